What follows belongs to an exercise in optimizing a design on an open flow for small area; a production flow would make more cautious choices.
Only simulation tests tie the RTL to the original design; equivalence was not proved.
Runs are listed by start time; runs that overlapped did not see each other's results, and the first one shown may already differ from the original design.
Not every run is shown, and edits may drop behaviour that the tests do not exercise.
The flow treats the clock pin as an ideal source, which a real chip does not have.
Power figures rest on the tool's default switching activity, not on a simulated workload.

--- flow/config.mk ---
export PLATFORM = sky130hd
export DESIGN_NAME = mips_register_file
export DESIGN_NICKNAME = mips_register_file
export VERILOG_FILES = /design/flow/design.v
export SDC_FILE = /design/flow/constraint.sdc
export NUM_CORES = 4
export LEC_CHECK = 0
export CAP_MARGIN = 20
export CORE_MARGIN = 2
export CORE_UTILIZATION = 35
export SLEW_MARGIN = 20
--- flow/constraint.sdc ---
create_clock -name core_clock -period 8.0 [get_ports {clk}]
set_input_delay 1.6000 -clock core_clock [delete_from_list [all_inputs] [get_ports {clk}]]
set_output_delay 1.6000 -clock core_clock [all_outputs]
set_load 0.01 [all_outputs]
--- flow/design.v ---
module mips_register_file #(
    parameter int DATA_WIDTH = 32,
    parameter int ADDR_WIDTH = 5
) (
    input  logic                  clk,
    input  logic                  rst_n,
    input  logic [ADDR_WIDTH-1:0] rs,
    input  logic [ADDR_WIDTH-1:0] rt,
    input  logic [ADDR_WIDTH-1:0] rd,
    input  logic                  regWrite,
    input  logic [DATA_WIDTH-1:0] writeData,
    output logic [DATA_WIDTH-1:0] readData1,
    output logic [DATA_WIDTH-1:0] readData2
);
    localparam int DEPTH = 2 ** ADDR_WIDTH;
    logic [DATA_WIDTH-1:0] regs [DEPTH];
    logic                  wr_en;
    logic [DATA_WIDTH-1:0] stored1;
    logic [DATA_WIDTH-1:0] stored2;
    assign wr_en = regWrite && (rd != '0);
    always_ff @(posedge clk or negedge rst_n) begin
        if (!rst_n) begin
            for (int i = 0; i < DEPTH; i++) begin
                regs[i] <= '0;
            end
        end else if (wr_en) begin
            regs[rd] <= writeData;
        end
    end
    always_comb begin
        stored1 = '0;
        stored2 = '0;
        if (rs != '0) stored1 = regs[rs];
        if (rt != '0) stored2 = regs[rt];
    end
    assign readData1 = stored1;
    assign readData2 = stored2;
endmodule
--- flow/run.sh ---
#!/bin/bash
# synth_recipe.tcl (not shown) runs the flow's synth.tcl, then flattens the netlist and writes it again
# the make line also repeats each setting of config.mk as NAME=value (left out here)
make -C /OpenROAD-flow-scripts/flow DESIGN_CONFIG=/design/flow/config.mk WORK_HOME=/design/flow/orfs CLKGATE_MAP_FILE= SYNTH_SCRIPT=/design/flow/synth_recipe.tcl finish
==> results of run 1 <==
[layout by cell type (no fill, tap or decap), types with 10 or more instances in the layout]
cell | netlist | layout
nand4_1 | 109 | 109
a32oi_1 | 29 | 29
clkinv_2 | 0 | 21
dfrtp_1 | 992 | 992
nor2_4 | 0 | 70
and4_1 | 10 | 10
o21ai_0 | 30 | 30
nor2_1 | 123 | 69
o22ai_1 | 16 | 16
nor3_1 | 61 | 60
buf_4 | 25 | 211
clkbuf_16 | 0 | 113
buf_2 | 155 | 15
a222oi_1 | 27 | 27
bufinv_16 | 0 | 18
or4_1 | 21 | 21
nand2_2 | 1 | 13
mux2i_1 | 89 | 89
mux2_2 | 1026 | 1026
a221oi_1 | 51 | 51
a31oi_1 | 13 | 13
a32o_1 | 10 | 10
nand3_1 | 46 | 44
clkbuf_8 | 0 | 21
a2111oi_0 | 11 | 11
and3_1 | 12 | 12
nand2_1 | 188 | 176
a21oi_1 | 51 | 51
a22oi_1 | 642 | 642
clkbuf_1 | 167 | 21
diode_2 | 0 | 25
nand3b_1 | 10 | 10
buf_12 | 0 | 18
nor2b_1 | 21 | 13
a22o_1 | 43 | 43
clkdlybuf4s50_1 | 0 | 94
nor4_1 | 14 | 13
[worst max-delay path, stage by stage]
cell             delay, ps
buf_2                  360
nand3b_1              1100
nor2_4                 760
buf_4                  560
nand2_1                400
o31ai_2                420
a221oi_1               120
nand4_1                220
clkdlybuf4s50_1        560
[cells in the mapped netlist, types with 25 or more instances]
library cell and count:
a32oi_1 29, a21oi_1 51, mux2i_1 89, nand3_1 46, o21ai_0 30, nand2_1 188, nand4_1 109, a22oi_1 642
nor3_1 61, a22o_1 43, buf_1 57, mux2_2 1026, a222oi_1 27, buf_4 25, a221oi_1 51, dfrtp_1 992
clkbuf_1 167, nor2_1 123, buf_2 155
[final cells by class]
cell class	count	area (µm²)	share of cell area, %
tap	1890	2365	4.061
timing repair buffer	339	2975	5.110
multi-input combinational	2786	24090	41.36
antenna	25	62.56	0.1074
clock buffer	155	3196	5.488
sequential	992	24820	42.63
clock inverter	46	699.4	1.201
inverter	6	22.52	0.03868
[metrics by stage]
step / instance area (µm²) / std cells / total power [µW] / hold slack, ps / setup slack [ps]
after floorplan: 50100 / 4189 / 8052 / 488.6 / 3098
after global placement: 54220 / 6009 / 9302 / 503.5 / 624.7
after detailed placement: 54240 / 6010 / 9369 / 518.3 / 791.5
after CTS: 58130 / 6211 / 14890 / 532.0 / 787.5
after global routing: 58180 / 6218 / 15390 / 544.7 / 627.2
final: 58230 / 6239 / 15060 / 536.2 / 210.8
[cell families (layout without fill, tap and decap cells)]
group | count (synthesis) | count (layout)
AO/OA/AOI/OAI | 975 | 975
buffers and inverters | 411 | 546
flip-flops | 992 | 992
multiplexers | 1118 | 1118
other | 0 | 25
AND/OR/NAND/NOR | 693 | 693
[power breakdown]
| group | leakage [µW] | switching, µW | internal (µW) | total (µW) |
|---|---|---|---|---|
| Sequential | 0.0127 | 1100 | 6000 | 7100 |
| Clock | 0.00191 | 2240 | 3340 | 5590 |
| Combinational | 0.0101 | 1210 | 1160 | 2370 |
| Total | 0.0247 | 4550 | 10500 | 15100 |
[worst paths after layout]
check / start / to / slack, ps / cells after the start
hold reg to reg: regs[9][23]$_DFFE_PN0P_ / regs[9][23]$_DFFE_PN0P_ / 540 / 1
setup / recovery: rs[2] / readData1[17] / 210 / 9
min in group asynchronous: rst_n / regs[18][23]$_DFFE_PN0P_ / 920 / 1
setup reg to reg: regs[20][16]$_DFFE_PN0P_ / regs[20][16]$_DFFE_PN0P_ / 6990 / 1
max in group asynchronous: rst_n / regs[31][2]$_DFFE_PN0P_ / 5300 / 3
hold / removal: regs[9][23]$_DFFE_PN0P_ / regs[9][23]$_DFFE_PN0P_ / 540 / 1
[per-layer routing]
metal / wire (µm) / vias to the layer above / part of all wire (%)
met5: 539 / - / 0.19
met4: 25650 / 38 / 9.2
met3: 44640 / 1684 / 16
met2: 107400 / 4844 / 39
met1: 99680 / 23215 / 36
li1: - / 16269 / -
==> metrics.cfg, run 1 <==
[synthesis]
syn_nets = 4239
ys_ff_latch = 992
ys_top_cells_by_area = dfrtp_1 50%, mux2_2 23%, a22oi_1 9.6%
synth_edf_count = 0
async_flop_share_pct = 100.0
yosys.area.top_type = dfrtp_1
ys_seq_area_share_pct = 49.55
synth-compound-area-share_pct = 14.75
synth.distinct_cells = 68
syn_area_per_cell_um2 = 11.96
yosysTopAreaCellShare_pct = 49.55
synth_comb_area_leader = multiplexers
ys.flop_type = dfrtp_1
synthAdderAreaFrac_pct = 0
synthesis.instances = 4189
ys_warn_count = 2
synth-xor-area-share_pct = 0
synthSimpleGateAreaFrac_pct = 7.095
synthMuxAreaShare_pct = 24.95
syn-cell-area_um2 = 50100

[detailed_routing]
drt_iter0_drc = 9446
num_vias = 46050
wl_per_cell_um = 44.54
avgViaCountPerCell = 7.381
drc = 0
wirelength_um = 277900
ant_nets = 0
first_pass_iters = 19

[worst_hold_path]
hp-class = flop to flop

[floorplan]
die_x_um = 382.4
die_h_um = 382.4
pin_count = 114
die-area_um2 = 146200
rows = 138
initial_core_util_pct = 35.34
coreArea_um2 = 141800

[placed_design]
numPortBuffers = 113
gp_congestion = 1.026
hpwl_um = 171400

[finish]
fin_nets = 4285
max_flop_register = regs
top_regs = regs (992)
nFillCells = 13309
area_growth_pct = 16.22
utilization_pct = 41.08
largest_register_ff_count = 992
drive_gt1_share_pct = 36.40

[timing]
setup_viol = 0
max_slew_margin_pct = 8.096
post-route-period-util_pct = 97.37
tns_ps = 0
fin_skew_ps = 0
period_needed_ps = 7789
hold_viol = 0
rsz0062_at_grt = false
worst_pin_slew_ps = 1373
max_freq_ghz = 0.1284
drv_slew = 0

[global_routing]
met3_usage_pct = 18.07
busiest_layer = met2
grt_use_met1_pct = 45.58
grt_max_degree = 178
grt_pass1_wl_um = 372600
grt_remaining_overflow = 0
met2_usage_pct = 49.19
track_usage_pct = 36.87
grt_pass1_vias = 43217
antenna_found_initial = 26

[setup_path]
crit_fanout = 25
arrival_ps = 6190
cp-start-kind = input pin
worstSetupPathType = input pin to primary output
endpoint_kind = primary output
cp.required_ps = 6400

[clocking]
cts_buffers = 110
clk_latency_ps = 750
cts_hold_buf = 0
htreeDepth = 3
cts_resized = 0
tritoncts = built
cts_root_buf = clkbuf_16
path_clk_slew_ps = 60
cts_setup_buffers = 0
clockBufferDepth = 3
cts.sinks = 992

[run_status]
status = complete, no violations

[pwr]
p_leak_uw = 0.02471
peakVddDrop_uv = 164.7
power.density_nw_per_um2 = 258.6

[run]
drv_cap = 0

==> run 2, diff against run 1 <==
==> flow/design.v (replaced) <==
module rf_aoi222 (
    input  logic a0, b0, a1, b1, a2, b2,
    output logic y
);
    assign y = ~((a0 & b0) | (a1 & b1) | (a2 & b2));
endmodule
module mips_register_file #(
    parameter int DATA_WIDTH = 32,
    parameter int ADDR_WIDTH = 5
) (
    input  logic                  clk,
    input  logic                  rst_n,
    input  logic [ADDR_WIDTH-1:0] rs,
    input  logic [ADDR_WIDTH-1:0] rt,
    input  logic [ADDR_WIDTH-1:0] rd,
    input  logic                  regWrite,
    input  logic [DATA_WIDTH-1:0] writeData,
    output logic [DATA_WIDTH-1:0] readData1,
    output logic [DATA_WIDTH-1:0] readData2
);
    localparam int DEPTH = 2 ** ADDR_WIDTH;
    localparam int NGRP  = (DEPTH - 1) / 3;    
    logic [DATA_WIDTH-1:0] regs [1:DEPTH-1];
    logic [DEPTH-1:1]      valid;
    logic [DEPTH-1:1]      we;
    logic [DEPTH-1:1]      sel1;
    logic [DEPTH-1:1]      sel2;
    always_comb begin
        for (int i = 1; i < DEPTH; i++) begin
            we[i]   = regWrite && (rd == i[ADDR_WIDTH-1:0]);
            sel1[i] = valid[i] && (rs == i[ADDR_WIDTH-1:0]);
            sel2[i] = valid[i] && (rt == i[ADDR_WIDTH-1:0]);
        end
    end
    always_ff @(posedge clk or negedge rst_n) begin
        if (!rst_n) begin
            valid <= '0;
        end else begin
            valid <= valid | we;
        end
    end
    always_ff @(posedge clk) begin
        for (int i = 1; i < DEPTH; i++) begin
            if (we[i]) regs[i] <= writeData;
        end
    end
    logic [NGRP:0] n1 [DATA_WIDTH];
    logic [NGRP:0] n2 [DATA_WIDTH];
    for (genvar b = 0; b < DATA_WIDTH; b++) begin : g_bit
        for (genvar g = 0; g < NGRP; g++) begin : g_grp
            rf_aoi222 u_p1 (
                .a0(sel1[3*g+1]), .b0(regs[3*g+1][b]),
                .a1(sel1[3*g+2]), .b1(regs[3*g+2][b]),
                .a2(sel1[3*g+3]), .b2(regs[3*g+3][b]),
                .y (n1[b][g])
            );
            rf_aoi222 u_p2 (
                .a0(sel2[3*g+1]), .b0(regs[3*g+1][b]),
                .a1(sel2[3*g+2]), .b1(regs[3*g+2][b]),
                .a2(sel2[3*g+3]), .b2(regs[3*g+3][b]),
                .y (n2[b][g])
            );
        end
        assign n1[b][NGRP] = ~(sel1[DEPTH-1] & regs[DEPTH-1][b]);
        assign n2[b][NGRP] = ~(sel2[DEPTH-1] & regs[DEPTH-1][b]);
        assign readData1[b] = ~&n1[b];
        assign readData2[b] = ~&n2[b];
    end
endmodule
==> flow/flow/run.sh (new file) <==
#!/bin/bash
# The standard layout, with two changes: port buffers are the smallest buffer cell, and
# clock tree synthesis clusters up to 24 sinks within 60 um and inserts no dummy loads.
set -euo pipefail
export BUFFER_PORTS_ARGS="-buffer_cell sky130_fd_sc_hd__buf_1"
export CTS_ARGS="-sink_clustering_enable -repair_clock_nets -sink_clustering_size 24 -sink_clustering_max_diameter 60 -dont_use_dummy_load"
bash standard.sh finish > standard.log 2>&1
==> flow/standard.sh (new file) <==
#!/bin/bash
# synth_recipe.tcl (not shown) runs the flow's synth.tcl, then flattens the netlist and writes it again
# the make line also repeats each setting of config.mk as NAME=value (left out here)
make -C /OpenROAD-flow-scripts/flow DESIGN_CONFIG=/design/flow/config.mk WORK_HOME=/design/flow/orfs CLKGATE_MAP_FILE= SYNTH_SCRIPT=/design/flow/synth_recipe.tcl "${@:-finish}"
--- a/flow/config.mk
+++ b/flow/config.mk
@@ -9,3 +9,5 @@
 export CORE_MARGIN = 2
-export CORE_UTILIZATION = 35
+export CORE_UTILIZATION = 40
 export SLEW_MARGIN = 20
+export SYNTH_HIERARCHICAL = 1
+export SYNTH_MINIMUM_KEEP_SIZE = 0
removed: flow/run.sh
==> run 2 against run 1 <==
Still clean. Sequential power is 15% lower. Sequential cell count is 31 higher. Total power is 34% lower. Cell area is 24% lower. Clock skew stayed put.
==> metrics.cfg, run 2 <==
[run_status]
status = complete, no violations

[synthesis]
syn-cell-area_um2 = 39900  ; -20%
ys_seq_area_share_pct = 76.59  ; +27 points
ys_warn_count = 13  ; +11
yosysTopAreaCellShare_pct = 74.65  ; +25 points
yosys.cell_count.top_type = edfxtp_1
synth.distinct_cells = 26  ; -62%
ys.flop_type = edfxtp_1
synth_edf_count = 992  ; +992
yosys.area.top_type = edfxtp_1
syn_area_per_cell_um2 = 18.98  ; +59%
netlist_top_cells_count = 992 x edfxtp_1, 640 x a222oi_1, 129 x nand4_1, 68 x nand2_1, 64 x a2111o_1
syn_nets = 2152  ; -49%
async_flop_share_pct = 3.030  ; -97 points
synthesis.instances = 2102  ; -50%
ys_ff_latch = 1023  ; +3.1%
ys_top_cells_by_area = edfxtp_1 75%, a222oi_1 16%, nand4_1 2.0%

[finish]
mostFrequentLayoutCells = 992 x edfxtp_1, 640 x a222oi_1, 129 x nand4_1
top_regs = regs (992), valid (31)
largest_register_ff_count = 992  ; unchanged
max_flop_register = regs
final_common_cell = edfxtp_1
drive_gt1_share_pct = 10.93  ; -25 points
fin_nets = 2395  ; -44%
area_growth_pct = 11.29
utilization_pct = 45.06  ; +4.0 points

[timing]
drv_slew = 0  ; unchanged
max_freq_ghz = 0.1592  ; +24%
max_slew_margin_pct = 15.49  ; +7.4 points
period_needed_ps = 6280  ; -1509 ps
setup_viol = 0  ; unchanged
worst_hold_slack_ps = 485.1  ; -51.13 ps
fin_skew_ps = 0  ; unchanged
hold_viol = 0  ; unchanged
tns_ps = 0  ; unchanged
rsz0062_at_grt = false
worst_pin_slew_ps = 1268  ; -105.9 ps
post-route-period-util_pct = 78.50  ; -19 points
final.setup.worst_slack_ps = 1720  ; +1509 ps

[clocking]
cts_setup_buffers = 0  ; unchanged
path_clk_slew_ps = 60  ; about the same
clockBufferDepth = 3  ; unchanged
cts_hold_buf = 0  ; unchanged
tritoncts = built
clk_latency_ps = 620  ; -130 ps
htreeDepth = 3  ; unchanged
cts_root_buf = clkbuf_16
cts.sinks = 1023  ; +3.1%
cts_resized = 0  ; unchanged
cts_buffers = 67  ; -39%

[floorplan]
die-area_um2 = 102300  ; -30%
initial_core_util_pct = 40.49  ; +5.1 points
pin_count = 114  ; unchanged
die_h_um = 319.9  ; -16%
rows = 115  ; -17%
die_x_um = 319.9  ; -16%
coreArea_um2 = 98560  ; -30%

[setup_path]
cp_slowest_cell = and4_2
path_cells = buf_1 > nor2b_1 > and4_2 > buf_4 > a222oi_1 > nand4_1 > a2111o_1 > buf_1
crit_fanout = 24  ; -4.0%
cp-start-kind = input pin
worstSetupPathType = input pin to primary output
cp_common_cell = buf_1
arrival_ps = 4680  ; -1510 ps
cp_slowest_stage_delay_ps = 1060  ; -40 ps
endpoint_kind = primary output
cp.required_ps = 6400  ; about the same

[worst_hold_path]
hp-class = flop to flop

[global_routing]
track_usage_pct = 28.28  ; -8.6 points
grt_max_degree = 34  ; -81%
grt_pass1_vias = 28474  ; -34%
grt_remaining_overflow = 0  ; unchanged
antenna_found_initial = 3  ; -88%
grt_pass1_wl_um = 207400  ; -44%

[placed_design]
preCtsSetupSlack_ps = 1946  ; +1155 ps
numPortBuffers = 113  ; unchanged
hpwl_um = 81390  ; -53%
gp_congestion = 1.005  ; -2.0%

[detailed_routing]
avgViaCountPerCell = 7.909  ; +7.2%
ant_nets = 0  ; unchanged
wl_per_cell_um = 41.15  ; -7.6%
drt_iter0_drc = 8241  ; -13%
drc = 0  ; unchanged
first_pass_iters = 10  ; -9
wirelength_um = 149500  ; -46%
num_vias = 28733  ; -38%

[pwr]
power.density_nw_per_um2 = 222.7  ; -14%
p_total_uw = 9891  ; -34%
peakVddDrop_uv = 142.5  ; -14%
p_leak_uw = 0.01375  ; -44%

[run]
drv_cap = 0  ; unchanged

==> run 2: per-stage QoR <==
| step | instances | instance area (µm²) |
|---|---|---|
| global placement | 3559 | 42650 |
| global route | 3631 | 44410 |
| detailed placement | 3561 | 42670 |
| CTS | 3628 | 44350 |
| floorplan | 2102 | 39900 |
| finish | 3633 | 44410 |
==> run 2: kinds of logic (layout without fill, tap and decap cells) <==
logic type	count (synthesis)	after routing	synth area share, %
buf+inv	14	255	0.3386
other cells	0	3	0
flops	1023	1023	76.59
compound gates	719	719	18.14
simple gates	346	346	4.926
==> run 2: per-layer routing <==
layer | global-route usage (%) | routed length (µm) | vias to the layer above | share of wire (%)
met4 | 11.65 | 6653 | 4 | 4.5
met1 | 37.62 | 51390 | 14558 | 34
li1 | - | - | 10936 | -
met3 | 8.732 | 24430 | 407 | 16
met5 | 0 | 24 | - | 0.016
met2 | 43.20 | 67000 | 2828 | 45
==> run 2: path summary, 6_finish.rpt <==
| kind | start | endpoint | slack [ps] | depth (start not counted) |
|---|---|---|---|---|
| min in group asynchronous | rst_n | valid[5]$_DFF_PN0_ | 1070 | 1 |
| hold reg to reg | valid[26]$_DFF_PN0_ | valid[26]$_DFF_PN0_ | 490 | 1 |
| hold / removal | valid[26]$_DFF_PN0_ | valid[26]$_DFF_PN0_ | 490 | 1 |
| setup reg to reg | valid[29]$_DFF_PN0_ | valid[29]$_DFF_PN0_ | 7170 | 1 |
| max in group asynchronous | rst_n | valid[14]$_DFF_PN0_ | 6350 | 1 |
| setup / recovery | rt[4] | readData2[2] | 1720 | 8 |
==> run 2: modules after synthesis, one instance, submodules excluded <==
module / flip-flops and latches / area (µm²) / cells
mips_register_file: 1023 / 33500 / 1462
rf_aoi222: 0 / 10.01 / 1
==> run 2: cell type report <==
type | instances | area, µm²
fill | 8457 | 54150
sequential | 1023 | 30560
multi-input combinational | 1065 | 9522
clock buffer | 67 | 1677
tap | 1287 | 1610
timing repair buffer | 188 | 1031
antenna | 3 | 7.507
==> run 2: where the power goes <==
group	internal (µW)	switching, µW	total (µW)
Sequential	5970	56.7	6030
Clock	1490	1690	3180
Combinational	187	501	688
==> run 2: critical path, delay by kind of cell <==
family | cells | cell delay [ps]
AND/OR/NAND/NOR | 3 | 1820
buffers and inverters | 3 | 790
AO/OA/AOI/OAI | 2 | 430
==> run 3, diff against run 2 <==
==> flow/flow/run.sh (replaced) <==
#!/bin/bash
# The standard layout, with two changes: port buffers are the smallest buffer cell, and
# clock tree synthesis clusters up to 30 sinks within 50 um and inserts no dummy loads.
set -euo pipefail
export BUFFER_PORTS_ARGS="-buffer_cell sky130_fd_sc_hd__buf_1"
export CTS_ARGS="-sink_clustering_enable -repair_clock_nets -sink_clustering_size 30 -sink_clustering_max_diameter 50 -dont_use_dummy_load"
bash standard.sh finish > standard.log 2>&1
==> run 3 against run 2 <==
Clock power up 15%. Sequential share of layout area down 0.70 points. Cell count up 0.47%. Maximum frequency down 0.33%. Sequential cell count unchanged. Largest cell class unchanged. Highest routed layer unchanged.
==> metrics.cfg, run 3 <==
[run_status]
status = complete, no violations

[pwr]
seq_power_share_pct = 58.0  ; -2.9 points
p_leak_uw = 0.01398  ; +1.7%
combPwrFrac_pct = 6.6  ; -0.4 points
pwr-share-clk_pct = 35.4  ; +3.3 points
power.density_nw_per_um2 = 231.6  ; +4.0%
swShare_pct = 22.37  ; -0.34 points
peakVddDrop_uv = 145.1  ; +1.8%
power.switching_uw = 2325  ; +3.5%
internal_power_uw = 8068  ; +5.5%

[synthesis]
async_flop_share_pct = 3.030  ; unchanged
synth.distinct_cells = 26  ; unchanged
ys_seq_area_share_pct = 76.59  ; unchanged
ys_ff_latch = 1023  ; unchanged
netlist_top_cells_count = 992 x edfxtp_1, 640 x a222oi_1, 129 x nand4_1, 68 x nand2_1, 64 x a2111o_1
syn-cell-area_um2 = 39900  ; unchanged
ys_top_cells_by_area = edfxtp_1 75%, a222oi_1 16%, nand4_1 2.0%
ys_warn_count = 13  ; unchanged
syn_nets = 2152  ; unchanged
yosys.area.top_type = edfxtp_1
syn_area_per_cell_um2 = 18.98  ; unchanged
yosysTopAreaCellShare_pct = 74.65  ; unchanged
synthesis.instances = 2102  ; unchanged
yosys.cell_count.top_type = edfxtp_1
ys.flop_type = edfxtp_1
synth_edf_count = 992  ; unchanged

[clocking]
cts_hold_buf = 0  ; unchanged
tritoncts = built
cts_root_buf = clkbuf_16
htreeDepth = 3  ; unchanged
clk_latency_ps = 630  ; about the same
cts_buffers = 87  ; +30%
path_clk_slew_ps = 50  ; about the same
cts_setup_buffers = 0  ; unchanged
cts.sinks = 1023  ; unchanged
clockBufferDepth = 3  ; unchanged
cts_resized = 0  ; unchanged

[detailed_routing]
wl_per_cell_um = 40.97  ; -0.44%
drc = 0  ; unchanged
wirelength_um = 149500  ; about the same
num_vias = 28815  ; +0.29%
first_pass_iters = 13  ; +3
avgViaCountPerCell = 7.895  ; -0.18%
ant_nets = 0  ; unchanged
drt_iter0_drc = 7822  ; -5.1%

[setup_path]
worstSetupPathType = input pin to primary output
arrival_ps = 4700  ; +20 ps
cp.required_ps = 6400  ; about the same
endpoint_kind = primary output
cp-start-kind = input pin
crit_fanout = 32  ; +33%

[finish]
nFillCells = 8435  ; -0.26%
fin_nets = 2413  ; +0.75%
multi_input_area_um2 = 9523  ; about the same
layoutNonFillerInstCount = 3650  ; +0.47%
top_regs = regs (992), valid (31)
area_growth_pct = 12.44
final_common_cell = edfxtp_1
largest_register_ff_count = 992  ; unchanged
max_flop_register = regs
drive_gt1_share_pct = 11.61  ; +0.68 points
ff_latch_area_um2 = 30560  ; unchanged
mostFrequentLayoutCells = 992 x edfxtp_1, 640 x a222oi_1, 129 x nand4_1

[timing]
setup_viol = 0  ; unchanged
tns_ps = 0  ; unchanged
post-route-period-util_pct = 78.76  ; +0.26 points
drv_slew = 0  ; unchanged
max_freq_ghz = 0.1587  ; -0.33%
worst_pin_slew_ps = 1245  ; -22.95 ps
rsz0062_at_grt = false
fin_skew_ps = 0  ; unchanged
hold_viol = 0  ; unchanged
period_needed_ps = 6301  ; +21.05 ps
max_slew_margin_pct = 17.02  ; +1.5 points

[global_routing]
grt_max_degree = 34  ; unchanged
grt_pass1_wl_um = 207400  ; about the same
grt_pass1_vias = 28628  ; +0.54%
track_usage_pct = 28.28  ; about the same
grt_remaining_overflow = 0  ; unchanged
antenna_found_initial = 3  ; unchanged

[floorplan]
coreArea_um2 = 98560  ; unchanged
rows = 115  ; unchanged
pin_count = 114  ; unchanged
die_h_um = 319.9  ; unchanged
initial_core_util_pct = 40.49  ; unchanged
die-area_um2 = 102300  ; unchanged
die_x_um = 319.9  ; unchanged

[run]
drv_cap = 0  ; unchanged

[worst_hold_path]
hp-class = flop to flop

[placed_design]
numPortBuffers = 113  ; unchanged
numPlacedInstances = 3561  ; unchanged
hpwl_um = 81390  ; unchanged
gp_congestion = 1.005  ; unchanged

==> run 3: cell counts after synthesis <==
Identical to the previous run, type by type.
==> run 3: power groups by stage <==
stage | clock [µW] | combinational, µW | sequential, µW
6_report | 3670 | 686 | 6030
5_1_grt | 3880 | 701 | 6040
4_1_cts | 3700 | 658 | 6030
3_5_place_dp | 0 | 656 | 6140
3_3_place_gp | 0 | 645 | 6130
2_1_floorplan | 0 | 277 | 6120
==> run 3: kinds of logic after synthesis <==
logic type	after synthesis	share of synthesized area (%)
DFF	1023	76.59
AOI/OAI and AO/OA	719	18.14
and+or+nand+nor	346	4.926
buffers and inverters	14	0.3386
==> run 3: layer usage <==
layer,vias up,wire length (µm),track usage (%),part of all wire [%]
met1,14522,51470,37.51,34
li1,10973,-,-,-
met4,4,7716,12.85,5.2
met3,488,24520,8.751,16
met5,-,24,0,0.016
met2,2828,65800,42.76,44
==> run 3: per-stage QoR <==
stage | area (µm²) | total power, µW | setup slack (ps) | hold WS (ps) | utilization [%]
global route | 44870 | 10620 | 1656 | 502.1 | 45.52
finish | 44870 | 10390 | 1699 | 482.8 | 45.52
global placement | 42650 | 6779 | 1965 | 456.2 | 43.27
CTS | 44850 | 10390 | 1933 | 477.1 | 45.50
detailed placement | 42670 | 6796 | 1946 | 463.7 | 43.29
floorplan | 39900 | 6400 | 3127 | 439.3 | -
==> run 3: modules after synthesis, one instance, submodules excluded <==
module	cells	area (µm²)	times used	flip-flops and latches
mips_register_file	1462	33500	1	1023
rf_aoi222	1	10.01	640	0
==> run 3: final timing paths <==
kind                                startpoint                  end  slack, ps  cells past startpoint
min reg2reg                valid[23]$_DFF_PN0_  valid[23]$_DFF_PN0_        480                      1
max in group asynchronous                rst_n  valid[28]$_DFF_PN0_       6350                      1
max reg2reg                valid[29]$_DFF_PN0_  valid[29]$_DFF_PN0_       7170                      1
min in group asynchronous                rst_n   valid[1]$_DFF_PN0_       1050                      1
max                                      rs[4]        readData1[26]       1700                      7
min                        valid[23]$_DFF_PN0_  valid[23]$_DFF_PN0_        480                      1
==> run 3: area by class of cell <==
cell class	count	area share (%)
Sequential cell	1023	68.12
Multi-Input combinational cell	1065	21.22
Clock buffer	87	4.852
Tap cell	1287	3.589
Timing Repair Buffer	186	2.208
Antenna cell	2	0.01115
==> run 3: worst max-delay path, stage by stage <==
cell	delay, ps
buf_1	260
nor2b_1	550
and4_2	1150
a222oi_1	300
nand4_1	250
a2111o_1	340
buf_1	200
==> run 4, diff against run 3 <==
--- a/flow/design.v
+++ b/flow/design.v
@@ -5,2 +5,14 @@
     assign y = ~((a0 & b0) | (a1 & b1) | (a2 & b2));
+endmodule
+module rf_nor2 (
+    input  logic a, b,
+    output logic y
+);
+    assign y = ~(a | b);
+endmodule
+module rf_and3 (
+    input  logic a, b, c,
+    output logic y
+);
+    assign y = a & b & c;
 endmodule
@@ -27,8 +39,20 @@
     logic [DEPTH-1:1]      sel2;
+    logic [7:0] wr_hi_n, rs_hi, rt_hi;
+    logic [3:0] wr_lo_n, rs_lo, rt_lo;
     always_comb begin
-        for (int i = 1; i < DEPTH; i++) begin
-            we[i]   = regWrite && (rd == i[ADDR_WIDTH-1:0]);
-            sel1[i] = valid[i] && (rs == i[ADDR_WIDTH-1:0]);
-            sel2[i] = valid[i] && (rt == i[ADDR_WIDTH-1:0]);
+        for (int h = 0; h < 8; h++) begin
+            wr_hi_n[h] = !(regWrite && (rd[4:2] == 3'(h)));
+            rs_hi[h]   = (rs[4:2] == 3'(h));
+            rt_hi[h]   = (rt[4:2] == 3'(h));
         end
+        for (int l = 0; l < 4; l++) begin
+            wr_lo_n[l] = !(rd[1:0] == 2'(l));
+            rs_lo[l]   = (rs[1:0] == 2'(l));
+            rt_lo[l]   = (rt[1:0] == 2'(l));
+        end
+    end
+    for (genvar i = 1; i < DEPTH; i++) begin : g_dec
+        rf_nor2 u_we (.a(wr_hi_n[i/4]), .b(wr_lo_n[i%4]), .y(we[i]));
+        rf_and3 u_s1 (.a(valid[i]), .b(rs_hi[i/4]), .c(rs_lo[i%4]), .y(sel1[i]));
+        rf_and3 u_s2 (.a(valid[i]), .b(rt_hi[i/4]), .c(rt_lo[i%4]), .y(sel2[i]));
     end
==> flow/flow/run.sh (replaced) <==
#!/bin/bash
# The standard layout, with two changes: port buffers are the smallest buffer cell, and
# clock tree synthesis clusters up to 28 sinks within 80 um and inserts no dummy loads.
set -euo pipefail
export BUFFER_PORTS_ARGS="-buffer_cell sky130_fd_sc_hd__buf_1"
export CTS_ARGS="-sink_clustering_enable -repair_clock_nets -sink_clustering_size 28 -sink_clustering_max_diameter 80 -dont_use_dummy_load"
bash standard.sh finish > standard.log 2>&1
==> run 4 against run 3 <==
Synthesized cell count fell by 0.57%. Synthesized area down 0.45%. Critical path depth unchanged. Setup slack better by 170 ps. Maximum frequency grew 2.8%. Cell count down 1.6%. Non-clock buffer count is 12 lower. Global-route usage decreased by 1.7 points. Die area shrank 0.44%. Critical path type unchanged. Largest power group unchanged.
==> metrics.cfg, run 4 <==
[global_routing]
grt_max_degree = 34  ; unchanged
grt_pass1_wl_um = 195900  ; -5.6%
grt_remaining_overflow = 0  ; unchanged
antenna_found_initial = 8  ; +5
grt_pass1_vias = 27168  ; -5.1%
track_usage_pct = 26.61  ; -1.7 points

[pwr]
swShare_pct = 22.66  ; +0.29 points
p_leak_uw = 0.01345  ; -3.8%
combPwrFrac_pct = 7.1  ; +0.5 points
pwr-share-clk_pct = 27.7  ; -7.7 points
seq_power_share_pct = 65.2  ; +7.2 points
peakVddDrop_uv = 193.7  ; +34%
power.switching_uw = 2092  ; -10%
p_total_uw = 9234  ; -11%
internal_power_uw = 7142  ; -11%
power.density_nw_per_um2 = 211.8  ; -8.5%

[detailed_routing]
wl_per_cell_um = 39.52  ; -3.5%
wirelength_um = 141900  ; -5.1%
drc = 0  ; unchanged
avgViaCountPerCell = 7.806  ; -1.1%
num_vias = 28023  ; -2.7%
drt_iter0_drc = 7015  ; -10%
ant_nets = 0  ; unchanged
first_pass_iters = 17  ; +4

[setup_path]
r2r_slack_ps = 7190  ; +20 ps
rr_worst_depth = 1  ; unchanged
crit_fanout = 32  ; unchanged
cp.required_ps = 6400  ; about the same
cp-start-kind = input pin
endpoint_kind = primary output
worstReg2RegStart = valid[13]$_DFF_PN0_
timing.rr.end = valid[13]$_DFF_PN0_
arrival_ps = 4530  ; -170 ps
worstSetupPathType = input pin to primary output

[finish]
drive_gt1_share_pct = 10.25  ; -1.4 points
ff_latch_area_um2 = 30560  ; unchanged
multi_input_area_um2 = 9417  ; -1.1%
layoutNonFillerInstCount = 3590  ; -1.6%
largest_register_ff_count = 992  ; unchanged
mostFrequentLayoutCells = 992 x edfxtp_1, 640 x a222oi_1, 129 x nand4_1
area_growth_pct = 9.739
max_flop_register = regs
final_common_cell = edfxtp_1
nFillCells = 8503  ; +0.81%
top_regs = regs (992), valid (31)
fin_nets = 2354  ; -2.4%

[placed_design]
preCtsSetupSlack_ps = 1952  ; +5.850 ps
gp_congestion = 0.8468  ; -16%
hpwl_um = 78040  ; -4.1%
numPortBuffers = 113  ; unchanged
numPlacedInstances = 3545  ; -0.45%

[clocking]
cts_hold_buf = 0  ; unchanged
cts_buffers = 44  ; -49%
tritoncts = built
cts_setup_buffers = 0  ; unchanged
clk_latency_ps = 630  ; about the same
path_clk_slew_ps = 100  ; +50 ps
clockBufferDepth = 3  ; unchanged
htreeDepth = 2  ; -1
cts_root_buf = clkbuf_16
cts_resized = 0  ; unchanged
cts.sinks = 1023  ; unchanged

[synthesis]
yosysTopAreaCellShare_pct = 74.99  ; +0.34 points
synth_edf_count = 992  ; unchanged
syn-cell-area_um2 = 39730  ; -0.45%
ys_top_cells_by_area = edfxtp_1 75%, a222oi_1 16%, nand4_1 2.0%
ys_ff_latch = 1023  ; unchanged
synth.distinct_cells = 18  ; -31%
yosys.area.top_type = edfxtp_1
ys.flop_type = edfxtp_1
ys_seq_area_share_pct = 76.94  ; +0.34 points
ys_warn_count = 13  ; unchanged
yosys.cell_count.top_type = edfxtp_1
async_flop_share_pct = 3.030  ; unchanged
syn_nets = 2140  ; -0.56%
netlist_top_cells_count = 992 x edfxtp_1, 640 x a222oi_1, 129 x nand4_1, 69 x nand2_1
syn_area_per_cell_um2 = 19.01  ; +0.12%
synthesis.instances = 2090  ; -0.57%

[timing]
max_freq_ghz = 0.1631  ; +2.8%
final.setup.worst_slack_ps = 1870  ; +170.4 ps
tns_ps = 0  ; unchanged
drv_slew = 0  ; unchanged
max_slew_margin_pct = 15.33  ; -1.7 points
hold_viol = 0  ; unchanged
period_needed_ps = 6130  ; -170.4 ps
fin_skew_ps = 0  ; unchanged
rsz0062_at_grt = false
worst_pin_slew_ps = 1270  ; +25.35 ps
post-route-period-util_pct = 76.63  ; -2.1 points
setup_viol = 0  ; unchanged

[worst_hold_path]
min_from = valid[12]$_DFF_PN0_
hold_depth = 1  ; unchanged
hold_end = valid[12]$_DFF_PN0_
hp-class = flop to flop

[floorplan]
coreArea_um2 = 98420  ; -0.15%
die_x_um = 319.1  ; -0.22%
rows = 115  ; unchanged
initial_core_util_pct = 40.36  ; -0.12 points
die_h_um = 319.1  ; -0.22%
die-area_um2 = 101900  ; -0.44%
pin_count = 114  ; unchanged

[run]
drv_cap = 0  ; unchanged

[run_status]
status = complete, no violations

==> run 4: power groups by stage <==
stage          Clock [µW]  Combinational [µW]  Sequential (µW)
3_5_place_dp            0                 637             6140
3_3_place_gp            0                 625             6130
6_report             2560                 657             6020
4_1_cts              2570                 639             6020
2_1_floorplan           0                 273             6120
5_1_grt              2740                 675             6030
==> run 4: worst max-delay path: stages <==
cell and delay [ps]:
buf_1 140, nor2b_1 640, and3_2 1050, a222oi_1 330, nand4_1 330, a2111o_1 140
buf_1 270
==> run 4: logic make-up (layout without fill, tap and decap cells) <==
| kind of cell | after synthesis | in the layout | synth area share, % |
|---|---|---|---|
| DFF | 1023 | 1023 | 76.94 |
| buffers and inverters | 6 | 218 | 0.1228 |
| other | 0 | 1 | 0 |
| and+or+nand+nor | 357 | 357 | 4.998 |
| AOI/OAI and AO/OA | 704 | 704 | 17.94 |
==> run 4: how the worst max path moves through the flow <==
stage / cells past startpoint / start / endpoint / slack (ps)
floorplan: 5 / rs[0] / readData1[0] / 3280
CTS: 8 / rs[2] / readData1[20] / 1940
global placement: 8 / rs[2] / readData1[20] / 2030
detailed placement: 8 / rs[2] / readData1[20] / 1950
global route: 7 / rs[2] / readData1[18] / 1850
finish: 7 / rs[0] / readData1[15] / 1870
==> run 4: metal layers <==
| layer | wire length [µm] | global-route usage [%] | part of all wire [%] | up-vias |
|---|---|---|---|---|
| li1 | - | - | - | 10819 |
| met5 | 72 | 0 | 0.051 | - |
| met2 | 65090 | 42.15 | 46 | 2627 |
| met3 | 20730 | 6.376 | 15 | 420 |
| met4 | 6093 | 11.08 | 4.3 | 10 |
| met1 | 49900 | 35.22 | 35 | 14147 |
==> run 4: cell type report <==
class                      instances  share of cell area, %
tap                             1287                  3.694
multi-input combinational       1061                  21.60
timing repair buffer             174                  2.064
clock buffer                      44                  2.526
sequential                      1023                  70.11
antenna                            1               0.005740
==> run 4: stage by stage <==
| stage | cell area, µm² | hold WS [ps] | utilization (%) |
|---|---|---|---|
| 2_1_floorplan | 39730 | 443.7 | - |
| 3_3_place_gp | 42470 | 458.5 | 43.15 |
| 3_5_place_dp | 42480 | 464.8 | 43.16 |
| 4_1_cts | 43580 | 491.0 | 44.28 |
| 5_1_grt | 43590 | 509.5 | 44.29 |
| 6_report | 43590 | 491.0 | 44.29 |
==> run 4: Yosys stat by module (local to each module, per instance) <==
module	cells inside	flip-flops and latches	times used
mips_register_file	1357	1023	1
rf_and3	1	0	62
rf_nor2	1	0	31
rf_aoi222	1	0	640
==> run 5, diff against run 4 <==
==> flow/flow/run.sh (replaced) <==
#!/bin/bash
# The standard layout, with two changes: port buffers are the smallest buffer cell, and
# clock tree synthesis uses clkbuf_8 buffers, clusters up to 16 sinks within 80 um and
# inserts no dummy loads.
set -euo pipefail
export BUFFER_PORTS_ARGS="-buffer_cell sky130_fd_sc_hd__buf_1"
export CTS_ARGS="-sink_clustering_enable -repair_clock_nets -sink_clustering_size 16 -sink_clustering_max_diameter 80 -buf_list sky130_fd_sc_hd__clkbuf_8 -dont_use_dummy_load"
bash standard.sh finish > standard.log 2>&1
==> run 5 against run 4 <==
Maximum frequency increased by 0.29%. Clock power decreased by 5%. Setup slack improved by 18 ps. Global-route usage increased by 0.28 points. Still clean. Largest cell class unchanged. Synthesized area unchanged. Count of clock-buffer cells in the layout increased by 29. Register-to-register slack about the same. Cell area decreased by 0.19%.
==> metrics.cfg, run 5 <==
[synthesis]
syn_area_per_cell_um2 = 19.01  ; unchanged
netlist_top_cells_count = 992 x edfxtp_1, 640 x a222oi_1, 129 x nand4_1, 69 x nand2_1
syn_nets = 2140  ; unchanged
yosys.cell_count.top_type = edfxtp_1
syn-cell-area_um2 = 39730  ; unchanged
synth_edf_count = 992  ; unchanged
synth_comb_area_leader = compound AO/OA/AOI/OAI gates
yosysTopAreaCellShare_pct = 74.99  ; unchanged
ys_top_cells_by_area = edfxtp_1 75%, a222oi_1 16%, nand4_1 2.0%
synth-compound-area-share_pct = 17.94  ; unchanged
synth.distinct_cells = 18  ; unchanged
ys_warn_count = 13  ; unchanged
synthesis.instances = 2090  ; unchanged
synthMuxAreaShare_pct = 0  ; unchanged
ys_ff_latch = 1023  ; unchanged
yosys.area.top_type = edfxtp_1
synthAdderAreaFrac_pct = 0  ; unchanged
ys_seq_area_share_pct = 76.94  ; unchanged
ys.flop_type = edfxtp_1
async_flop_share_pct = 3.030  ; unchanged
synth-xor-area-share_pct = 0  ; unchanged
synthSimpleGateAreaFrac_pct = 4.998  ; unchanged

[finish]
final_common_cell = edfxtp_1
utilization_pct = 44.21  ; -0.085 points
max_flop_register = regs
top_regs = regs (992), valid (31)
fin_nets = 2383  ; +1.2%
drive_gt1_share_pct = 11.37  ; +1.1 points
area_growth_pct = 9.528
mostFrequentLayoutCells = 992 x edfxtp_1, 640 x a222oi_1, 129 x nand4_1
largest_register_ff_count = 992  ; unchanged
layoutNonFillerInstCount = 3624  ; +0.95%

[clocking]
cts.sinks = 1023  ; unchanged
tritoncts = built
cts_buffers = 73  ; +66%
cts_resized = 0  ; unchanged
htreeDepth = 3  ; +1
clk_latency_ps = 720  ; +90 ps
cts_setup_buffers = 0  ; unchanged
clockBufferDepth = 3  ; unchanged
path_clk_slew_ps = 100  ; about the same
cts_root_buf = clkbuf_8
cts_hold_buf = 0  ; unchanged

[detailed_routing]
ant_nets = 0  ; unchanged
first_pass_iters = 13  ; -4
drc = 0  ; unchanged
wirelength_um = 143200  ; +0.89%
drt_iter0_drc = 7223  ; +3.0%
num_vias = 28141  ; +0.42%
avgViaCountPerCell = 7.765  ; -0.52%
wl_per_cell_um = 39.50  ; about the same

[setup_path]
worstReg2RegStart = valid[13]$_DFF_PN0_
cp-start-kind = input pin
rr_worst_depth = 1  ; unchanged
endpoint_kind = primary output
worstSetupPathType = input pin to primary output
cp.required_ps = 6400  ; about the same
timing.rr.end = valid[13]$_DFF_PN0_
r2r_slack_ps = 7190  ; about the same
arrival_ps = 4510  ; -20 ps
crit_fanout = 32  ; unchanged

[timing]
period_needed_ps = 6113  ; -17.88 ps
max_freq_ghz = 0.1636  ; +0.29%
worst_pin_slew_ps = 1243  ; -27.34 ps
rsz0062_at_grt = false
fin_skew_ps = 0  ; unchanged
hold_viol = 0  ; unchanged
setup_viol = 0  ; unchanged
post-route-period-util_pct = 76.41  ; -0.22 points
drv_slew = 0  ; unchanged
max_slew_margin_pct = 17.16  ; +1.8 points
tns_ps = 0  ; unchanged

[floorplan]
initial_core_util_pct = 40.36  ; unchanged
die_h_um = 319.1  ; unchanged
rows = 115  ; unchanged
die_x_um = 319.1  ; unchanged
die-area_um2 = 101900  ; unchanged
coreArea_um2 = 98420  ; unchanged
pin_count = 114  ; unchanged

[global_routing]
track_usage_pct = 26.89  ; +0.28 points
grt_max_degree = 34  ; unchanged
grt_pass1_wl_um = 197000  ; +0.56%
grt_pass1_vias = 27423  ; +0.94%
antenna_found_initial = 9  ; +1
grt_remaining_overflow = 0  ; unchanged

[placed_design]
hpwl_um = 78040  ; unchanged
numPortBuffers = 113  ; unchanged
gp_congestion = 0.8468  ; unchanged
numPlacedInstances = 3545  ; unchanged

[worst_hold_path]
hold_depth = 1  ; unchanged
hold_end = valid[12]$_DFF_PN0_
min_from = valid[12]$_DFF_PN0_
hp-class = flop to flop

[run_status]
status = complete, no violations

[pwr]
peakVddDrop_uv = 108.3  ; -44%
power.density_nw_per_um2 = 209.5  ; -1.1%
p_leak_uw = 0.01343  ; -0.13%
p_total_uw = 9114  ; -1.3%

[run]
drv_cap = 0  ; unchanged

[run 5: cell types whose count changed in the layout (fill, tap and decap cells not counted), sizes merged]
cell / before / now
clkbuf: 54 / 83
diode: 1 / 6
[run 5: critical path, cell delays in order]
cell,delay (ps)
buf_1,140
nor2b_1,650
and3_2,990
a222oi_1,270
nand4_1,260
a2111o_1,330
buf_1,200
[run 5: cell type report]
type | instances | area [µm²]
Fill cell | 8523 | 54910
Sequential cell | 1023 | 30560
Multi-Input combinational cell | 1061 | 9417
Tap cell | 1287 | 1610
Clock buffer | 73 | 1005
Timing Repair Buffer | 174 | 899.6
Antenna cell | 6 | 15.01
[run 5: worst max-delay path by stage]
stage,start,to,slack [ps],depth (start not counted)
after floorplan,rs[0],readData1[0],3280,5
after global placement,rs[2],readData1[20],2030,8
after detailed placement,rs[2],readData1[20],1950,8
after CTS,rs[2],readData1[20],1940,8
after global routing,rs[2],readData1[13],1850,7
final,rt[1],readData2[0],1890,7
[run 5: metal layers]
layer  routed length, µm  vias to the layer above  track usage, %
li1                    -                    10863               -
met1               50940                    14292           35.47
met2               65220                     2557           42.07
met3               20770                      423           6.789
met4                6170                        6           12.08
met5                  44                        -               0
[run 5: logic make-up (layout without fill, tap and decap cells)]
| family | after synthesis | count (layout) |
|---|---|---|
| DFF | 1023 | 1023 |
| AOI/OAI and AO/OA | 704 | 704 |
| and+or+nand+nor | 357 | 357 |
| buffers and inverters | 6 | 247 |
| other | 0 | 6 |
[run 5: through the flow]
stage / area (µm²) / hold slack [ps] / setup slack [ps]
5_1_grt: 43500 / 510.9 / 1855
3_5_place_dp: 42480 / 464.8 / 1952
3_3_place_gp: 42470 / 458.5 / 2026
6_report: 43510 / 497.4 / 1887
2_1_floorplan: 39730 / 443.7 / 3276
4_1_cts: 43480 / 491.7 / 1935
[run 5: Yosys stat by module, one instance, submodules excluded]
module,flops+latches,cell area (µm²),copies in the design
rf_nor2,0,3.754,31
rf_aoi222,0,10.01,640
rf_and3,0,6.256,62
mips_register_file,1023,32820,1
[run 5: report_power, final]
group          internal, µW  switching [µW]  total, µW
Combinational           184             474        658
Sequential             5970            52.1       6020
Clock                   823            1610       2440
Total                  6970            2140       9110
==> run 6, diff against run 5 <==
==> flow/flow/run.sh (replaced) <==
#!/bin/bash
# The standard layout, with three changes: port buffers are the smallest buffer cell; clock
# tree synthesis uses clkbuf_8 buffers, clusters up to 16 sinks within 80 um and inserts no
# dummy loads; and after clock tree synthesis, combinational cells that placement-time repair
# sized up are sized back down wherever slews stay under 0.5 ns and setup slack over 1 ns.
set -euo pipefail
export BUFFER_PORTS_ARGS="-buffer_cell sky130_fd_sc_hd__buf_1"
export CTS_ARGS="-sink_clustering_enable -repair_clock_nets -sink_clustering_size 16 -sink_clustering_max_diameter 80 -buf_list sky130_fd_sc_hd__clkbuf_8 -dont_use_dummy_load"
bash standard.sh cts > standard_cts.log 2>&1
R=orfs/results/sky130hd/mips_register_file/base
cp $R/4_cts.odb $R/4_cts_before_downsize.odb
ODB=$R/4_cts_before_downsize.odb SDC=$R/4_cts.sdc OUT=$R/4_cts.odb SLEW_LIM=0.5 SETUP_LIM=1.0 \
  openroad -threads ${NUM_CORES:-4} -no_init -exit flow/downsize.tcl > downsize.log 2>&1
touch $R/4_cts.odb
bash standard.sh finish > standard.log 2>&1
==> flow/flow/downsize.tcl (new file) <==
# Downsize combinational cells whose output load is light, keeping slews and slack safe.
read_liberty $::env(FLOW_HOME)/platforms/sky130hd/lib/sky130_fd_sc_hd__tt_025C_1v80.lib
read_db $::env(ODB)
read_sdc $::env(SDC)
source $::env(FLOW_HOME)/platforms/sky130hd/setRC.tcl
estimate_parasitics -placement
set lib [lindex [get_libs *] 0]
proc area {} { return [sta::format_area [rsz::design_area] 0] }
puts "D: before area [area] slewv [sta::max_slew_violation_count] capv [sta::max_capacitance_violation_count] setup [worst_slack -max] hold [worst_slack -min]"
set n 0
foreach oi [[ord::get_db_block] getInsts] {
  set m [[$oi getMaster] getName]
  set inst [get_cells [$oi getName]]
  if {![regexp {^(sky130_fd_sc_hd__[a-z0-9]+)_([0-9]+)$} $m -> base sz]} continue
  if {$sz <= 1} continue
  if {[regexp {clkbuf|clkinv|df|edf|tap|fill|decap|conb|diode|dly} $base]} continue
  set cands {}
  foreach s {0 1 2 4} { if {$s < $sz && [llength [get_lib_cells -quiet */${base}_$s]]} { lappend cands ${base}_$s } }
  foreach c $cands {
    set name [$oi getName]
    replace_cell $name $c
    set ok 1
    foreach p [get_pins -of_objects $inst -filter "direction==output"] {
      set net [get_nets -of_objects $p]
      foreach q [concat $p [get_pins -of_objects $net -filter "direction==input"]] {
        foreach e {rise fall} { if {[get_property $q slew_max_$e] > $::env(SLEW_LIM)} { set ok 0 } }
      }
    }
    if {$ok && ([sta::max_slew_violation_count] > 0 || [sta::max_capacitance_violation_count] > 0 || [worst_slack -max] < $::env(SETUP_LIM))} { set ok 0 }
    if {$ok} { puts "D: $name $m -> $c"; incr n; break } else { replace_cell $name $m }
  }
}
puts "D: after area [area] slewv [sta::max_slew_violation_count] capv [sta::max_capacitance_violation_count] setup [worst_slack -max] hold [worst_slack -min] changed $n"
if {[info exists ::env(OUT)]} { write_db $::env(OUT) }
==> run 6 against run 5 <==
Clock power barely moved. Clock skew did not move. Largest power group unchanged. Cell count barely moved. Maximum frequency shrank 0.24%. Non-clock buffer count did not move. Critical path type unchanged. Die area is the same. Combinational power down 3%.
==> metrics.cfg, run 6 <==
[run_status]
status = complete, no violations

[finish]
utilization_pct = 43.99  ; -0.22 points
final_common_cell = edfxtp_1
max_flop_register = regs
mostFrequentLayoutCells = 992 x edfxtp_1, 640 x a222oi_1, 129 x nand4_1
area_growth_pct = 8.973
largest_register_ff_count = 992  ; unchanged
fin_nets = 2383  ; unchanged
drive_gt1_share_pct = 8.966  ; -2.4 points
top_regs = regs (992), valid (31)

[setup_path]
endpoint_kind = primary output
cp-start-kind = input pin
crit_fanout = 32  ; unchanged
cp.required_ps = 6400  ; about the same
arrival_ps = 4530  ; +20 ps
worstSetupPathType = input pin to primary output

[pwr]
internal_power_uw = 6963  ; -0.15%
power.density_nw_per_um2 = 210.1  ; +0.30%
seq_power_share_pct = 66.2  ; +0.2 points
pwr-share-clk_pct = 26.8  ; about the same
combPwrFrac_pct = 7.1  ; about the same
p_leak_uw = 0.01337  ; -0.47%
swShare_pct = 23.44  ; -0.044 points
power.switching_uw = 2132  ; -0.40%
peakVddDrop_uv = 109.1  ; +0.78%

[floorplan]
rows = 115  ; unchanged
die_x_um = 319.1  ; unchanged
die-area_um2 = 101900  ; unchanged
die_h_um = 319.1  ; unchanged
coreArea_um2 = 98420  ; unchanged
initial_core_util_pct = 40.36  ; unchanged
pin_count = 114  ; unchanged

[placed_design]
hpwl_um = 78040  ; unchanged
numPortBuffers = 113  ; unchanged
gp_congestion = 0.8468  ; unchanged

[timing]
fin_skew_ps = 0  ; unchanged
setup_viol = 0  ; unchanged
tns_ps = 0  ; unchanged
drv_slew = 0  ; unchanged
worst_pin_slew_ps = 1220  ; -22.22 ps
max_freq_ghz = 0.1632  ; -0.24%
period_needed_ps = 6127  ; +14.74 ps
post-route-period-util_pct = 76.59  ; +0.18 points
hold_viol = 0  ; unchanged
max_slew_margin_pct = 18.64  ; +1.5 points
rsz0062_at_grt = false

[synthesis]
ys.flop_type = edfxtp_1
synthesis.instances = 2090  ; unchanged
synth_edf_count = 992  ; unchanged
yosys.area.top_type = edfxtp_1
synth.distinct_cells = 18  ; unchanged
netlist_top_cells_count = 992 x edfxtp_1, 640 x a222oi_1, 129 x nand4_1, 69 x nand2_1
ys_seq_area_share_pct = 76.94  ; unchanged
syn_area_per_cell_um2 = 19.01  ; unchanged
ys_ff_latch = 1023  ; unchanged
syn-cell-area_um2 = 39730  ; unchanged
syn_nets = 2140  ; unchanged
ys_top_cells_by_area = edfxtp_1 75%, a222oi_1 16%, nand4_1 2.0%
async_flop_share_pct = 3.030  ; unchanged
yosysTopAreaCellShare_pct = 74.99  ; unchanged
ys_warn_count = 13  ; unchanged
yosys.cell_count.top_type = edfxtp_1

[clocking]
clk_latency_ps = 720  ; about the same
cts_hold_buf = 0  ; unchanged
cts_resized = 0  ; unchanged
path_clk_slew_ps = 100  ; about the same
clockBufferDepth = 3  ; unchanged
cts_buffers = 73  ; unchanged
cts.sinks = 1023  ; unchanged
cts_setup_buffers = 0  ; unchanged
cts_root_buf = clkbuf_8
htreeDepth = 3  ; unchanged
tritoncts = built

[detailed_routing]
drc = 0  ; unchanged
ant_nets = 0  ; unchanged
avgViaCountPerCell = 7.782  ; +0.21%
wl_per_cell_um = 39.42  ; -0.21%
drt_iter0_drc = 7306  ; +1.1%
first_pass_iters = 14  ; +1
num_vias = 28193  ; +0.18%
wirelength_um = 142800  ; -0.24%

[global_routing]
grt_remaining_overflow = 0  ; unchanged
grt_pass1_vias = 27372  ; -0.19%
grt_pass1_wl_um = 196900  ; about the same
grt_max_degree = 34  ; unchanged
antenna_found_initial = 9  ; unchanged
track_usage_pct = 26.89  ; about the same

[run]
drv_cap = 0  ; unchanged

[worst_hold_path]
hp-class = flop to flop

-- run 6: area by class of cell --
type / count / area, µm²
timing repair buffer: 174 / 862.1
tap: 1287 / 1610
sequential: 1023 / 30560
fill: 8558 / 55130
antenna: 5 / 12.51
multi-input combinational: 1061 / 9236
clock buffer: 73 / 1005
-- run 6: kinds of logic after synthesis --
kind of cell / after synthesis / synth area share [%]
flops: 1023 / 76.94
compound gates: 704 / 17.94
simple gates: 357 / 4.998
buf+inv: 6 / 0.1228
-- run 6: worst paths after layout --
check | cells after the start | slack (ps) | end | startpoint
max in group asynchronous | 1 | 6510 | valid[18]$_DFF_PN0_ | rst_n
worst max register to register | 1 | 7250 | valid[13]$_DFF_PN0_ | valid[13]$_DFF_PN0_
worst min-delay path | 1 | 500 | valid[16]$_DFF_PN0_ | valid[16]$_DFF_PN0_
min in group asynchronous | 1 | 950 | valid[15]$_DFF_PN0_ | rst_n
worst min register to register | 1 | 500 | valid[16]$_DFF_PN0_ | valid[16]$_DFF_PN0_
worst max-delay path | 7 | 1870 | readData1[13] | rs[2]
-- run 6: per-module statistics from Yosys (local to each module, per instance) --
| module | flops+latches | cells inside | area (µm²) |
|---|---|---|---|
| rf_nor2 | 0 | 1 | 3.754 |
| rf_and3 | 0 | 1 | 6.256 |
| mips_register_file | 1023 | 1357 | 32820 |
| rf_aoi222 | 0 | 1 | 10.01 |
-- run 6: through the flow --
stage	cell area, µm²	setup slack, ps	std cells	power [µW]	hold slack (ps)
3_5_place_dp	42480	1952	3545	6774	464.8
5_1_grt	43280	1788	3620	9306	518.2
2_1_floorplan	39730	3276	2090	6396	443.7
6_report	43290	1873	3623	9095	496.3
4_1_cts	43480	1935	3618	9105	491.7
3_3_place_gp	42470	2026	3544	6755	458.5
-- run 6: routing by layer --
metal / up-vias / track usage [%] / routed length [µm]
met3: 442 / 6.674 / 20920
met2: 2655 / 42.04 / 64670
met5: - / 0 / 65
li1: 10873 / - / -
met1: 14215 / 35.65 / 50780
met4: 8 / 11.88 / 6375
-- run 6: critical path, cell delays in order --
cell      delay (ps)
buf_1            260
nor3b_1          500
and3_2          1040
a222oi_1         340
nand4_1          370
a2111o_1         210
buf_1            180
-- run 6: power groups by stage --
stage	logic, µW	registers, µW	clock network, µW
2_1_floorplan	273	6120	0
3_5_place_dp	637	6140	0
6_report	641	6020	2440
5_1_grt	659	6030	2620
3_3_place_gp	625	6130	0
4_1_cts	639	6010	2450
==> run 7, diff against run 6 <==
==> flow/flow/run.sh (replaced) <==
#!/bin/bash
# The standard layout, with three changes: port buffers are the smallest buffer cell; clock
# tree synthesis uses clkbuf_8 buffers, clusters up to 17 sinks within 80 um and inserts no
# dummy loads; and after clock tree synthesis, combinational cells that placement-time repair
# sized up are sized back down wherever slews stay under 0.8 ns and setup slack over 1 ns.
set -euo pipefail
export BUFFER_PORTS_ARGS="-buffer_cell sky130_fd_sc_hd__buf_1"
export CTS_ARGS="-sink_clustering_enable -repair_clock_nets -sink_clustering_size 17 -sink_clustering_max_diameter 80 -buf_list sky130_fd_sc_hd__clkbuf_8 -dont_use_dummy_load"
bash standard.sh cts > standard_cts.log 2>&1
R=orfs/results/sky130hd/mips_register_file/base
cp $R/4_cts.odb $R/4_cts_before_downsize.odb
ODB=$R/4_cts_before_downsize.odb SDC=$R/4_cts.sdc OUT=$R/4_cts.odb SLEW_LIM=0.8 SETUP_LIM=1.0 \
  openroad -threads ${NUM_CORES:-4} -no_init -exit flow/downsize.tcl > downsize.log 2>&1
touch $R/4_cts.odb
bash standard.sh finish > standard.log 2>&1
==> run 7 against run 6 <==
Still clean. Non-clock buffer count increased by 2. Worst hold slack improved by 7.2 ps. Setup slack got worse by 220 ps. Combinational power about the same. Synthesized area unchanged.
==> metrics.cfg, run 7 <==
[timing]
setup_viol = 0  ; unchanged
rsz0062_at_grt = false
max_slew_margin_pct = 17.98  ; -0.66 points
worst_hold_slack_ps = 503.5  ; +7.198 ps
fin_skew_ps = 0  ; unchanged
tns_ps = 0  ; unchanged
hold_viol = 0  ; unchanged
drv_slew = 0  ; unchanged
post-route-period-util_pct = 79.37  ; +2.8 points
period_needed_ps = 6349  ; +222.0 ps
max_freq_ghz = 0.1575  ; -3.5%
worst_pin_slew_ps = 1230  ; +9.885 ps

[detailed_routing]
ant_nets = 0  ; unchanged
wirelength_um = 142800  ; about the same
drt_iter0_drc = 7098  ; -2.8%
wl_per_cell_um = 39.46  ; about the same
num_vias = 28063  ; -0.46%
avgViaCountPerCell = 7.754  ; -0.35%
drc = 0  ; unchanged
first_pass_iters = 13  ; -1

[setup_path]
r2r_slack_ps = 7240  ; about the same
worstReg2RegStart = valid[13]$_DFF_PN0_
crit_fanout = 17  ; -47%
endpoint_kind = primary output
cp.required_ps = 6400  ; about the same
cp_common_cell = buf_1
worstSetupPathType = input pin to primary output
cp_slowest_cell = and3_1
cp_slowest_stage_delay_ps = 1020  ; -20 ps
cp-start-kind = input pin
arrival_ps = 4750  ; +220 ps
timing.rr.end = valid[13]$_DFF_PN0_
rr_worst_depth = 1  ; unchanged
path_cells = buf_1 > nor3b_1 > and3_1 > buf_1 > a222oi_1 > nand2_1 > a2111o_1 > buf_1

[pwr]
p_leak_uw = 0.01334  ; -0.23%
internal_power_uw = 6929  ; -0.49%
peakVddDrop_uv = 96.65  ; -11%
swShare_pct = 23.32  ; -0.12 points
combPwrFrac_pct = 7.1  ; about the same
seq_power_share_pct = 66.6  ; +0.4 points
pwr-share-clk_pct = 26.3  ; -0.5 points
power.density_nw_per_um2 = 209.2  ; -0.40%
power.switching_uw = 2107  ; -1.2%

[synthesis]
netlist_top_cells_count = 992 x edfxtp_1, 640 x a222oi_1, 129 x nand4_1, 69 x nand2_1
yosys.area.top_type = edfxtp_1
synthAdderAreaFrac_pct = 0  ; unchanged
ys_top_cells_by_area = edfxtp_1 75%, a222oi_1 16%, nand4_1 2.0%
synth_comb_area_leader = compound AO/OA/AOI/OAI gates
yosys.cell_count.top_type = edfxtp_1
synth.distinct_cells = 18  ; unchanged
ys_ff_latch = 1023  ; unchanged
synthesis.instances = 2090  ; unchanged
synth_edf_count = 992  ; unchanged
syn_area_per_cell_um2 = 19.01  ; unchanged
syn_nets = 2140  ; unchanged
ys_seq_area_share_pct = 76.94  ; unchanged
synth-compound-area-share_pct = 17.94  ; unchanged
syn-cell-area_um2 = 39730  ; unchanged
synthMuxAreaShare_pct = 0  ; unchanged
async_flop_share_pct = 3.030  ; unchanged
synthSimpleGateAreaFrac_pct = 4.998  ; unchanged
yosysTopAreaCellShare_pct = 74.99  ; unchanged
synth-xor-area-share_pct = 0  ; unchanged
ys.flop_type = edfxtp_1
ys_warn_count = 13  ; unchanged

[floorplan]
initial_core_util_pct = 40.36  ; unchanged
rows = 115  ; unchanged
pin_count = 114  ; unchanged
die_h_um = 319.1  ; unchanged
coreArea_um2 = 98420  ; unchanged
die_x_um = 319.1  ; unchanged
die-area_um2 = 101900  ; unchanged

[placed_design]
numPlacedInstances = 3545  ; unchanged
hpwl_um = 78040  ; unchanged
gp_congestion = 0.8468  ; unchanged
placed_area_um2 = 42480  ; unchanged
numPortBuffers = 113  ; unchanged

[finish]
top_regs = regs (992), valid (31)
mostFrequentLayoutCells = 992 x edfxtp_1, 640 x a222oi_1, 129 x nand4_1
nFillCells = 8599  ; +0.48%
fin_nets = 2382  ; -0.042%
area_growth_pct = 8.699
max_flop_register = regs
final_common_cell = edfxtp_1
largest_register_ff_count = 992  ; unchanged
fin_area_um2 = 43180  ; -0.25%
layoutNonFillerInstCount = 3619  ; -0.11%
drive_gt1_share_pct = 8.798  ; -0.17 points

[global_routing]
antenna_found_initial = 9  ; unchanged
grt_pass1_vias = 27344  ; -0.10%
grt_remaining_overflow = 0  ; unchanged
track_usage_pct = 26.85  ; -0.037 points
grt_pass1_wl_um = 196800  ; about the same
grt_max_degree = 34  ; unchanged

[clocking]
clockBufferDepth = 3  ; unchanged
cts_setup_buffers = 0  ; unchanged
cts_root_buf = clkbuf_8
path_clk_slew_ps = 120  ; +20 ps
tritoncts = built
cts.sinks = 1023  ; unchanged
cts_hold_buf = 0  ; unchanged
cts_buffers = 70  ; -4.1%
clk_latency_ps = 710  ; about the same
cts_resized = 0  ; unchanged
htreeDepth = 3  ; unchanged

[worst_hold_path]
hold_end = valid[30]$_DFF_PN0_
min_from = valid[30]$_DFF_PN0_
hp-class = flop to flop
hold_depth = 1  ; unchanged

[run_status]
status = complete, no violations

[run]
drv_cap = 0  ; unchanged

-- run 7: cell count changes in the layout (fill, tap and decap cells not counted), moves of 2 or more --
cell | previous run | this run
buf_1 | 103 | 105
buf_2 | 13 | 41
buf_4 | 48 | 18
clkbuf_8 | 73 | 70
diode_2 | 5 | 2
nor2_2 | 0 | 6
nor2_4 | 7 | 1
-- run 7: critical path: cells and delay by family --
| family | cells | cell delay (ps) |
|---|---|---|
| AO/OA/AOI/OAI | 2 | 450 |
| AND/OR/NAND/NOR | 3 | 1580 |
| buffers and inverters | 3 | 1100 |
-- run 7: power groups by stage --
stage	combinational [µW]	clock, µW	sequential (µW)
after floorplan	273	0	6120
after global placement	625	0	6130
after detailed placement	637	0	6140
after CTS	639	2390	6010
after global routing	655	2570	6030
final	639	2380	6020
-- run 7: logic make-up (layout without fill, tap and decap cells) --
| logic type | after synthesis | after routing |
|---|---|---|
| DFF | 1023 | 1023 |
| buffers and inverters | 6 | 246 |
| and+or+nand+nor | 357 | 357 |
| other | 0 | 2 |
| AOI/OAI and AO/OA | 704 | 704 |
-- run 7: how the worst max path moves through the flow --
stage	from	slack, ps	end
global placement	rs[2]	2030	readData1[20]
global route	rt[2]	1630	readData2[6]
finish	rt[2]	1650	readData2[6]
detailed placement	rs[2]	1950	readData1[20]
floorplan	rs[0]	3280	readData1[0]
CTS	rs[2]	1940	readData1[20]
-- run 7: modules after synthesis, one instance, submodules excluded --
module | flops+latches | cell area, µm²
rf_nor2 | 0 | 3.754
rf_aoi222 | 0 | 10.01
mips_register_file | 1023 | 32820
rf_and3 | 0 | 6.256
-- run 7: cell type report --
cell class	count	area [µm²]	area share, %
Clock buffer	70	963.4	2.231
Antenna cell	2	5.005	0.01159
Tap cell	1287	1610	3.729
Timing Repair Buffer	176	832.0	1.927
Sequential cell	1023	30560	70.78
Multi-Input combinational cell	1061	9206	21.32
-- run 7: metal layers --
metal,GRT usage (%),part of all wire [%],vias to the layer above
met5,0,0.050,-
met1,35.46,35,14181
met2,42.43,46,2602
met3,6.408,15,404
met4,11.67,4.2,10
li1,-,-,10866
-- run 7: metrics by stage --
stage               total power, µW  setup WS, ps  utilization (%)
finish                         9035          1651            43.87
detailed placement             6774          1952            43.16
CTS                            9047          1942            44.14
floorplan                      6396          3276                -
global placement               6755          2026            43.15
global route                   9254          1634            43.87
==> run 8, diff against run 7 <==
--- a/flow/flow/run.sh
+++ b/flow/flow/run.sh
@@ -4,3 +4,3 @@
 # dummy loads; and after clock tree synthesis, combinational cells that placement-time repair
-# sized up are sized back down wherever slews stay under 0.8 ns and setup slack over 1 ns.
+# sized up are sized back down wherever slews stay under 1.0 ns and setup slack over 1 ns.
 set -euo pipefail
@@ -11,3 +11,3 @@
 cp $R/4_cts.odb $R/4_cts_before_downsize.odb
-ODB=$R/4_cts_before_downsize.odb SDC=$R/4_cts.sdc OUT=$R/4_cts.odb SLEW_LIM=0.8 SETUP_LIM=1.0 \
+ODB=$R/4_cts_before_downsize.odb SDC=$R/4_cts.sdc OUT=$R/4_cts.odb SLEW_LIM=1.0 SETUP_LIM=1.0 \
   openroad -threads ${NUM_CORES:-4} -no_init -exit flow/downsize.tcl > downsize.log 2>&1
==> run 8 against run 7 <==
Sequential power is essentially flat. Worst hold slack gained 2.0 ps. Global-route usage is essentially flat. Largest power group unchanged. Maximum frequency shrank 0.14%.
==> metrics.cfg, run 8 <==
[run_status]
status = complete, no violations

[setup_path]
crit_family = simple AND/OR/NAND/NOR gates
crit_buf_inv = 3  ; unchanged
arrival_ps = 4760  ; about the same
cp_common_cell = buf_1
cp.required_ps = 6400  ; about the same
rr_worst_depth = 1  ; unchanged
r2r_slack_ps = 7250  ; about the same
timing.rr.end = valid[13]$_DFF_PN0_
worstSetupPathType = input pin to primary output
cp_slowest_cell = and3_1
path_cells = buf_1 > nor3b_1 > and3_1 > buf_1 > a222oi_1 > nand2_1 > a2111o_1 > buf_1
cp-start-kind = input pin
crit_fanout = 17  ; unchanged
worstReg2RegStart = valid[13]$_DFF_PN0_
cp_slowest_stage_delay_ps = 1010  ; about the same
endpoint_kind = primary output

[global_routing]
grt_max_degree = 34  ; unchanged
grt_pass1_wl_um = 196800  ; about the same
grt_pass1_vias = 27358  ; +0.051%
track_usage_pct = 26.84  ; about the same
grt_remaining_overflow = 0  ; unchanged
antenna_found_initial = 9  ; unchanged

[timing]
fin_skew_ps = 0  ; unchanged
max_slew_margin_pct = 19.32  ; +1.3 points
setup_viol = 0  ; unchanged
hold_viol = 0  ; unchanged
rsz0062_at_grt = false
period_needed_ps = 6358  ; +8.890 ps
max_freq_ghz = 0.1573  ; -0.14%
post-route-period-util_pct = 79.48  ; +0.11 points
worst_pin_slew_ps = 1210  ; -20.12 ps
drv_slew = 0  ; unchanged
tns_ps = 0  ; unchanged

[synthesis]
synthSimpleGateAreaFrac_pct = 4.998  ; unchanged
ys_seq_area_share_pct = 76.94  ; unchanged
ys_warn_count = 13  ; unchanged
async_flop_share_pct = 3.030  ; unchanged
ys.flop_type = edfxtp_1
synth-xor-area-share_pct = 0  ; unchanged
synth_comb_area_leader = compound AO/OA/AOI/OAI gates
synthAdderAreaFrac_pct = 0  ; unchanged
synthesis.instances = 2090  ; unchanged
syn_nets = 2140  ; unchanged
netlist_top_cells_count = 992 x edfxtp_1, 640 x a222oi_1, 129 x nand4_1, 69 x nand2_1
syn_area_per_cell_um2 = 19.01  ; unchanged
synth-compound-area-share_pct = 17.94  ; unchanged
synth.distinct_cells = 18  ; unchanged
yosysTopAreaCellShare_pct = 74.99  ; unchanged
ys_ff_latch = 1023  ; unchanged
synthMuxAreaShare_pct = 0  ; unchanged
syn-cell-area_um2 = 39730  ; unchanged
ys_top_cells_by_area = edfxtp_1 75%, a222oi_1 16%, nand4_1 2.0%
yosys.area.top_type = edfxtp_1
synth_edf_count = 992  ; unchanged
yosys.cell_count.top_type = edfxtp_1

[detailed_routing]
drc = 0  ; unchanged
first_pass_iters = 17  ; +4
wirelength_um = 142700  ; about the same
wl_per_cell_um = 39.32  ; -0.35%
drt_iter0_drc = 7157  ; +0.83%
num_vias = 28091  ; +0.10%
ant_nets = 0  ; unchanged
avgViaCountPerCell = 7.741  ; -0.18%

[floorplan]
rows = 115  ; unchanged
coreArea_um2 = 98420  ; unchanged
initial_core_util_pct = 40.36  ; unchanged
pin_count = 114  ; unchanged
die_h_um = 319.1  ; unchanged
die_x_um = 319.1  ; unchanged
die-area_um2 = 101900  ; unchanged

[finish]
area_growth_pct = 9.181
fin_nets = 2390  ; +0.34%
largest_register_ff_count = 992  ; unchanged
drive_gt1_share_pct = 9.025  ; +0.23 points
final_common_cell = edfxtp_1
top_regs = regs (992), valid (31)
max_flop_register = regs
layoutNonFillerInstCount = 3629  ; +0.28%
utilization_pct = 44.07  ; +0.19 points
fin_area_um2 = 43370  ; +0.44%
mostFrequentLayoutCells = 992 x edfxtp_1, 640 x a222oi_1, 129 x nand4_1

[clocking]
cts_root_buf = clkbuf_8
cts.sinks = 1023  ; unchanged
path_clk_slew_ps = 120  ; about the same
clockBufferDepth = 3  ; unchanged
cts_setup_buffers = 0  ; unchanged
clk_latency_ps = 710  ; about the same
tritoncts = built
htreeDepth = 3  ; unchanged
cts_resized = 0  ; unchanged
cts_buffers = 70  ; unchanged
cts_hold_buf = 0  ; unchanged

[pwr]
internal_power_uw = 6930  ; about the same
p_leak_uw = 0.01341  ; +0.57%
swShare_pct = 23.29  ; -0.028 points
combPwrFrac_pct = 7.1  ; about the same
power.density_nw_per_um2 = 208.3  ; -0.46%
peakVddDrop_uv = 97.17  ; +0.53%
seq_power_share_pct = 66.6  ; about the same
pwr-share-clk_pct = 26.3  ; about the same
power.switching_uw = 2104  ; -0.14%

[worst_hold_path]
hold_depth = 1  ; unchanged
hp-class = flop to flop
hold_end = valid[30]$_DFF_PN0_
min_from = valid[30]$_DFF_PN0_

[placed_design]
hpwl_um = 78040  ; unchanged
placed_area_um2 = 42480  ; unchanged
numPortBuffers = 113  ; unchanged
gp_congestion = 0.8468  ; unchanged
numPlacedInstances = 3545  ; unchanged

[run]
drv_cap = 0  ; unchanged

run 8: through the flow:
step / total power [µW] / setup slack, ps / hold WS (ps)
floorplan: 6396 / 3276 / 443.7
global placement: 6755 / 2026 / 458.5
detailed placement: 6774 / 1952 / 464.8
CTS: 9047 / 1942 / 492.0
global route: 9256 / 1675 / 519.9
finish: 9034 / 1642 / 505.4
run 8: worst max path at each step:
stage | slack [ps] | to | cells after the start | startpoint
6_report | 1640 | readData2[6] | 8 | rt[2]
5_1_grt | 1670 | readData2[6] | 8 | rt[2]
4_1_cts | 1940 | readData1[20] | 8 | rs[2]
3_5_place_dp | 1950 | readData1[20] | 8 | rs[2]
3_3_place_gp | 2030 | readData1[20] | 8 | rs[2]
2_1_floorplan | 3280 | readData1[0] | 5 | rs[0]
run 8: power groups by stage:
| stage | Combinational, µW | Clock (µW) | Sequential [µW] |
|---|---|---|---|
| after CTS | 639 | 2390 | 6010 |
| after global routing | 657 | 2570 | 6030 |
| after global placement | 625 | 0 | 6130 |
| final | 639 | 2380 | 6020 |
| after detailed placement | 637 | 0 | 6140 |
| after floorplan | 273 | 0 | 6120 |
run 8: kinds of logic after synthesis:
group	count (synthesis)
AO/OA/AOI/OAI	704
buffers and inverters	6
flip-flops	1023
AND/OR/NAND/NOR	357
run 8: routing by layer:
layer,GRT usage [%],wire [µm],part of all wire [%],up-vias
met1,35.34,50180,35,14165
li1,-,-,-,10881
met3,6.484,21120,15,415
met4,11.81,5842,4.1,10
met2,42.39,65480,46,2620
met5,0,73,0.051,-
run 8: layout make-up:
class / instances / area [µm²]
Clock buffer: 70 / 963.4
Timing Repair Buffer: 184 / 1026
Sequential cell: 1023 / 30560
Multi-Input combinational cell: 1061 / 9199
Fill cell: 8586 / 55050
Antenna cell: 4 / 10.01
Tap cell: 1287 / 1610
run 8: per-module statistics from Yosys, one instance, submodules excluded:
module,cell area (µm²),copies in the design
rf_aoi222,10.01,640
rf_nor2,3.754,31
rf_and3,6.256,62
mips_register_file,32820,1
==> run 9, diff against run 8 <==
==> flow/flow/run.sh (replaced) <==
#!/bin/bash
# The standard layout, with three changes: port buffers are the smallest buffer cell; clock
# tree synthesis uses clkbuf_8 buffers, clusters up to 18 sinks within 80 um and inserts no
# dummy loads; and after clock tree synthesis, combinational cells that placement-time repair
# sized up are sized back down wherever slews stay under 0.8 ns and setup slack over 1 ns.
set -euo pipefail
export BUFFER_PORTS_ARGS="-buffer_cell sky130_fd_sc_hd__buf_1"
export CTS_ARGS="-sink_clustering_enable -repair_clock_nets -sink_clustering_size 18 -sink_clustering_max_diameter 80 -buf_list sky130_fd_sc_hd__clkbuf_8 -dont_use_dummy_load"
bash standard.sh cts > standard_cts.log 2>&1
R=orfs/results/sky130hd/mips_register_file/base
cp $R/4_cts.odb $R/4_cts_before_downsize.odb
ODB=$R/4_cts_before_downsize.odb SDC=$R/4_cts.sdc OUT=$R/4_cts.odb SLEW_LIM=0.8 SETUP_LIM=1.0 \
  openroad -threads ${NUM_CORES:-4} -no_init -exit flow/downsize.tcl > downsize.log 2>&1
touch $R/4_cts.odb
bash standard.sh finish > standard.log 2>&1
==> run 9 against run 8 <==
Still clean on timing, DRC and antenna. Critical path depth did not move. Synthesized cell count unchanged. Count of clock-buffer cells in the layout fell by 3. Cell count fell by 0.30%. Cell area decreased by 0.47%. Worst hold slack worse by 1.5 ps. Sequential power barely moved. Via count fell by 0.75%. Maximum frequency is 0.10% higher. Clock power decreased by 2%. Register-to-register slack is essentially flat. Critical path type unchanged.
==> metrics.cfg, run 9 <==
[timing]
max_freq_ghz = 0.1574  ; +0.10%
tns_ps = 0  ; unchanged
fin_skew_ps = 0  ; unchanged
setup_viol = 0  ; unchanged
drv_slew = 0  ; unchanged
max_slew_margin_pct = 18.75  ; -0.57 points
rsz0062_at_grt = false
period_needed_ps = 6352  ; -6.400 ps
hold_viol = 0  ; unchanged
worst_hold_slack_ps = 504.0  ; -1.457 ps
worst_pin_slew_ps = 1219  ; +8.601 ps
post-route-period-util_pct = 79.40  ; -0.080 points

[worst_hold_path]
hold_end = valid[9]$_DFF_PN0_
hold_depth = 1  ; unchanged
hp-class = flop to flop
min_from = valid[9]$_DFF_PN0_

[run]
drv_cap = 0  ; unchanged

[finish]
multi_input_area_um2 = 9206  ; about the same
final_common_cell = edfxtp_1
ff_latch_area_um2 = 30560  ; unchanged
largest_register_ff_count = 992  ; unchanged
area_growth_pct = 8.671
mostFrequentLayoutCells = 992 x edfxtp_1, 640 x a222oi_1, 129 x nand4_1
top_regs = regs (992), valid (31)
fin_nets = 2380  ; -0.42%
nFillCells = 8588  ; +0.023%
max_flop_register = regs
drive_gt1_share_pct = 8.720  ; -0.30 points

[synthesis]
synth_edf_count = 992  ; unchanged
synthAdderAreaFrac_pct = 0  ; unchanged
synth-xor-area-share_pct = 0  ; unchanged
synth.distinct_cells = 18  ; unchanged
ys.flop_type = edfxtp_1
synth-compound-area-share_pct = 17.94  ; unchanged
syn-cell-area_um2 = 39730  ; unchanged
syn_area_per_cell_um2 = 19.01  ; unchanged
yosysTopAreaCellShare_pct = 74.99  ; unchanged
ys_warn_count = 13  ; unchanged
ys_top_cells_by_area = edfxtp_1 75%, a222oi_1 16%, nand4_1 2.0%
synthMuxAreaShare_pct = 0  ; unchanged
ys_seq_area_share_pct = 76.94  ; unchanged
synthSimpleGateAreaFrac_pct = 4.998  ; unchanged
synthesis.instances = 2090  ; unchanged
async_flop_share_pct = 3.030  ; unchanged
yosys.cell_count.top_type = edfxtp_1
netlist_top_cells_count = 992 x edfxtp_1, 640 x a222oi_1, 129 x nand4_1, 69 x nand2_1
syn_nets = 2140  ; unchanged
ys_ff_latch = 1023  ; unchanged
synth_comb_area_leader = compound AO/OA/AOI/OAI gates
yosys.area.top_type = edfxtp_1

[clocking]
cts_hold_buf = 0  ; unchanged
cts_resized = 0  ; unchanged
cts_buffers = 67  ; -4.3%
path_clk_slew_ps = 110  ; about the same
clk_latency_ps = 710  ; about the same
clockBufferDepth = 3  ; unchanged
tritoncts = built
cts.sinks = 1023  ; unchanged
htreeDepth = 3  ; unchanged
cts_root_buf = clkbuf_8
cts_setup_buffers = 0  ; unchanged

[setup_path]
arrival_ps = 4750  ; about the same
worstReg2RegStart = valid[13]$_DFF_PN0_
rr_worst_depth = 1  ; unchanged
r2r_slack_ps = 7250  ; about the same
cp.required_ps = 6400  ; about the same
path_cells = buf_1 > nor3b_1 > and3_1 > buf_1 > a222oi_1 > nand2_1 > a2111o_1 > buf_1
crit_fanout = 17  ; unchanged
cp_common_cell = buf_1
worstSetupPathType = input pin to primary output
endpoint_kind = primary output
timing.rr.end = valid[13]$_DFF_PN0_
cp_slowest_stage_delay_ps = 990  ; -20 ps
cp-start-kind = input pin
cp_slowest_cell = and3_1

[floorplan]
coreArea_um2 = 98420  ; unchanged
die_h_um = 319.1  ; unchanged
rows = 115  ; unchanged
die-area_um2 = 101900  ; unchanged
pin_count = 114  ; unchanged
die_x_um = 319.1  ; unchanged
initial_core_util_pct = 40.36  ; unchanged

[pwr]
p_leak_uw = 0.01333  ; -0.64%
power.density_nw_per_um2 = 208.2  ; about the same
peakVddDrop_uv = 106.1  ; +9.2%

[detailed_routing]
num_vias = 27880  ; -0.75%
wl_per_cell_um = 39.33  ; about the same
drt_iter0_drc = 7289  ; +1.8%
ant_nets = 0  ; unchanged
first_pass_iters = 10  ; -7
drc = 0  ; unchanged
avgViaCountPerCell = 7.706  ; -0.45%
wirelength_um = 142300  ; -0.28%

[placed_design]
numPortBuffers = 113  ; unchanged
gp_congestion = 0.8468  ; unchanged
hpwl_um = 78040  ; unchanged

[global_routing]
grt_pass1_wl_um = 196200  ; -0.27%
grt_pass1_vias = 27414  ; +0.20%
grt_max_degree = 34  ; unchanged
antenna_found_initial = 10  ; +1
grt_remaining_overflow = 0  ; unchanged
track_usage_pct = 26.77  ; -0.065 points

[run_status]
status = complete, no violations

## run 9: cell count changes in the layout (fill, tap and decap cells not counted), moves of 2 or more
| cell | previous run | this run |
|---|---|---|
| buf_12 | 3 | 1 |
| buf_16 | 7 | 2 |
| buf_2 | 37 | 41 |
| buf_4 | 14 | 18 |
| clkbuf_2 | 17 | 10 |
| clkbuf_8 | 70 | 67 |
## run 9: cell families (layout without fill, tap and decap cells)
family,Yosys count,after routing
AO/OA/AOI/OAI,704,704
buffers and inverters,6,244
flip-flops,1023,1023
AND/OR/NAND/NOR,357,357
other,0,3
## run 9: final cells by class
| class | instances | share of cell area, % |
|---|---|---|
| repair buffers | 177 | 1.991 |
| clock buffers | 67 | 2.136 |
| well taps | 1287 | 3.730 |
| flip-flops and latches | 1023 | 70.80 |
| diodes | 3 | 0.01739 |
| multi-input cells | 1061 | 21.33 |
## run 9: critical path, delay by kind of cell
kind                   cells  cell delay (ps)
buffers and inverters      3             1100
and+or+nand+nor            3             1550
AOI/OAI and AO/OA          2              480
## run 9: layer usage
metal  part of all wire (%)  GRT usage, %  vias up
met1                     35         34.74    14107
met5                  0.039             0        -
met3                     15         7.233      398
met2                     46         42.11     2509
met4                    4.2         12.18        8
li1                       -             -    10858
## run 9: worst max path at each step
| stage | start | endpoint | slack [ps] | cells past startpoint |
|---|---|---|---|---|
| floorplan | rs[0] | readData1[0] | 3280 | 5 |
| global placement | rs[2] | readData1[20] | 2030 | 8 |
| detailed placement | rs[2] | readData1[20] | 1950 | 8 |
| CTS | rs[2] | readData1[20] | 1940 | 8 |
| global route | rt[2] | readData2[6] | 1610 | 8 |
| finish | rt[2] | readData2[6] | 1650 | 8 |
## run 9: per-module statistics from Yosys, one instance, submodules excluded
| module | flip-flops and latches | cells |
|---|---|---|
| rf_aoi222 | 0 | 1 |
| rf_nor2 | 0 | 1 |
| mips_register_file | 1023 | 1357 |
| rf_and3 | 0 | 1 |
## run 9: per-stage QoR
stage	worst slack, ps	instance area (µm²)	total power (µW)	instances	utilization (%)
floorplan	3276	39730	6396	2090	-
CTS	1942	43400	9000	3612	44.10
global route	1608	43170	9210	3617	43.86
finish	1648	43170	8986	3618	43.86
global placement	2026	42470	6755	3544	43.15
detailed placement	1952	42480	6774	3545	43.16
## run 9: report_power, final
| part | leakage (µW) | switching, µW | internal (µW) |
|---|---|---|---|
| clock network | 0.000482 | 1570 | 760 |
| logic | 0.00355 | 467 | 170 |
| registers | 0.00929 | 51.3 | 5970 |

==> static timing again, ports no longer ideal <==
No port has a modelled driver above. Below, the same layouts with a new extraction and two added sets of constraints.
Step 1: set_driving_cell puts a clkbuf_16 on clk and a buf_2 on each other input, an assumption about the parent block.
Step 2 moves the port delays by t, midway between the first and last clock arrival at a register: inputs arrive t later, outputs are due t later. That takes back most of the time a late clock gives input paths.
a / b / c = no drivers / after step 1 / after step 2; a / b = the first two.
| run | shift t [ns] | slack for setup (ns) | clock arrival spread, ns | worst register clock-pin slew, ns | cell pins on the clock port's net |
|---|---|---|---|---|---|
| run 1 | 0.825 | 0.211 / 0.108 / 0.108 | 0.041 / 0.041 | 0.07 / 0.07 | 1 |
| run 2 | 0.693 | 1.720 / 1.692 / 1.692 | 0.063 / 0.064 | 0.09 / 0.09 | 1 |
| run 3 | 0.707 | 1.699 / 1.672 / 1.672 | 0.069 / 0.069 | 0.09 / 0.09 | 1 |
| run 4 | 0.685 | 1.870 / 1.833 / 1.833 | 0.054 / 0.054 | 0.11 / 0.11 | 1 |
| run 5 | 0.778 | 1.887 / 1.852 / 1.852 | 0.082 / 0.082 | 0.11 / 0.11 | 1 |
| run 6 | 0.788 | 1.873 / 1.848 / 1.848 | 0.084 / 0.084 | 0.11 / 0.11 | 1 |
| run 7 | 0.780 | 1.651 / 1.621 / 1.621 | 0.061 / 0.060 | 0.12 / 0.12 | 1 |
| run 8 | 0.781 | 1.642 / 1.613 / 1.613 | 0.058 / 0.058 | 0.12 / 0.12 | 1 |
| run 9 | 0.776 | 1.648 / 1.619 / 1.619 | 0.072 / 0.072 | 0.12 / 0.12 | 1 |
After both steps every run listed still meets setup and hold. The setup slack of run 1, which loses most, moves by -0.103 ns with the drivers and by -0.103 ns with both steps.
